This is an optimization exercise on Yosys and OpenROAD, whose aim is small area, not a production implementation. At most, simulation tests tie the RTL to the original design; equivalence was not proved. The runs stand in the order in which they began. Some may have run side by side, so a run need not build on the results above it, and the first need not be the original design. Some runs may be left out. An edit can pass the tests and still lose a function that they never use. The RTL of run 1 was laid out without a check of its function. Power figures rest on the tool's default switching activity, not on a simulated workload. The flow treats the clock pin as an ideal source, which a real chip does not have.

==> flow/design.v <==
package axil_mem_pkg;
    typedef enum logic [1:0] {
        RESP_OKAY   = 2'b00,
        RESP_SLVERR = 2'b10,
        RESP_DECERR = 2'b11
    } resp_t;
    localparam logic [7:0] ERR_CNT_MAX = 8'hFF;
    function automatic logic [7:0] err_sat_add(input logic [7:0] cnt, input logic [1:0] inc);
        logic [8:0] sum;
        sum = {1'b0, cnt} + {7'b0, inc};
        err_sat_add = sum[8] ? ERR_CNT_MAX : sum[7:0];
    endfunction
endpackage
module axil_mem_core
#(
    parameter int DATA_WIDTH   = 32,
    parameter int DATA_DEPTH   = 64,
    parameter int ADDR_WIDTH   = 8,
    parameter int RO_LIMIT     = 10,
    parameter int READ_LATENCY = 2
) (
    input  logic                    clk,
    input  logic                    resetn,
    input  logic                    WEN,
    input  logic [ADDR_WIDTH-1:0]   AWADDR,
    input  logic [DATA_WIDTH/8-1:0] WSTRB,
    input  logic [DATA_WIDTH-1:0]   WDATA,
    output logic [1:0]              WRESP,
    output logic                    WDONE,
    input  logic                    REN,
    input  logic [ADDR_WIDTH-1:0]   ARADDR,
    output logic [DATA_WIDTH-1:0]   RDATA,
    output logic [1:0]              RRESP,
    output logic                    RDONE,
    output logic [7:0]              ERR_CNT
);
    localparam int NBYTES = DATA_WIDTH / 8;
    logic [DATA_WIDTH-1:0] mem [RO_LIMIT:DATA_DEPTH-1];
    logic w_dec, w_slv;
    assign w_dec = 32'(AWADDR) >= 32'(DATA_DEPTH);
    assign w_slv = 32'(AWADDR) <  32'(RO_LIMIT);
    genvar gi;
    generate
        for (gi = RO_LIMIT; gi < DATA_DEPTH; gi++) begin : g_word
            for (genvar gb = 0; gb < NBYTES; gb++) begin : g_byte
                always_ff @(posedge clk) begin
                    if (WEN && (32'(AWADDR) == gi) && WSTRB[gb]) begin
                        mem[gi][gb*8 +: 8] <= WDATA[gb*8 +: 8];
                    end
                end
            end
        end
    endgenerate
    logic [DATA_WIDTH-1:0] rd_dat;
    logic                  rd_dec;
    always_comb begin
        rd_dat = '0;
        for (int i = RO_LIMIT; i < DATA_DEPTH; i++) begin
            if (32'(ARADDR) == i) rd_dat = rd_dat | mem[i];
        end
        for (int i = 0; i < RO_LIMIT; i++) begin
            if (32'(ARADDR) == i) rd_dat = rd_dat | DATA_WIDTH'(RO_LIMIT - i);
        end
        rd_dec = 32'(ARADDR) >= 32'(DATA_DEPTH);
    end
    logic                  vld0, vld1, seen;
    logic [DATA_WIDTH-1:0] dat0_n, dat1_n;
    logic                  dec0, dec1;
    always_ff @(posedge clk) begin
        dat0_n <= ~rd_dat;
        dec0   <= rd_dec;
    end
    always_ff @(posedge clk) begin
        if (vld0) dat1_n <= dat0_n;
    end
    always_ff @(posedge clk or negedge resetn) begin
        if (!resetn) begin
            vld0 <= 1'b0;
            vld1 <= 1'b0;
            seen <= 1'b0;
            dec1 <= 1'b1;
        end else begin
            vld0 <= REN;
            vld1 <= vld0;
            if (vld0) begin
                seen <= 1'b1;
                dec1 <= dec0;
            end
        end
    end
    assign RDONE = vld1;
    assign RRESP = {dec1, dec1};
    assign RDATA = ~dat1_n & {DATA_WIDTH{seen}};
    always_ff @(posedge clk or negedge resetn) begin
        if (!resetn) begin
            WDONE <= 1'b0;
            WRESP <= axil_mem_pkg::RESP_DECERR;
        end else begin
            WDONE <= WEN;
            if (WEN) begin
                WRESP <= {w_dec | w_slv, w_dec};
            end
        end
    end
    logic [1:0] err_inc;
    assign err_inc = {1'b0, WDONE & WRESP[1]} + {1'b0, RDONE & dec1};
    always_ff @(posedge clk or negedge resetn) begin
        if (!resetn) begin
            ERR_CNT <= '0;
        end else begin
            ERR_CNT <= axil_mem_pkg::err_sat_add(ERR_CNT, err_inc);
        end
    end
endmodule
==> flow/run.sh <==
#!/bin/bash
# synth_recipe.tcl (not shown) runs the flow's synth.tcl, then flattens the netlist and writes it again
# the make line also repeats each setting of config.mk as NAME=value (left out here)
make -C /OpenROAD-flow-scripts/flow DESIGN_CONFIG=/design/flow/config.mk WORK_HOME=/design/flow/orfs CLKGATE_MAP_FILE= SYNTH_SCRIPT=/design/flow/synth_recipe.tcl finish
==> flow/config.mk <==
export PLATFORM = sky130hd
export DESIGN_NAME = axil_mem_core
export DESIGN_NICKNAME = axil_mem_core
export VERILOG_FILES = /design/flow/design.v
export SDC_FILE = /design/flow/constraint.sdc
export NUM_CORES = 4
export LEC_CHECK = 0
export CAP_MARGIN = 20
export CORE_MARGIN = 2
export CORE_UTILIZATION = 45
export PLACE_DENSITY = 0.6
export SLEW_MARGIN = 20
==> flow/constraint.sdc <==
create_clock -name core_clock -period 5.0 [get_ports {clk}]
set_input_delay 1.0000 -clock core_clock [delete_from_list [all_inputs] [get_ports {clk}]]
set_output_delay 1.0000 -clock core_clock [all_outputs]
set_load 0.01 [all_outputs]
==> results.py, run 1 <==
metrics = {
    "worst_setup_path": {
        "cp_cell_sequence": "clkdlybuf4s50_1 -> and3b_1 -> nand2_1 -> nor2_1 -> and2_1",
        "cpMaxStageDelayCell": "clkdlybuf4s50_1",
        "cp.arrival_ps": 4290,
        "reg2reg_slack_ps": 2620,
        "cpPeakStageDelay_ps": 1060,
        "startpoint_type": "input port",
        "crit_type": "in -> reg",
        "required_ps": 5440,
        "crit_path_max_fanout": 9,
        "cp-end-kind": "register",
    },
    "cts": {
        "cts_tree": "built",
        "clk_latency_ps": 840,
        "cts-root-to-sink-buffers": 3,
        "cts_setup_buffers": 0,
        "root_buffer": "clkbuf_16",
        "cts_sinks": 1808,
        "holdBufCountCts": 0,
        "path_clk_slew_ps": 60,
        "htree_num_levels": 4,
        "numCtsBuffers": 180,
        "ctsResizeCount": 0,
    },
    "sta": {
        "relSlewSlack": 0.190,
        "fin_setup_tns_ps": 0,
        "slew_violations": 0,
        "setup_violations": 0,
        "worst_pin_slew_ps": 1210,
        "finClkSkew_ps": 25.7,
        "fmax_mhz": 260,
        "min_period_ps": 3850,
        "min_period_over_period": 0.770,
        "rsz0062_at_grt": "no",
        "hold_viol": 0,
    },
    "floorplan": {
        "die_w_microns": 391,
        "num_io_pins": 102,
        "dieArea_sq_um": 153000,
        "fp.coreArea_sq_um": 148000,
        "start_util": 0.454,
        "dieHeight_microns": 391,
        "rows": 141,
    },
    "drt": {
        "wire_per_inst_microns": 42.9,
        "drc": 0,
        "vias": 43200,
        "drtAntennaViolNets": 0,
        "wirelength_mm": 270,
        "drt_iter0_markers": 8227,
        "via_per_inst": 6.87,
        "drtPass1Iterations": 8,
    },
    "yosys": {
        "syn-instance-count": 3830,
        "syn_avg_cell_area_sq_um": 17.6,
        "synth-edff-count": 1760,
        "synthFlopType": "edfxtp_1",
        "syn_area_sq_um": 67300,
        "synth.largest_area_cell": "edfxtp_1",
        "synthArstFlopShare": 0.00830,
        "synth_comb_area_leader": "compound AO/OA/AOI/OAI gates",
        "yosys.area_share.adder": 0.000484,
        "ys_seq_area_frac": 0.801,
        "ys_ff_latch": 1808,
        "ys_types": 72,
        "synthSimpleGateAreaFrac": 0.0736,
        "yosys.area.top_type_share": 0.786,
        "muxShareOfSynthArea": 0.00240,
        "synth_area_leaders": "edfxtp_1 79%, a22oi_1 6.5%, and2_1 2.1%",
        "synth-xor-area-share": 0.000391,
        "yosys_warnings": 2,
        "synth-compound-area-share": 0.105,
    },
    "global_routing": {
        "grt_pass1_vias": 40200,
        "grt_pass1_wl_mm": 356,
        "grt_max_degree": 55,
        "gr-usage-all-layers": 0.351,
        "grt_overflow": 0,
        "antenna_found_initial": 22,
    },
    "power": {
        "fin_total_pwr_mw": 31.3,
        "power_density_nw_per_um2": 399,
        "leakage_nw": 25.6,
        "ir_worst_vdd_uv": 337,
    },
    "final_layout": {
        "nets": 4261,
        "area_delta_synth_final_pct": 16.6,
        "drive_gt1_frac": 0.163,
    },
    "run_status": {
        "outcome": "complete, no violations",
    },
    "placed_design": {
        "portBuffers": 101,
        "hpwl_mm": 175,
        "finalWeightedCongestion": 0.989,
    },
    "min_path": {
        "hold_path.class": "reg -> reg",
    },
    "job": {
        "maxCapViolations": 0,
    },
}
[final timing paths]
check,start,depth (start not counted),to
hold / removal,dat0_n[19],0,dat1_n[19]
setup reg to reg,mem[47][17],5,dat0_n[17]
setup / recovery,WEN,5,mem[57][23]
max in group asynchronous,resetn,1,vld0
min in group asynchronous,resetn,1,ERR_CNT[5]
hold reg to reg,dat0_n[19],0,dat1_n[19]
[cell usage in the layout (no fill, tap or decap), drive strengths merged, types with 15 or more instances in the layout]
master         synthesis  routed
clkinv                 0      65
a22oi                581     581
nor2                 120     120
bufinv                 0      16
nor4                  27      27
nand4                 51      51
nand2                121     121
or4                   30      30
buf                  125     362
and3                  85      85
mux2i                 15      15
o22ai                 30      30
a22o                  80      80
a2111oi               35      35
nand3                 87      87
a21oi                 33      33
clkbuf               111     237
dfxtp                 33      33
a222oi                50      50
clkdlybuf4s50          0      65
inv                    7      17
a221oi                44      44
nor2b                 36      36
and2                 236     236
edfxtp              1760    1760
[report_power, final]
group | switching, mW | internal (mW)
sequential | 0.0634 | 16.7
combinational | 0.669 | 0.266
clock | 5.84 | 7.76
[logic make-up after synthesis]
family,after synthesis
AO/OA/AOI/OAI,901
buffers and inverters,243
AND/OR/NAND/NOR,857
adder cells (fa/ha/maj),2
flip-flops,1808
multiplexers,16
XOR/XNOR,3
[sequential cells by signal, indices dropped and copies added, names as in the netlist]
register  flops
dat0_n       32
ERR_CNT       8
WDONE         1
seen          1
dat1_n       32
mem        1728
vld0          1
WRESP         2
dec0          1
dec1          1
vld1          1
[metrics by stage]
stage | utilization | setup WS (ps) | cells | hold WS [ps] | instance area, sq um
6_report | 0.530 | 1150 | 6296 | 443 | 78400
3_3_place_gp | 0.490 | 470 | 5950 | 441 | 72500
4_1_cts | 0.529 | 970 | 6281 | 434 | 78300
2_1_floorplan | - | 2030 | 3830 | 386 | 67300
5_1_grt | 0.529 | 950 | 6282 | 449 | 78400
3_5_place_dp | 0.490 | 405 | 5950 | 422 | 72500
[critical path: cells and delay by family]
family	cells	cell delay (ps)
buffers and inverters	1	1060
AND/OR/NAND/NOR	4	2210
[cells in the mapped netlist, drive strengths merged (33+ instances only)]
master	instances
a222oi	50
and3	85
dfxtp	33
and2	236
a21oi	33
buf	125
nand3	87
a22o	80
a221oi	44
edfxtp	1760
a22oi	581
a2111oi	35
clkbuf	111
nor2b	36
nand4	51
nor2	120
nand2	121
[cell type report]
cell class              count  area [sq um]
flip-flops and latches   1808         53900
inverters                   7          26.3
clock inverters            94           926
clock buffers             237          4920
well taps                1930          2410
multi-input cells        1779         12500
fillers                 11700         69600
repair buffers            427          3650
diodes                     14          35.0
[per-layer routing]
metal	share of wire	routed length, microns	vias to the layer above	GRT usage
met4	0.054	14700	12	0.171
li1	-	-	16500	-
met5	0.0014	372	-	0.0140
met3	0.15	40300	702	0.108
met2	0.43	117000	3915	0.510
met1	0.36	97800	22100	0.479
==> run 2, diff against run 1 <==
--- a/flow/design.v
+++ b/flow/design.v
@@ -53,11 +53,15 @@
     endgenerate
-    logic [DATA_WIDTH-1:0] rd_dat;
+    localparam int NWR  = DATA_DEPTH - RO_LIMIT;
+    localparam int NGRP = (NWR + 2) / 3;
+    logic [3*NGRP-1:0]     rsel;
+    logic [DATA_WIDTH-1:0] ro_dat;
     logic                  rd_dec;
     always_comb begin
-        rd_dat = '0;
+        rsel   = '0;
+        ro_dat = '0;
         for (int i = RO_LIMIT; i < DATA_DEPTH; i++) begin
-            if (32'(ARADDR) == i) rd_dat = rd_dat | mem[i];
+            rsel[i-RO_LIMIT] = (32'(ARADDR) == i);
         end
         for (int i = 0; i < RO_LIMIT; i++) begin
-            if (32'(ARADDR) == i) rd_dat = rd_dat | DATA_WIDTH'(RO_LIMIT - i);
+            if (32'(ARADDR) == i) ro_dat = DATA_WIDTH'(RO_LIMIT - i);
         end
@@ -65,2 +69,28 @@
     end
+    logic [DATA_WIDTH-1:0] rd_dat_n;
+    generate
+        for (genvar gb = 0; gb < DATA_WIDTH; gb++) begin : g_rbit
+            logic [NGRP-1:0]  grp_n;
+            logic [3*NGRP-1:0] wd;
+            for (genvar gw = 0; gw < 3*NGRP; gw++) begin : g_wd
+                if (gw < NWR) begin : g_real
+                    assign wd[gw] = mem[gw+RO_LIMIT][gb];
+                end else begin : g_pad
+                    assign wd[gw] = 1'b0;
+                end
+            end
+            for (genvar gg = 0; gg < NGRP; gg++) begin : g_grp
+                axil_mem_aoi3 u_aoi (
+                    .a (wd[3*gg +: 3]),
+                    .s (rsel[3*gg +: 3]),
+                    .y (grp_n[gg])
+                );
+            end
+            axil_mem_nandn #(.N(NGRP)) u_or (
+                .a  (grp_n),
+                .c  (ro_dat[gb]),
+                .yn (rd_dat_n[gb])
+            );
+        end
+    endgenerate
     logic                  vld0, vld1, seen;
@@ -69,3 +99,3 @@
     always_ff @(posedge clk) begin
-        dat0_n <= ~rd_dat;
+        dat0_n <= rd_dat_n;
         dec0   <= rd_dec;
@@ -114 +144,17 @@
 endmodule
+module axil_mem_aoi3 (
+    input  logic [2:0] a,
+    input  logic [2:0] s,
+    output logic       y
+);
+    assign y = ~|(a & s);
+endmodule
+module axil_mem_nandn #(
+    parameter int N = 18
+) (
+    input  logic [N-1:0] a,
+    input  logic         c,
+    output logic         yn
+);
+    assign yn = &a & ~c;
+endmodule
--- a/flow/config.mk
+++ b/flow/config.mk
@@ -10,3 +10,7 @@
 export CORE_UTILIZATION = 45
+export CTS_BUF_LIST = sky130_fd_sc_hd__clkbuf_16
+export CTS_CLUSTER_SIZE = 30
 export PLACE_DENSITY = 0.6
 export SLEW_MARGIN = 20
+export SYNTH_HIERARCHICAL = 1
+export SYNTH_MINIMUM_KEEP_SIZE = 0
==> results.py, run 2 <==
metrics = {
    "run_status": {
        "outcome": "complete, no violations",
    },
    "power": {
        "ir_worst_vdd_uv": 270,
        "combPwrFrac": 0.025,
        "leakage_nw": 23.0,
        "p_switching_mw": 6.17,
        "power_density_nw_per_um2": 406,
        "p_clk_frac": 0.416,
        "switching_share": 0.205,
        "fin_total_pwr_mw": 30.0,
        "sequentialPowerShare": 0.559,
        "p_int_mw": 23.9,
    },
    "sta": {
        "min_period_ps": 3970,
        "setup_violations": 0,
        "finClkSkew_ps": 26.4,
        "hold_viol": 0,
        "worst_pin_slew_ps": 1240,
        "slew_violations": 0,
        "rsz0062_at_grt": "no",
        "fin_ws_ps": 1030,
        "relSlewSlack": 0.175,
        "min_period_over_period": 0.795,
        "fmax_mhz": 252,
        "fin_setup_tns_ps": 0,
    },
    "final_layout": {
        "fin_cells": 5539,
        "area_delta_synth_final_pct": 17.2,
        "nets": 3582,
        "layout_common_cells": "1,760 x edfxtp_1, 576 x a222oi_1, 225 x nor2_1",
        "drive_gt1_frac": 0.151,
        "final_common_cell": "edfxtp_1",
        "reg_top3": "mem x1728, dat0_n x32, dat1_n x32",
        "largest_register_ff_count": 1728,
        "n_antenna_cell": 0,
        "regMostFlops": "mem",
        "final_util": 0.530,
    },
    "yosys": {
        "yosys_warnings": 8,
        "post-synth-top-count-cell": "edfxtp_1",
        "synth.largest_area_cell": "edfxtp_1",
        "synthArstFlopShare": 0.00830,
        "ys_ff_latch": 1808,
        "synthFlopType": "edfxtp_1",
        "ys_seq_area_frac": 0.855,
        "synth_area_leaders": "edfxtp_1 84%, a222oi_1 9.1%, nor2_1 1.7%",
        "ys_types": 40,
        "synth-edff-count": 1760,
        "syn-instance-count": 3038,
        "syn_area_sq_um": 63100,
        "yosys.area.top_type_share": 0.838,
        "syn_avg_cell_area_sq_um": 20.8,
        "synthTopCellsByCount": "1,760 x edfxtp_1, 576 x a222oi_1, 279 x nor2_1",
    },
    "worst_setup_path": {
        "r2r_end": "ERR_CNT[6]",
        "r2r-start": "WRESP[1]",
        "cp-end-kind": "primary output",
        "cp.arrival_ps": 2970,
        "rr_worst_depth": 7,
        "reg2reg_slack_ps": 2790,
        "crit_type": "reg -> out",
        "required_ps": 4000,
        "crit_path_max_fanout": 33,
        "startpoint_type": "register",
    },
    "cts": {
        "numCtsBuffers": 179,
        "cts_tree": "built",
        "path_clk_slew_ps": 60,
        "root_buffer": "clkbuf_16",
        "holdBufCountCts": 0,
        "cts_setup_buffers": 0,
        "clk_latency_ps": 820,
        "htree_num_levels": 4,
        "cts-root-to-sink-buffers": 3,
        "ctsResizeCount": 0,
        "cts_sinks": 1808,
    },
    "drt": {
        "wirelength_mm": 187,
        "vias": 36200,
        "drt_iter0_markers": 6997,
        "drtAntennaViolNets": 0,
        "drtPass1Iterations": 14,
        "drc": 0,
        "wire_per_inst_microns": 33.8,
        "via_per_inst": 6.53,
    },
    "global_routing": {
        "met1_usage": 0.379,
        "grt_pass1_wl_mm": 262,
        "gr-usage-all-layers": 0.261,
        "grt_use_met3": 0.0576,
        "grt_overflow": 0,
        "antenna_found_initial": 8,
        "grt_pass1_vias": 34200,
        "gr-usage-met2": 0.397,
        "grt_max_degree": 55,
        "grt.busiest_layer": "met2",
    },
    "min_path": {
        "holdPathStages": 0,
        "worstHoldStart": "dat0_n[14]",
        "hold_path.class": "reg -> reg",
        "hold_end": "dat1_n[14]",
    },
    "placed_design": {
        "finalWeightedCongestion": 0.857,
        "portBuffers": 101,
        "dpl_worst_slack_ps": 566,
        "hpwl_mm": 118,
        "dp_cells": 5217,
    },
    "floorplan": {
        "dieArea_sq_um": 143000,
        "fp.coreArea_sq_um": 139000,
        "die_w_microns": 378,
        "dieHeight_microns": 378,
        "start_util": 0.453,
        "num_io_pins": 102,
        "rows": 137,
    },
    "job": {
        "maxCapViolations": 0,
    },
}
## run 2: changes by cell type after synthesis, moves of 77 or more
| cell | delta |
|---|---|
| a222oi_1 | +526 |
| a22o_1 | -80 |
| a22oi_1 | -581 |
| and2_1 | -228 |
| and3_1 | -84 |
| buf_2 | -77 |
| clkbuf_1 | -90 |
| nand2_1 | -89 |
| nand4_1 | +83 |
| nor2_1 | +163 |
## run 2: logic make-up (layout without fill, tap and decap cells)
logic type / Yosys count / count (layout) / share of synthesized area
AO/OA/AOI/OAI: 584 / 584 / 0.0921
XOR/XNOR: 3 / 3 / 0.000417
flip-flops: 1808 / 1808 / 0.855
adder cells (fa/ha/maj): 2 / 2 / 0.000516
AND/OR/NAND/NOR: 593 / 593 / 0.0487
multiplexers: 3 / 3 / 0.000536
other: 1 / 28 / 0.0000595
buffers and inverters: 44 / 642 / 0.00313
## run 2: how the worst max path moves through the flow
stage | startpoint | to | slack, ps | depth (start not counted)
final | seen | RDATA[28] | 1030 | 2
after global routing | seen | RDATA[26] | 880 | 2
after global placement | ARADDR[3] | dat0_n[25] | 560 | 8
after CTS | seen | RDATA[31] | 940 | 2
after detailed placement | ARADDR[3] | dat0_n[25] | 570 | 8
after floorplan | ARADDR[5] | dat0_n[0] | 1620 | 7
## run 2: per-module statistics from Yosys, one instance, submodules excluded, excerpt
| module | cell area, sq um | times used | flip-flops and latches | cells |
|---|---|---|---|---|
| axil_mem_core | 56000 | 1 | 1808 | 2270 |
| axil_mem_aoi3 | 10.0 | 576 | 0 | 1 |
## run 2: metal layers
metal	share of wire	vias up
met5	0.00025	-
met4	0.027	8
met3	0.12	275
met2	0.46	2480
met1	0.39	18600
li1	-	14800
## run 2: final cells by class
cell class                 instances  area [sq um]
multi-input combinational       1213          9490
timing repair buffer             319          2740
tap                             1876          2350
fill                           10800         65400
clock inverter                   135           816
clock buffer                     185          4630
sequential                      1808         53900
inverter                           3          11.3
## run 2: power groups by stage
| stage | logic [mW] | clock network [mW] | registers (mW) |
|---|---|---|---|
| 2_1_floorplan | 0.189 | 0 | 17.1 |
| 3_3_place_gp | 0.722 | 0 | 17.1 |
| 3_5_place_dp | 0.738 | 0 | 17.1 |
| 4_1_cts | 0.739 | 12.7 | 16.8 |
| 5_1_grt | 0.794 | 13.3 | 16.8 |
| 6_report | 0.745 | 12.5 | 16.8 |
## run 2: per-stage QoR
stage / hold WS [ps] / area [sq um]
after global placement: 406 / 68400
after CTS: 420 / 73800
after detailed placement: 403 / 68400
after global routing: 424 / 73900
after floorplan: 386 / 63200
final: 420 / 73900
## run 2: critical path: stages (launching register included)
cell,delay [ps]
dfrtp_2,950
nor2b_1,530
clkdlybuf4s50_1,640
==> run 3, diff against run 2 <==
--- a/flow/config.mk
+++ b/flow/config.mk
@@ -11,2 +11,3 @@
 export CTS_BUF_LIST = sky130_fd_sc_hd__clkbuf_16
+export CTS_CLUSTER_DIAMETER = 100
 export CTS_CLUSTER_SIZE = 30
==> results.py, run 3 <==
metrics = {
    "worst_setup_path": {
        "cp-end-kind": "primary output",
        "required_ps": 4000,
        "crit_path_max_fanout": 33,
        "cp.arrival_ps": 2900,
        "crit_type": "reg -> out",
        "startpoint_type": "register",
        "r2r-start": "WRESP[1]",
        "startpoint": "seen",
    },
    "cts": {
        "cts_tree": "built",
        "cts_sinks": 1808,
        "clk_latency_ps": 700,
        "ctsResizeCount": 0,
        "root_buffer": "clkbuf_16",
        "cts_setup_buffers": 0,
        "holdBufCountCts": 0,
        "htree_num_levels": 3,
        "path_clk_slew_ps": 120,
        "cts-root-to-sink-buffers": 3,
        "numCtsBuffers": 71,
    },
    "min_path": {
        "worstHoldStart": "dat0_n[27]",
        "hold_path.class": "reg -> reg",
    },
    "drt": {
        "vias": 35600,
        "drtPass1Iterations": 14,
        "drc": 0,
        "via_per_inst": 6.65,
        "drt_iter0_markers": 7270,
        "wirelength_mm": 185,
        "wire_per_inst_microns": 34.6,
        "drtAntennaViolNets": 0,
    },
    "power": {
        "p_int_mw": 19.8,
        "p_clk_frac": 0.297,
        "sequentialPowerShare": 0.673,
        "leakage_nw": 21.4,
        "p_switching_mw": 5.08,
        "switching_share": 0.204,
        "ir_worst_vdd_uv": 221,
        "combPwrFrac": 0.030,
        "power_density_nw_per_um2": 352,
    },
    "yosys": {
        "ys_seq_area_frac": 0.855,
        "synth-edff-count": 1760,
        "syn_avg_cell_area_sq_um": 20.8,
        "syn_area_sq_um": 63100,
        "ys_ff_latch": 1808,
        "yosys_warnings": 8,
        "ys_types": 40,
        "synth_area_leaders": "edfxtp_1 84%, a222oi_1 9.1%, nor2_1 1.7%",
        "yosys.area.top_type_share": 0.838,
        "synthArstFlopShare": 0.00830,
        "syn-instance-count": 3038,
        "synthFlopType": "edfxtp_1",
        "synth.largest_area_cell": "edfxtp_1",
        "synthTopCellsByCount": "1,760 x edfxtp_1, 576 x a222oi_1, 279 x nor2_1",
        "post-synth-top-count-cell": "edfxtp_1",
    },
    "placed_design": {
        "dpl_worst_slack_ps": 566,
        "dp_cells": 5217,
        "post_dp_cell_area_sq_um": 68400,
        "portBuffers": 101,
        "hpwl_mm": 118,
        "finalWeightedCongestion": 0.857,
    },
    "final_layout": {
        "layout_common_cells": "1,760 x edfxtp_1, 576 x a222oi_1, 225 x nor2_1",
        "final_common_cell": "edfxtp_1",
        "post-route-cell-area_sq_um": 70700,
        "nets": 3477,
        "fin_cells": 5346,
        "n_antenna_cell": 0,
        "reg_top3": "mem x1728, dat0_n x32, dat1_n x32",
        "drive_gt1_frac": 0.118,
        "area_delta_synth_final_pct": 12.2,
        "largest_register_ff_count": 1728,
        "regMostFlops": "mem",
    },
    "sta": {
        "finClkSkew_ps": 36.5,
        "fin_ws_ps": 1100,
        "worst_pin_slew_ps": 1210,
        "fin_setup_tns_ps": 0,
        "rsz0062_at_grt": "no",
        "relSlewSlack": 0.192,
        "hold_viol": 0,
        "min_period_ps": 3900,
        "min_period_over_period": 0.780,
        "setup_violations": 0,
        "fmax_mhz": 256,
        "slew_violations": 0,
    },
    "floorplan": {
        "start_util": 0.453,
        "num_io_pins": 102,
        "die_w_microns": 378,
        "dieArea_sq_um": 143000,
        "dieHeight_microns": 378,
        "fp.coreArea_sq_um": 139000,
        "rows": 137,
    },
    "global_routing": {
        "grt_pass1_wl_mm": 257,
        "gr-usage-met2": 0.394,
        "gr-usage-all-layers": 0.255,
        "grt_max_degree": 55,
        "antenna_found_initial": 9,
        "grt_use_met3": 0.0472,
        "grt_pass1_vias": 33100,
        "met1_usage": 0.378,
        "grt.busiest_layer": "met2",
        "grt_overflow": 0,
    },
    "job": {
        "maxCapViolations": 0,
    },
    "run_status": {
        "outcome": "complete, no violations",
    },
}
## run 3: path summary, 6_finish.rpt
check / slack [ps] / to / depth (start not counted)
worst max-delay path: 1100 / RDATA[28] / 2
worst min register to register: 430 / dat1_n[27] / 0
worst min-delay path: 430 / dat1_n[27] / 0
max in group asynchronous: 3570 / vld0 / 1
worst max register to register: 2780 / ERR_CNT[6] / 7
min in group asynchronous: 810 / ERR_CNT[5] / 1
## run 3: critical path, stage by stage (launching register included)
cell and delay [ps]:
dfrtp_2 980, nor2b_1 530, clkdlybuf4s50_1 640
## run 3: kinds of logic (layout without fill, tap and decap cells)
group                      after synthesis  in the layout  share of synthesized area
DFF                                   1808           1808                      0.855
muxes                                    3              3                   0.000536
AOI/OAI and AO/OA                      584            584                     0.0921
xor gates and xnor gates                 3              3                   0.000417
buffers and inverters                   44            449                    0.00313
and+or+nand+nor                        593            593                     0.0487
other                                    1             28                  0.0000595
adders and majority gates                2              2                   0.000516
## run 3: Yosys stat by module (local to each module, per instance), a selection
module	area, sq um	flops+latches	copies in the design	cells inside
axil_mem_core	56000	1808	1	2270
axil_mem_aoi3	10.0	0	576	1
## run 3: final cells by class
type,count,area (sq um)
well taps,1876,2350
clock inverters,48,287
clock buffers,76,1900
flip-flops and latches,1808,53900
repair buffers,322,2810
inverters,3,11.3
fillers,11100,68600
multi-input cells,1213,9490
## run 3: per-stage QoR
step	total power, mW	hold WS, ps	util
CTS	25.0	430	0.506
global placement	17.8	406	0.491
finish	24.9	429	0.508
floorplan	17.3	386	-
detailed placement	17.9	403	0.491
global route	25.6	442	0.508
## run 3: power by group through the flow
stage / sequential, mW / clock [mW] / combinational [mW]
after floorplan: 17.1 / 0 / 0.189
after global placement: 17.1 / 0 / 0.722
after detailed placement: 17.1 / 0 / 0.738
after CTS: 16.8 / 7.48 / 0.739
after global routing: 16.8 / 7.98 / 0.800
final: 16.8 / 7.41 / 0.749
## run 3: metal layers
metal  part of all wire  routed length (microns)  up-vias
met2               0.46                    85200     2380
li1                   -                        -    14500
met5            0.00025                       46        -
met1               0.39                    72600    18500
met4              0.024                     4430        8
met3               0.12                    22700      214
==> run 4, diff against run 3 <==
==> flow/flow/run.sh (new file) <==
#!/bin/bash
set -e
export BUFFER_PORTS_ARGS="-buffer_cell sky130_fd_sc_hd__buf_1"
export CTS_ARGS="-sink_clustering_enable -repair_clock_nets -dont_use_dummy_load -buf_list sky130_fd_sc_hd__clkbuf_16 -sink_clustering_size 30 -sink_clustering_max_diameter 100"
bash standard.sh finish > standard.log 2>&1
==> flow/standard.sh (new file) <==
#!/bin/bash
# synth_recipe.tcl (not shown) runs the flow's synth.tcl, then flattens the netlist and writes it again
# the make line also repeats each setting of config.mk as NAME=value (left out here)
make -C /OpenROAD-flow-scripts/flow DESIGN_CONFIG=/design/flow/config.mk WORK_HOME=/design/flow/orfs CLKGATE_MAP_FILE= SYNTH_SCRIPT=/design/flow/synth_recipe.tcl "${@:-finish}"
removed: flow/run.sh
==> results.py, run 4 <==
metrics = {
    "sta": {
        "fmax_mhz": 293,
        "finClkSkew_ps": 78.9,
        "rsz0062_at_grt": "no",
        "worst_pin_slew_ps": 1190,
        "min_period_over_period": 0.683,
        "setup_violations": 0,
        "relSlewSlack": 0.205,
        "fin_setup_tns_ps": 0,
        "slew_violations": 0,
        "min_period_ps": 3410,
        "hold_viol": 0,
    },
    "cts": {
        "cts_tree": "built",
        "ctsResizeCount": 0,
        "cts_sinks": 1808,
        "holdBufCountCts": 0,
        "path_clk_slew_ps": 110,
        "numCtsBuffers": 71,
        "root_buffer": "clkbuf_16",
        "htree_num_levels": 3,
        "cts-root-to-sink-buffers": 3,
        "clk_latency_ps": 710,
        "cts_setup_buffers": 0,
    },
    "global_routing": {
        "gr-usage-all-layers": 0.251,
        "grt_max_degree": 55,
        "grt_pass1_vias": 33300,
        "antenna_found_initial": 17,
        "grt_overflow": 0,
        "grt_pass1_wl_mm": 253,
    },
    "power": {
        "ir_worst_vdd_uv": 243,
        "p_switching_mw": 4.88,
        "leakage_nw": 20.8,
        "combPwrFrac": 0.027,
        "power_density_nw_per_um2": 349,
        "sequentialPowerShare": 0.690,
        "switching_share": 0.201,
        "p_clk_frac": 0.283,
        "p_int_mw": 19.4,
    },
    "worst_setup_path": {
        "cp-end-kind": "register",
        "required_ps": 5590,
        "cp_cell_sequence": "buf_1 -> and2_1 -> nand3_1 -> nor2_4 -> a222oi_1 -> nand4_1 -> nor4_1 -> and4b_1",
        "cpPeakStageDelay_ps": 990,
        "startpoint": "ARADDR[0]",
        "r2r-start": "WRESP[1]",
        "crit_type": "in -> reg",
        "cpLargestDelayFamily": "simple AND/OR/NAND/NOR gates",
        "crit_buf_inv": 1,
        "crit_path_max_fanout": 23,
        "cp.arrival_ps": 4000,
        "startpoint_type": "input port",
        "cpMaxStageDelayCell": "nor2_4",
    },
    "min_path": {
        "hold_path.class": "in -> async",
    },
    "floorplan": {
        "num_io_pins": 102,
        "start_util": 0.453,
        "dieArea_sq_um": 143000,
        "rows": 137,
        "fp.coreArea_sq_um": 139000,
        "dieHeight_microns": 378,
        "die_w_microns": 378,
    },
    "yosys": {
        "synthArstFlopShare": 0.00830,
        "syn_avg_cell_area_sq_um": 20.8,
        "yosys_warnings": 8,
        "ys_ff_latch": 1808,
        "syn_area_sq_um": 63100,
        "yosys.area.top_type_share": 0.838,
        "synth-edff-count": 1760,
        "synth.largest_area_cell": "edfxtp_1",
        "ys_types": 40,
        "synth_area_leaders": "edfxtp_1 84%, a222oi_1 9.1%, nor2_1 1.7%",
        "syn-instance-count": 3038,
        "synthFlopType": "edfxtp_1",
        "synthTopCellsByCount": "1,760 x edfxtp_1, 576 x a222oi_1, 279 x nor2_1",
        "ys_seq_area_frac": 0.855,
        "post-synth-top-count-cell": "edfxtp_1",
    },
    "drt": {
        "wirelength_mm": 181,
        "via_per_inst": 6.65,
        "drt_iter0_markers": 7428,
        "vias": 35200,
        "drc": 0,
        "drtPass1Iterations": 13,
        "wire_per_inst_microns": 34.3,
        "drtAntennaViolNets": 0,
    },
    "placed_design": {
        "portBuffers": 101,
        "hpwl_mm": 114,
        "finalWeightedCongestion": 0.859,
        "post_dp_cell_area_sq_um": 67900,
    },
    "final_layout": {
        "nets": 3467,
        "largest_register_ff_count": 1728,
        "final_common_cell": "edfxtp_1",
        "layout_common_cells": "1,760 x edfxtp_1, 576 x a222oi_1, 223 x nor2_1",
        "drive_gt1_frac": 0.115,
        "fill_cells": 11200,
        "reg_top3": "mem x1728, dat0_n x32, dat1_n x32",
        "area_delta_synth_final_pct": 10.5,
        "regMostFlops": "mem",
        "post-route-cell-area_sq_um": 69700,
    },
    "job": {
        "maxCapViolations": 0,
    },
    "run_status": {
        "outcome": "complete, no violations",
    },
}
-- run 4: cell counts after synthesis --
Identical to the previous run, type by type.
-- run 4: cell type report --
class	instances	area [sq um]	share of cell area
Sequential cell	1808	53900	0.774
Multi-Input combinational cell	1213	9500	0.136
Tap cell	1876	2350	0.0337
Timing Repair Buffer	312	2130	0.0306
Clock buffer	71	1780	0.0255
Inverter	3	11.3	0.000162
Antenna cell	2	5.00	0.0000718
-- run 4: cell families (layout without fill, tap and decap cells) --
| group | after synthesis | after routing | synth area share |
|---|---|---|---|
| flip-flops | 1808 | 1808 | 0.855 |
| adder cells (fa/ha/maj) | 2 | 2 | 0.000516 |
| AND/OR/NAND/NOR | 593 | 593 | 0.0487 |
| AO/OA/AOI/OAI | 584 | 584 | 0.0921 |
| XOR/XNOR | 3 | 3 | 0.000417 |
| buffers and inverters | 44 | 386 | 0.00313 |
| multiplexers | 3 | 3 | 0.000536 |
| other | 1 | 30 | 0.0000595 |
-- run 4: power groups by stage --
stage / combinational (mW) / sequential (mW) / clock (mW)
2_1_floorplan: 0.189 / 17.1 / 0
6_report: 0.666 / 16.8 / 6.87
3_3_place_gp: 0.646 / 17.1 / 0
3_5_place_dp: 0.670 / 17.1 / 0
4_1_cts: 0.669 / 16.8 / 6.96
5_1_grt: 0.717 / 16.8 / 7.43
-- run 4: layer usage --
metal,vias to the layer above,track usage,part of all wire
li1,14400,-,-
met1,18300,0.369,0.39
met2,2214,0.388,0.46
met3,219,0.0490,0.12
met4,20,0.0589,0.023
met5,-,0,0.00063
-- run 4: per-module statistics from Yosys, one instance, submodules excluded, excerpt --
module	cell area [sq um]	times used
axil_mem_core	56000	1
axil_mem_aoi3	10.0	576
-- run 4: worst paths after layout --
check	endpoint	slack [ps]	cells after the start
max	dat0_n[4]	1590	8
min	ERR_CNT[2]	270	1
max reg2reg	ERR_CNT[6]	2790	7
min reg2reg	dat1_n[21]	420	0
max in group asynchronous	seen	4330	1
min in group core_clock	vld0	390	1
-- run 4: per-stage QoR --
| step | instances | hold WS (ps) | total power [mW] | worst slack (ps) | util |
|---|---|---|---|---|---|
| 4_1_cts | 5283 | 225 | 24.4 | 1610 | 0.500 |
| 3_3_place_gp | 5210 | 389 | 17.8 | 984 | 0.487 |
| 2_1_floorplan | 3065 | 386 | 17.3 | 1620 | - |
| 5_1_grt | 5284 | 268 | 24.9 | 1520 | 0.500 |
| 3_5_place_dp | 5212 | 396 | 17.8 | 958 | 0.487 |
| 6_report | 5285 | 266 | 24.3 | 1590 | 0.500 |
==> run 5, diff against run 4 <==
--- a/flow/design.v
+++ b/flow/design.v
@@ -88,7 +88,13 @@
             end
-            axil_mem_nandn #(.N(NGRP)) u_or (
-                .a  (grp_n),
-                .c  (ro_dat[gb]),
-                .yn (rd_dat_n[gb])
-            );
+            if (gb < $clog2(RO_LIMIT + 1)) begin : g_ro
+                axil_mem_andn #(.N(NGRP + 1)) u_or (
+                    .a  ({~ro_dat[gb], grp_n}),
+                    .y  (rd_dat_n[gb])
+                );
+            end else begin : g_rw
+                axil_mem_andn #(.N(NGRP)) u_or (
+                    .a  (grp_n),
+                    .y  (rd_dat_n[gb])
+                );
+            end
         end
@@ -151,3 +157,3 @@
 endmodule
-module axil_mem_nandn #(
+module axil_mem_andn #(
     parameter int N = 18
@@ -155,6 +161,31 @@
     input  logic [N-1:0] a,
-    input  logic         c,
-    output logic         yn
+    output logic         y
 );
-    assign yn = &a & ~c;
+    logic [3:0] h;
+    logic       z;
+    for (genvar k = 0; k < 4; k++) begin : g_nand
+        axil_mem_nand4 u_nand (.a(a[4*k +: 4]), .y(h[k]));
+    end
+    axil_mem_nor4 u_nor (.a(h), .y(z));
+    axil_mem_andw #(.W(N - 15)) u_and (.a({a[N-1:16], z}), .y(y));
 endmodule
+module axil_mem_nand4 (
+    input  logic [3:0] a,
+    output logic       y
+);
+    assign y = ~&a;
+endmodule
+module axil_mem_nor4 (
+    input  logic [3:0] a,
+    output logic       y
+);
+    assign y = ~|a;
+endmodule
+module axil_mem_andw #(
+    parameter int W = 3
+) (
+    input  logic [W-1:0] a,
+    output logic         y
+);
+    assign y = &a;
+endmodule
--- a/flow/config.mk
+++ b/flow/config.mk
@@ -7,3 +7,3 @@
 export LEC_CHECK = 0
-export CAP_MARGIN = 20
+export CAP_MARGIN = 0
 export CORE_MARGIN = 2
@@ -14,3 +14,3 @@
 export PLACE_DENSITY = 0.6
-export SLEW_MARGIN = 20
+export SLEW_MARGIN = 0
 export SYNTH_HIERARCHICAL = 1
==> results.py, run 5 <==
metrics = {
    "run_status": {
        "outcome": "complete, no violations",
    },
    "power": {
        "fin_total_pwr_mw": 24.2,
        "power_density_nw_per_um2": 351,
        "leakage_nw": 20.3,
        "ir_worst_vdd_uv": 232,
    },
    "floorplan": {
        "dieHeight_microns": 379,
        "dieArea_sq_um": 143000,
        "die_w_microns": 379,
        "num_io_pins": 102,
        "start_util": 0.453,
        "rows": 137,
        "fp.coreArea_sq_um": 139000,
    },
    "sta": {
        "slew_violations": 0,
        "timing.hold.ws_ps": 395,
        "fmax_mhz": 273,
        "fin_setup_tns_ps": 0,
        "setup_violations": 0,
        "min_period_ps": 3670,
        "hold_viol": 0,
        "relSlewSlack": 0.104,
        "rsz0062_at_grt": "no",
        "finClkSkew_ps": 53.5,
        "min_period_over_period": 0.734,
        "worst_pin_slew_ps": 1340,
        "fin_ws_ps": 1330,
    },
    "global_routing": {
        "antenna_found_initial": 13,
        "grt_max_degree": 55,
        "gr-usage-all-layers": 0.254,
        "grt_pass1_wl_mm": 255,
        "grt_pass1_vias": 32600,
        "grt_overflow": 0,
    },
    "cts": {
        "root_buffer": "clkbuf_16",
        "clk_latency_ps": 710,
        "ctsResizeCount": 0,
        "holdBufCountCts": 0,
        "numCtsBuffers": 70,
        "cts_tree": "built",
        "cts_setup_buffers": 0,
        "htree_num_levels": 3,
        "cts_sinks": 1808,
        "path_clk_slew_ps": 110,
        "cts-root-to-sink-buffers": 3,
    },
    "final_layout": {
        "final_util": 0.496,
        "final_common_cell": "edfxtp_1",
        "regMostFlops": "mem",
        "area_delta_synth_final_pct": 9.46,
        "layout_common_cells": "1,760 x edfxtp_1, 576 x a222oi_1, 225 x nor2_1",
        "post-route-cell-area_sq_um": 69100,
        "nets": 3368,
        "reg_top3": "mem x1728, dat0_n x32, dat1_n x32",
        "largest_register_ff_count": 1728,
        "fin_cells": 5188,
        "fill_cells": 11200,
        "drive_gt1_frac": 0.106,
    },
    "worst_setup_path": {
        "rr_worst_depth": 4,
        "required_ps": 5300,
        "crit_type": "in -> reg",
        "startpoint": "AWADDR[7]",
        "cp-end-kind": "register",
        "cp.arrival_ps": 3970,
        "r2r_end": "dat0_n[22]",
        "crit_path_max_fanout": 16,
        "startpoint_type": "input port",
        "r2r-start": "mem[31][22]",
        "crit_end": "mem[50][14]",
        "reg2reg_slack_ps": 2930,
    },
    "placed_design": {
        "portBuffers": 101,
        "post_dp_cell_area_sq_um": 67300,
        "finalWeightedCongestion": 0.875,
        "hpwl_mm": 118,
        "dpl_worst_slack_ps": 700,
        "dp_cells": 5114,
    },
    "yosys": {
        "yosys_warnings": 8,
        "syn_area_sq_um": 63100,
        "synthFlopType": "edfxtp_1",
        "ys_types": 37,
        "synth.largest_area_cell": "edfxtp_1",
        "syn_avg_cell_area_sq_um": 20.8,
        "synthTopCellsByCount": "1,760 x edfxtp_1, 576 x a222oi_1, 279 x nor2_1",
        "synthArstFlopShare": 0.00830,
        "syn-instance-count": 3037,
        "synth_area_leaders": "edfxtp_1 84%, a222oi_1 9.1%, nor2_1 1.7%",
        "post-synth-top-count-cell": "edfxtp_1",
        "synth-edff-count": 1760,
        "yosys.area.top_type_share": 0.837,
        "ys_ff_latch": 1808,
        "ys_seq_area_frac": 0.854,
    },
    "drt": {
        "wire_per_inst_microns": 35.6,
        "drtPass1Iterations": 14,
        "drt_iter0_markers": 8105,
        "wirelength_mm": 185,
        "drtAntennaViolNets": 0,
        "drc": 0,
        "via_per_inst": 6.74,
        "vias": 34900,
    },
    "min_path": {
        "hold_path.class": "in -> reg",
    },
    "job": {
        "maxCapViolations": 0,
    },
}
run 5: cell types whose count changed after synthesis, moves of 4 or more:
cell and delta:
nor4_1 -31, and3_1 +28, and4b_1 -32, and4_1 +4, clkbuf_1 +11, buf_2 -11
nor4_2 +31
run 5: layer usage:
metal / vias up / track usage / wire length [microns] / part of all wire
met5: - / 0 / 102 / 0.00055
met4: 16 / 0.0652 / 4900 / 0.027
met3: 228 / 0.0445 / 23000 / 0.12
met2: 2324 / 0.390 / 84600 / 0.46
met1: 18200 / 0.376 / 72000 / 0.39
li1: 14200 / - / - / -
run 5: worst min-delay path by stage:
stage | end | cells after the start | start | slack [ps]
after floorplan | dat1_n[0] | 0 | dat0_n[0] | 390
after global placement | dat1_n[27] | 0 | dat0_n[27] | 400
after detailed placement | dat1_n[27] | 0 | dat0_n[27] | 390
after CTS | vld0 | 1 | REN | 370
after global routing | vld0 | 1 | REN | 390
final | vld0 | 1 | REN | 390
run 5: cells by family after synthesis:
| kind of cell | count (synthesis) | synth area share |
|---|---|---|
| multiplexers | 3 | 0.000535 |
| AND/OR/NAND/NOR | 594 | 0.0500 |
| AO/OA/AOI/OAI | 584 | 0.0920 |
| adder cells (fa/ha/maj) | 2 | 0.000515 |
| XOR/XNOR | 3 | 0.000416 |
| flip-flops | 1808 | 0.854 |
| buffers and inverters | 43 | 0.00279 |
run 5: modules after synthesis (local to each module, per instance), a selection:
module          area, sq um  cells inside
axil_mem_aoi3          10.0             1
axil_mem_nor4          12.5             1
axil_mem_core         55900          2269
axil_mem_nand4         6.26             1
run 5: critical path: stages:
cell and delay (ps):
buf_1 80, nor2_2 720, nand4_1 1010, nor2_1 1120
run 5: cell type report:
| type | instances | area (sq um) | area share |
|---|---|---|---|
| flip-flops and latches | 1808 | 53900 | 0.780 |
| multi-input cells | 1186 | 9490 | 0.137 |
| well taps | 1876 | 2350 | 0.0340 |
| clock buffers | 70 | 1750 | 0.0254 |
| repair buffers | 241 | 1600 | 0.0231 |
| inverters | 3 | 11.3 | 0.000163 |
| diodes | 4 | 10.0 | 0.000145 |
run 5: where the power goes:
group	internal [mW]	switching (mW)
Sequential	16.7	0.0942
Combinational	0.145	0.513
Clock	2.54	4.26
Total	19.4	4.87
==> run 6, diff against run 5 <==
--- a/flow/config.mk
+++ b/flow/config.mk
@@ -9,3 +9,3 @@
 export CORE_MARGIN = 2
-export CORE_UTILIZATION = 45
+export CORE_UTILIZATION = 55
 export CTS_BUF_LIST = sky130_fd_sc_hd__clkbuf_16
@@ -13,3 +13,3 @@
 export CTS_CLUSTER_SIZE = 30
-export PLACE_DENSITY = 0.6
+export PLACE_DENSITY = 0.7
 export SLEW_MARGIN = 0
==> results.py, run 6 <==
metrics = {
    "sta": {
        "rsz0062_at_grt": "no",
        "setup_violations": 0,
        "fmax_mhz": 281,
        "min_period_over_period": 0.712,
        "hold_viol": 0,
        "worst_pin_slew_ps": 1320,
        "timing.hold.ws_ps": 379,
        "fin_setup_tns_ps": 0,
        "slew_violations": 0,
        "min_period_ps": 3560,
        "relSlewSlack": 0.119,
        "finClkSkew_ps": 41.3,
        "fin_ws_ps": 1440,
    },
    "yosys": {
        "ys_types": 37,
        "synthFlopType": "edfxtp_1",
        "ys_seq_area_frac": 0.854,
        "synth.largest_area_cell": "edfxtp_1",
        "yosys_warnings": 8,
        "synth_area_leaders": "edfxtp_1 84%, a222oi_1 9.1%, nor2_1 1.7%",
        "synthTopCellsByCount": "1,760 x edfxtp_1, 576 x a222oi_1, 279 x nor2_1",
        "synthArstFlopShare": 0.00830,
        "syn-instance-count": 3037,
        "ys_ff_latch": 1808,
        "yosys.area.top_type_share": 0.837,
        "synth-edff-count": 1760,
        "post-synth-top-count-cell": "edfxtp_1",
        "syn_area_sq_um": 63100,
        "syn_avg_cell_area_sq_um": 20.8,
    },
    "worst_setup_path": {
        "cpLargestDelayFamily": "simple AND/OR/NAND/NOR gates",
        "startpoint": "ARADDR[7]",
        "rr_worst_depth": 4,
        "r2r_end": "dat0_n[22]",
        "required_ps": 5620,
        "crit_buf_inv": 3,
        "crit_path_max_fanout": 17,
        "reg2reg_slack_ps": 2760,
        "cp.arrival_ps": 4180,
        "crit_end": "dat0_n[22]",
        "cpPeakStageDelay_ps": 700,
        "cp-end-kind": "register",
        "crit_type": "in -> reg",
        "r2r-start": "mem[25][22]",
        "path_depth": 10,
        "startpoint_type": "input port",
        "worst_path_most_repeated_cell": "buf_4",
        "cp_cell_sequence": "buf_1 -> nor2_1 -> nand3b_1 -> buf_4 -> nor2_2 -> buf_4 -> a222oi_1 -> nand4_1 -> nor4_2 -> and3_1",
        "cpMaxStageDelayCell": "a222oi_1",
    },
    "cts": {
        "path_clk_slew_ps": 110,
        "root_buffer": "clkbuf_16",
        "numCtsBuffers": 70,
        "holdBufCountCts": 0,
        "ctsResizeCount": 0,
        "cts_tree": "built",
        "cts_sinks": 1808,
        "cts_setup_buffers": 0,
        "clk_latency_ps": 690,
        "cts-root-to-sink-buffers": 3,
        "htree_num_levels": 3,
    },
    "drt": {
        "drtAntennaViolNets": 0,
        "wire_per_inst_microns": 35.9,
        "drtPass1Iterations": 14,
        "via_per_inst": 7.29,
        "wl_met3_mm": 24.8,
        "top_layer": "met5",
        "wl_met2_mm": 80.8,
        "drc": 0,
        "vias": 35200,
        "met1_length_mm": 60.7,
        "wirelength_mm": 173,
        "drt_iter0_markers": 8378,
    },
    "placed_design": {
        "dp_cells": 4749,
        "finalWeightedCongestion": 0.916,
        "portBuffers": 101,
        "dpl_worst_slack_ps": 915,
        "hpwl_mm": 112,
        "post_dp_cell_area_sq_um": 66500,
    },
    "final_layout": {
        "final_util": 0.598,
        "fin_cells": 4821,
        "final_common_cell": "edfxtp_1",
        "reg_top3": "mem x1728, dat0_n x32, dat1_n x32",
        "drive_gt1_frac": 0.106,
        "regMostFlops": "mem",
        "post-route-cell-area_sq_um": 68200,
        "layout_common_cells": "1,760 x edfxtp_1, 576 x a222oi_1, 225 x nor2_1",
        "nets": 3367,
        "largest_register_ff_count": 1728,
        "area_delta_synth_final_pct": 8.12,
    },
    "power": {
        "fin_total_pwr_mw": 24.1,
        "power_density_nw_per_um2": 353,
        "leakage_nw": 20.2,
        "ir_worst_vdd_uv": 218,
    },
    "floorplan": {
        "dieHeight_microns": 343,
        "num_io_pins": 102,
        "die_w_microns": 343,
        "dieArea_sq_um": 117000,
        "fp.coreArea_sq_um": 114000,
        "start_util": 0.554,
        "rows": 124,
    },
    "run_status": {
        "outcome": "complete, no violations",
    },
    "global_routing": {
        "gr-usage-all-layers": 0.289,
        "grt_pass1_wl_mm": 241,
        "grt_max_degree": 55,
        "grt_pass1_vias": 33300,
        "grt_overflow": 0,
        "antenna_found_initial": 10,
    },
    "job": {
        "maxCapViolations": 0,
    },
    "min_path": {
        "hold_path.class": "in -> async",
    },
}
[run 6: cell count changes in the layout (fill, tap and decap cells not counted), moves of 4 or more]
cell,previous run,this run
nand2_2,4,8
buf_12,10,1
nand2_1,28,24
nor2_2,1,55
buf_4,130,138
nor2_4,54,0
[run 6: cell type report]
type / instances / area, sq um
Sequential cell: 1808 / 53900
Fill cell: 7914 / 45800
Multi-Input combinational cell: 1186 / 9220
Tap cell: 1512 / 1890
Clock buffer: 70 / 1750
Timing Repair Buffer: 240 / 1480
Inverter: 3 / 11.3
Antenna cell: 2 / 5.00
[run 6: cells by family (layout without fill, tap and decap cells)]
group                    after synthesis  in the layout  share of synthesized area
flip-flops                          1808           1808                      0.854
AND/OR/NAND/NOR                      594            594                     0.0500
AO/OA/AOI/OAI                        584            584                     0.0920
buffers and inverters                 43            313                    0.00279
XOR/XNOR                               3              3                   0.000416
multiplexers                           3              3                   0.000535
adder cells (fa/ha/maj)                2              2                   0.000515
other                                  0              2                          0
[run 6: worst min-delay path by stage]
| stage | from | to | slack, ps |
|---|---|---|---|
| global placement | dat0_n[28] | dat1_n[28] | 410 |
| global route | resetn | seen | 450 |
| detailed placement | dat0_n[28] | dat1_n[28] | 400 |
| floorplan | dat0_n[0] | dat1_n[0] | 390 |
| finish | resetn | vld0 | 380 |
| CTS | resetn | vld0 | 390 |
[run 6: report_power, final]
group | switching [mW] | internal, mW | leakage (nW)
clock network | 4.14 | 2.54 | 0.863
registers | 0.0735 | 16.7 | 16.2
logic | 0.513 | 0.142 | 3.13
[run 6: modules after synthesis (local to each module, per instance), excerpt]
module	cells inside	flops+latches	copies in the design
axil_mem_core	2269	1808	1
axil_mem_nand4	1	0	128
axil_mem_aoi3	1	0	576
axil_mem_nor4	1	0	32
[run 6: worst register-to-register path, cell delays in order (launching register included)]
cell and delay, ps:
edfxtp_1 390, a222oi_1 700, nand4_1 460, nor4_2 440, and3_1 200
[run 6: per-layer routing]
layer / GRT usage / up-vias
met5: 0 / -
met2: 0.454 / 2890
met1: 0.410 / 17800
li1: - / 14200
met3: 0.0613 / 326
met4: 0.0953 / 10
==> run 7, diff against run 6 <==
--- a/flow/design.v
+++ b/flow/design.v
@@ -37,2 +37,3 @@
     localparam int NBYTES = DATA_WIDTH / 8;
+    localparam int IDX_W  = (DATA_DEPTH > 1) ? $clog2(DATA_DEPTH) : 1;
     logic [DATA_WIDTH-1:0] mem [RO_LIMIT:DATA_DEPTH-1];
@@ -58,2 +59,4 @@
     logic                  rd_dec;
+    logic [IDX_W-1:0]      ra_idx;
+    assign ra_idx = ARADDR[IDX_W-1:0];
     always_comb begin
@@ -62,6 +65,6 @@
         for (int i = RO_LIMIT; i < DATA_DEPTH; i++) begin
-            rsel[i-RO_LIMIT] = (32'(ARADDR) == i);
+            rsel[i-RO_LIMIT] = (32'(ra_idx) == i);
         end
         for (int i = 0; i < RO_LIMIT; i++) begin
-            if (32'(ARADDR) == i) ro_dat = DATA_WIDTH'(RO_LIMIT - i);
+            if (32'(ra_idx) == i) ro_dat = DATA_WIDTH'(RO_LIMIT - i);
         end
@@ -101,3 +104,3 @@
     endgenerate
-    logic                  vld0, vld1, seen;
+    logic                  vld0, vld1;
     logic [DATA_WIDTH-1:0] dat0_n, dat1_n;
@@ -115,3 +118,2 @@
             vld1 <= 1'b0;
-            seen <= 1'b0;
             dec1 <= 1'b1;
@@ -121,3 +123,2 @@
             if (vld0) begin
-                seen <= 1'b1;
                 dec1 <= dec0;
@@ -128,3 +129,3 @@
     assign RRESP = {dec1, dec1};
-    assign RDATA = ~dat1_n & {DATA_WIDTH{seen}};
+    assign RDATA = ~(dat1_n | {DATA_WIDTH{dec1}});
     always_ff @(posedge clk or negedge resetn) begin
@@ -168,4 +169,11 @@
     end
-    axil_mem_nor4 u_nor (.a(h), .y(z));
-    axil_mem_andw #(.W(N - 15)) u_and (.a({a[N-1:16], z}), .y(y));
+    if (N <= 18) begin : g_n2
+        logic [1:0] zz;
+        axil_mem_nor2 u_nor0 (.a(h[1:0]), .y(zz[0]));
+        axil_mem_nor2 u_nor1 (.a(h[3:2]), .y(zz[1]));
+        axil_mem_andw #(.W(N - 14)) u_and (.a({a[N-1:16], zz}), .y(y));
+    end else begin : g_n4
+        axil_mem_nor4 u_nor (.a(h), .y(z));
+        axil_mem_andw #(.W(N - 15)) u_and (.a({a[N-1:16], z}), .y(y));
+    end
 endmodule
@@ -176,2 +184,8 @@
     assign y = ~&a;
+endmodule
+module axil_mem_nor2 (
+    input  logic [1:0] a,
+    output logic       y
+);
+    assign y = ~|a;
 endmodule
==> results.py, run 7 <==
metrics = {
    "yosys": {
        "syn_avg_cell_area_sq_um": 20.6,
        "synth-compound-area-share": 0.0922,
        "ys_ff_latch": 1807,
        "synthArstFlopShare": 0.00775,
        "syn_area_sq_um": 63000,
        "yosys_warnings": 8,
        "synthTopCellsByCount": "1,760 x edfxtp_1, 576 x a222oi_1, 367 x nor2_1",
        "yosys.area.top_type_share": 0.839,
        "synth_area_leaders": "edfxtp_1 84%, a222oi_1 9.1%, nor2_1 2.2%",
        "syn-instance-count": 3066,
        "muxShareOfSynthArea": 0.000357,
        "synthSimpleGateAreaFrac": 0.0483,
        "ys_types": 39,
        "synth.largest_area_cell": "edfxtp_1",
        "yosys.area_share.adder": 0.000516,
        "synth-edff-count": 1760,
        "ys_seq_area_frac": 0.855,
        "post-synth-top-count-cell": "edfxtp_1",
        "synth_comb_area_leader": "compound AO/OA/AOI/OAI gates",
        "synth-xor-area-share": 0.000417,
        "synthFlopType": "edfxtp_1",
    },
    "final_layout": {
        "area_delta_synth_final_pct": 7.75,
        "reg_top3": "mem x1728, dat0_n x32, dat1_n x32",
        "final_common_cell": "edfxtp_1",
        "largest_register_ff_count": 1728,
        "nets": 3364,
        "multiInputGateArea_sq_um": 9090,
        "fin_cells": 4824,
        "regArea_sq_um": 53900,
        "post-route-cell-area_sq_um": 67900,
        "fill_cells": 8023,
        "layout_common_cells": "1,760 x edfxtp_1, 576 x a222oi_1, 313 x nor2_1",
        "drive_gt1_frac": 0.0899,
        "regMostFlops": "mem",
    },
    "job": {
        "maxCapViolations": 0,
    },
    "drt": {
        "drc": 0,
        "drtPass1Iterations": 14,
        "wire_per_inst_microns": 36.0,
        "vias": 35600,
        "wirelength_mm": 174,
        "drt_iter0_markers": 8709,
        "drtAntennaViolNets": 0,
        "via_per_inst": 7.37,
    },
    "sta": {
        "hold_viol": 0,
        "slew_violations": 0,
        "rsz0062_at_grt": "no",
        "finClkSkew_ps": 46.2,
        "min_period_ps": 3640,
        "min_period_over_period": 0.727,
        "relSlewSlack": 0.0627,
        "fmax_mhz": 275,
        "fin_setup_tns_ps": 0,
        "worst_pin_slew_ps": 1400,
        "timing.hold.ws_ps": 338,
        "setup_violations": 0,
    },
    "floorplan": {
        "dieHeight_microns": 343,
        "die_w_microns": 343,
        "num_io_pins": 102,
        "fp.coreArea_sq_um": 114000,
        "rows": 124,
        "start_util": 0.553,
        "dieArea_sq_um": 117000,
    },
    "worst_setup_path": {
        "crit_path_max_fanout": 17,
        "cp.arrival_ps": 4210,
        "rr_worst_depth": 7,
        "reg2reg_slack_ps": 2310,
        "crit_type": "in -> reg",
        "r2r-start": "dec1",
        "required_ps": 5570,
        "startpoint_type": "input port",
        "cp-end-kind": "register",
        "r2r_end": "ERR_CNT[6]",
    },
    "cts": {
        "path_clk_slew_ps": 110,
        "cts-root-to-sink-buffers": 3,
        "numCtsBuffers": 70,
        "clk_latency_ps": 700,
        "htree_num_levels": 3,
        "cts_tree": "built",
        "root_buffer": "clkbuf_16",
        "cts_sinks": 1807,
        "ctsResizeCount": 0,
        "cts_setup_buffers": 0,
        "holdBufCountCts": 0,
    },
    "global_routing": {
        "grt_max_degree": 55,
        "grt_pass1_wl_mm": 244,
        "grt_pass1_vias": 33700,
        "grt_overflow": 0,
        "antenna_found_initial": 14,
        "gr-usage-all-layers": 0.293,
    },
    "min_path": {
        "hold_path.class": "in -> async",
    },
    "placed_design": {
        "dp_cells": 4746,
        "finalWeightedCongestion": 0.894,
        "hpwl_mm": 112,
        "portBuffers": 101,
        "post_dp_cell_area_sq_um": 66100,
    },
    "power": {
        "fin_total_pwr_mw": 24.4,
        "ir_worst_vdd_uv": 251,
        "leakage_nw": 20.1,
        "power_density_nw_per_um2": 359,
    },
    "run_status": {
        "outcome": "complete, no violations",
    },
}
-- run 7: cell families after synthesis --
| kind of cell | count (synthesis) |
|---|---|
| AND/OR/NAND/NOR | 622 |
| flip-flops | 1807 |
| AO/OA/AOI/OAI | 585 |
| buffers and inverters | 45 |
| adder cells (fa/ha/maj) | 2 |
| multiplexers | 2 |
| XOR/XNOR | 3 |
-- run 7: worst max-delay path, cell delays in order --
cell	delay, ps
buf_1	130
nand2b_1	700
nor2_2	1300
buf_4	430
a222oi_1	130
nand4_1	170
nor2_1	130
and4_1	180
-- run 7: layer usage --
layer / vias to the layer above / GRT usage / share of wire
met5: - / 0 / 0.00030
met1: 18100 / 0.414 / 0.34
met4: 4 / 0.0965 / 0.036
li1: 14200 / - / -
met3: 288 / 0.0670 / 0.15
met2: 2991 / 0.458 / 0.47
-- run 7: report_power, final --
group / leakage [nW] / switching, mW / internal [mW]
Sequential: 16.3 / 0.154 / 16.7
Combinational: 2.96 / 0.638 / 0.197
Clock: 0.863 / 4.15 / 2.54
Total: 20.1 / 4.94 / 19.5
-- run 7: through the flow --
step	setup WS, ps	utilization
after floorplan	1770	-
after global placement	899	0.580
after detailed placement	837	0.580
after CTS	1530	0.595
after global routing	1320	0.595
final	1360	0.596
-- run 7: modules after synthesis (local to each module, per instance), excerpt --
| module | times used | flip-flops and latches | cell area, sq um |
|---|---|---|---|
| axil_mem_aoi3 | 576 | 0 | 10.0 |
| axil_mem_core | 1 | 1807 | 55900 |
| axil_mem_nand4 | 128 | 0 | 6.26 |
| axil_mem_nor2 | 56 | 0 | 3.75 |
| axil_mem_nor4 | 4 | 0 | 12.5 |
-- run 7: cell type report --
| type | count | area share |
|---|---|---|
| diodes | 8 | 0.000295 |
| repair buffers | 211 | 0.0189 |
| well taps | 1512 | 0.0279 |
| inverters | 2 | 0.000111 |
| clock buffers | 70 | 0.0258 |
| flip-flops and latches | 1807 | 0.793 |
| multi-input cells | 1214 | 0.134 |
-- run 7: worst max path at each step --
stage | from | to | slack, ps | cells after the start
2_1_floorplan | ARADDR[1] | dat0_n[0] | 1770 | 8
3_3_place_gp | ARADDR[4] | dat0_n[29] | 900 | 8
3_5_place_dp | ARADDR[5] | dat0_n[2] | 840 | 9
4_1_cts | ARADDR[4] | dat0_n[27] | 1530 | 8
5_1_grt | ARADDR[5] | dat0_n[2] | 1320 | 9
6_report | ARADDR[4] | dat0_n[13] | 1360 | 8
==> run 8, diff against run 7 <==
--- a/flow/config.mk
+++ b/flow/config.mk
@@ -9,3 +9,3 @@
 export CORE_MARGIN = 2
-export CORE_UTILIZATION = 55
+export CORE_UTILIZATION = 60
 export CTS_BUF_LIST = sky130_fd_sc_hd__clkbuf_16
@@ -13,3 +13,3 @@
 export CTS_CLUSTER_SIZE = 30
-export PLACE_DENSITY = 0.7
+export PLACE_DENSITY = 0.75
 export SLEW_MARGIN = 0
==> results.py, run 8 <==
metrics = {
    "placed_design": {
        "finalWeightedCongestion": 0.949,
        "dpl_worst_slack_ps": 965,
        "hpwl_mm": 105,
        "portBuffers": 101,
    },
    "yosys": {
        "synthFlopType": "edfxtp_1",
        "ys_ff_latch": 1807,
        "ys_types": 39,
        "syn-instance-count": 3066,
        "post-synth-top-count-cell": "edfxtp_1",
        "synthArstFlopShare": 0.00775,
        "yosys_warnings": 8,
        "syn_avg_cell_area_sq_um": 20.6,
        "synth-edff-count": 1760,
        "yosys.area.top_type_share": 0.839,
        "synth.largest_area_cell": "edfxtp_1",
        "syn_area_sq_um": 63000,
        "synth_area_leaders": "edfxtp_1 84%, a222oi_1 9.1%, nor2_1 2.2%",
        "synthTopCellsByCount": "1,760 x edfxtp_1, 576 x a222oi_1, 367 x nor2_1",
        "ys_seq_area_frac": 0.855,
    },
    "cts": {
        "cts_setup_buffers": 0,
        "numCtsBuffers": 70,
        "cts_tree": "built",
        "holdBufCountCts": 0,
        "ctsResizeCount": 0,
        "root_buffer": "clkbuf_16",
        "clk_latency_ps": 680,
        "cts_sinks": 1807,
        "htree_num_levels": 3,
        "cts-root-to-sink-buffers": 3,
        "path_clk_slew_ps": 100,
    },
    "worst_setup_path": {
        "reg2reg_slack_ps": 2340,
        "startpoint_type": "register",
        "required_ps": 4000,
        "crit_path_max_fanout": 36,
        "cpLargestDelayFamily": "flip-flops",
        "crit_type": "reg -> out",
        "crit_buf_inv": 1,
        "r2r_end": "ERR_CNT[6]",
        "r2r-start": "dec1",
        "cp_cell_sequence": "nor2_1 -> buf_1",
        "cpMaxStageDelayCell": "dfstp_2",
        "cp-end-kind": "primary output",
        "cp.arrival_ps": 2430,
        "cpPeakStageDelay_ps": 1130,
        "path_depth": 2,
        "rr_worst_depth": 7,
    },
    "sta": {
        "hold_viol": 0,
        "rsz0062_at_grt": "no",
        "relSlewSlack": 0.119,
        "slew_violations": 0,
        "setup_violations": 0,
        "fmax_mhz": 292,
        "fin_ws_ps": 1570,
        "fin_setup_tns_ps": 0,
        "min_period_ps": 3430,
        "worst_pin_slew_ps": 1320,
        "min_period_over_period": 0.686,
        "finClkSkew_ps": 63.7,
    },
    "final_layout": {
        "regArea_sq_um": 53900,
        "drive_gt1_frac": 0.0831,
        "nets": 3345,
        "fill_cells": 6606,
        "final_common_cell": "edfxtp_1",
        "largest_register_ff_count": 1728,
        "layout_common_cells": "1,760 x edfxtp_1, 576 x a222oi_1, 313 x nor2_1",
        "area_delta_synth_final_pct": 7.16,
        "regMostFlops": "mem",
        "reg_top3": "mem x1728, dat0_n x32, dat1_n x32",
        "multiInputGateArea_sq_um": 9070,
    },
    "floorplan": {
        "num_io_pins": 102,
        "dieArea_sq_um": 108000,
        "die_w_microns": 328,
        "dieHeight_microns": 328,
        "rows": 118,
        "start_util": 0.607,
        "fp.coreArea_sq_um": 104000,
    },
    "drt": {
        "drc": 0,
        "wire_per_inst_microns": 35.2,
        "via_per_inst": 7.50,
        "drtPass1Iterations": 15,
        "wirelength_mm": 164,
        "vias": 35000,
        "drtAntennaViolNets": 0,
        "drt_iter0_markers": 8266,
    },
    "global_routing": {
        "grt_overflow": 0,
        "grt_pass1_vias": 33700,
        "grt_max_degree": 55,
        "grt_pass1_wl_mm": 233,
        "gr-usage-all-layers": 0.303,
        "antenna_found_initial": 9,
    },
    "power": {
        "ir_worst_vdd_uv": 396,
        "power_density_nw_per_um2": 360,
        "leakage_nw": 20.0,
        "fin_total_pwr_mw": 24.3,
    },
    "run_status": {
        "outcome": "complete, no violations",
    },
    "min_path": {
        "hold_path.class": "in -> async",
    },
    "job": {
        "maxCapViolations": 0,
    },
}
## run 8: area by class of cell
| class | instances | area share |
|---|---|---|
| Antenna cell | 4 | 0.000148 |
| Clock buffer | 70 | 0.0259 |
| Inverter | 2 | 0.000111 |
| Multi-Input combinational cell | 1214 | 0.134 |
| Sequential cell | 1807 | 0.798 |
| Tap cell | 1380 | 0.0256 |
| Timing Repair Buffer | 192 | 0.0163 |
## run 8: kinds of logic after synthesis
| logic type | count (synthesis) | share of synthesized area |
|---|---|---|
| AND/OR/NAND/NOR | 622 | 0.0483 |
| adder cells (fa/ha/maj) | 2 | 0.000516 |
| AO/OA/AOI/OAI | 585 | 0.0922 |
| XOR/XNOR | 3 | 0.000417 |
| multiplexers | 2 | 0.000357 |
| buffers and inverters | 45 | 0.00351 |
| flip-flops | 1807 | 0.855 |
## run 8: worst register-to-register path, cell delays in order (launching register included)
cell	delay, ps
dfstp_2	1130
nand2_1	150
fa_1	440
inv_1	70
ha_1	190
and2_1	180
nand4_1	110
mux2_2	280
## run 8: how the worst max path moves through the flow
stage	startpoint	to
final	dec1	RDATA[1]
after global routing	dec1	RDATA[0]
after CTS	dec1	RDATA[0]
after detailed placement	AWADDR[7]	mem[55][9]
after global placement	AWADDR[7]	mem[55][9]
after floorplan	ARADDR[1]	dat0_n[0]
## run 8: modules after synthesis (local to each module, per instance), a selection
module	cell area, sq um	cells
axil_mem_aoi3	10.0	1
axil_mem_core	55900	2270
axil_mem_nand4	6.26	1
axil_mem_nor2	3.75	1
axil_mem_nor4	12.5	1
## run 8: through the flow
| stage | area [sq um] | util | hold WS, ps | std cells |
|---|---|---|---|---|
| final | 67500 | 0.651 | 344 | 4669 |
| after global placement | 65800 | 0.634 | 399 | 4595 |
| after global routing | 67500 | 0.651 | 397 | 4668 |
| after detailed placement | 65800 | 0.634 | 396 | 4595 |
| after CTS | 67500 | 0.651 | 350 | 4665 |
| after floorplan | 63000 | - | 386 | 3066 |
## run 8: report_power, final
part	internal, mW	switching [mW]
Sequential	16.7	0.119
Combinational	0.193	0.634
Clock	2.54	4.08
Total	19.5	4.84
## run 8: layer usage
layer | vias to the layer above | wire length [microns] | GRT usage
met5 | - | 82 | 0
met4 | 10 | 7510 | 0.118
met3 | 405 | 24800 | 0.0714
met2 | 3020 | 76400 | 0.470
met1 | 17400 | 55500 | 0.423
li1 | 14100 | - | -
==> run 9, diff against run 8 <==
==> flow/flow/run.sh (replaced) <==
#!/bin/bash
set -e
export BUFFER_PORTS_ARGS="-buffer_cell sky130_fd_sc_hd__buf_1"
export CTS_ARGS="-sink_clustering_enable -repair_clock_nets -dont_use_dummy_load -buf_list sky130_fd_sc_hd__clkbuf_16 -sink_clustering_size 33 -sink_clustering_max_diameter 100"
bash standard.sh finish > standard.log 2>&1
--- a/flow/config.mk
+++ b/flow/config.mk
@@ -12,3 +12,3 @@
 export CTS_CLUSTER_DIAMETER = 100
-export CTS_CLUSTER_SIZE = 30
+export CTS_CLUSTER_SIZE = 33
 export PLACE_DENSITY = 0.75
==> results.py, run 9 <==
metrics = {
    "global_routing": {
        "gr-usage-all-layers": 0.301,
        "grt_max_degree": 55,
        "grt_pass1_vias": 33700,
        "antenna_found_initial": 8,
        "grt_pass1_wl_mm": 233,
        "grt_overflow": 0,
    },
    "yosys": {
        "ys_ff_latch": 1807,
        "post-synth-top-count-cell": "edfxtp_1",
        "muxShareOfSynthArea": 0.000357,
        "synth-edff-count": 1760,
        "syn_area_sq_um": 63000,
        "yosys.area_share.adder": 0.000516,
        "ys_types": 39,
        "syn-instance-count": 3066,
        "synth.largest_area_cell": "edfxtp_1",
        "syn_avg_cell_area_sq_um": 20.6,
        "yosys_warnings": 8,
        "synthFlopType": "edfxtp_1",
        "synthTopCellsByCount": "1,760 x edfxtp_1, 576 x a222oi_1, 367 x nor2_1",
        "synth_comb_area_leader": "compound AO/OA/AOI/OAI gates",
        "synth_area_leaders": "edfxtp_1 84%, a222oi_1 9.1%, nor2_1 2.2%",
        "yosys.area.top_type_share": 0.839,
        "synth-compound-area-share": 0.0922,
        "ys_seq_area_frac": 0.855,
        "synthArstFlopShare": 0.00775,
        "synthSimpleGateAreaFrac": 0.0483,
        "synth-xor-area-share": 0.000417,
    },
    "floorplan": {
        "rows": 118,
        "num_io_pins": 102,
        "dieArea_sq_um": 108000,
        "die_w_microns": 328,
        "start_util": 0.607,
        "fp.coreArea_sq_um": 104000,
        "dieHeight_microns": 328,
    },
    "power": {
        "combPwrFrac": 0.035,
        "fin_total_pwr_mw": 23.9,
        "p_clk_frac": 0.259,
        "ir_worst_vdd_uv": 328,
        "switching_share": 0.200,
        "power_density_nw_per_um2": 355,
        "leakage_nw": 19.9,
        "p_switching_mw": 4.77,
        "sequentialPowerShare": 0.706,
        "p_int_mw": 19.1,
    },
    "worst_setup_path": {
        "cp.arrival_ps": 2450,
        "r2r-start": "dec1",
        "startpoint_type": "register",
        "crit_type": "reg -> out",
        "required_ps": 4000,
        "crit_path_max_fanout": 36,
        "reg2reg_slack_ps": 2330,
        "cp-end-kind": "primary output",
        "r2r_end": "ERR_CNT[6]",
        "rr_worst_depth": 7,
    },
    "cts": {
        "holdBufCountCts": 0,
        "cts_setup_buffers": 0,
        "clk_latency_ps": 740,
        "numCtsBuffers": 60,
        "ctsResizeCount": 0,
        "cts-root-to-sink-buffers": 3,
        "path_clk_slew_ps": 120,
        "cts_tree": "built",
        "root_buffer": "clkbuf_16",
        "cts_sinks": 1807,
        "htree_num_levels": 2,
    },
    "placed_design": {
        "hpwl_mm": 105,
        "finalWeightedCongestion": 0.949,
        "portBuffers": 101,
    },
    "drt": {
        "wire_per_inst_microns": 35.1,
        "drtAntennaViolNets": 0,
        "vias": 35000,
        "wirelength_mm": 164,
        "drtPass1Iterations": 15,
        "drc": 0,
        "via_per_inst": 7.52,
        "drt_iter0_markers": 8739,
    },
    "sta": {
        "min_period_ps": 3450,
        "worst_pin_slew_ps": 1380,
        "fin_setup_tns_ps": 0,
        "hold_viol": 0,
        "fmax_mhz": 290,
        "min_period_over_period": 0.689,
        "finClkSkew_ps": 38.9,
        "slew_violations": 0,
        "setup_violations": 0,
        "rsz0062_at_grt": "no",
        "relSlewSlack": 0.0776,
    },
    "final_layout": {
        "nets": 3335,
        "final_common_cell": "edfxtp_1",
        "drive_gt1_frac": 0.0803,
        "area_delta_synth_final_pct": 6.77,
        "layout_common_cells": "1,760 x edfxtp_1, 576 x a222oi_1, 313 x nor2_1",
        "regMostFlops": "mem",
        "fill_cells": 6638,
        "largest_register_ff_count": 1728,
        "reg_top3": "mem x1728, dat0_n x32, dat1_n x32",
    },
    "run_status": {
        "outcome": "complete, no violations",
    },
    "min_path": {
        "hold_path.class": "in -> async",
    },
    "job": {
        "maxCapViolations": 0,
    },
}
run 9: logic make-up after synthesis:
| family | count (synthesis) |
|---|---|
| AOI/OAI and AO/OA | 585 |
| xor gates and xnor gates | 3 |
| adders and majority gates | 2 |
| buffers and inverters | 45 |
| DFF | 1807 |
| muxes | 2 |
| and+or+nand+nor | 622 |
run 9: layer usage:
metal | up-vias | part of all wire | wire length, microns | track usage
met1 | 17500 | 0.34 | 55600 | 0.426
met3 | 383 | 0.15 | 24500 | 0.0631
met4 | 10 | 0.045 | 7410 | 0.113
met5 | - | 0.00056 | 91 | 0
li1 | 14100 | - | - | -
met2 | 2968 | 0.46 | 76100 | 0.469
run 9: worst max-delay path by stage:
stage                     startpoint    endpoint  slack (ps)  depth (start not counted)
after floorplan            ARADDR[1]   dat0_n[0]        1770                          8
after global placement     AWADDR[7]  mem[55][9]        1130                          4
after detailed placement   AWADDR[7]  mem[55][9]         970                          4
after CTS                       dec1    RDATA[0]        1610                          2
after global routing            dec1    RDATA[0]        1500                          2
final                           dec1    RDATA[1]        1550                          2
run 9: through the flow:
stage / setup WS, ps / hold slack (ps) / cells / utilization / area (sq um)
after global routing: 1500 / 367 / 4658 / 0.648 / 67300
after floorplan: 1770 / 386 / 3066 / - / 63000
final: 1550 / 314 / 4660 / 0.648 / 67300
after global placement: 1130 / 399 / 4595 / 0.634 / 65800
after CTS: 1610 / 309 / 4655 / 0.648 / 67300
after detailed placement: 965 / 396 / 4595 / 0.634 / 65800
run 9: area by class of cell:
type	instances	area, sq um	area share
Timing Repair Buffer	192	1100	0.0164
Tap cell	1380	1730	0.0257
Sequential cell	1807	53900	0.801
Clock buffer	60	1500	0.0223
Multi-Input combinational cell	1214	9070	0.135
Antenna cell	5	12.5	0.000186
Inverter	2	7.51	0.000112
run 9: Yosys stat by module, one instance, submodules excluded, excerpt:
module | flops+latches | times used | area, sq um
axil_mem_core | 1807 | 1 | 55900
axil_mem_nor4 | 0 | 4 | 12.5
axil_mem_aoi3 | 0 | 576 | 10.0
axil_mem_nand4 | 0 | 128 | 6.26
axil_mem_nor2 | 0 | 56 | 3.75
run 9: worst max-delay path: stages, from the launching register on:
cell	delay, ps
dfstp_2	1120
nor2_1	390
buf_1	220
run 9: power by group through the flow:
| stage | logic [mW] | clock network, mW | registers (mW) |
|---|---|---|---|
| after CTS | 0.815 | 6.19 | 16.8 |
| after detailed placement | 0.812 | 0 | 17.2 |
| after global routing | 0.868 | 6.62 | 16.9 |
| final | 0.830 | 6.18 | 16.9 |
| after floorplan | 0.289 | 0 | 17.1 |
| after global placement | 0.776 | 0 | 17.2 |

[separate check: timing with driven ports]
In the flow no input, the clock included, has a driving cell. The finished layouts below were timed again as built, in two steps.
Step 1: set_driving_cell puts a clkbuf_16 on clk and a buf_2 on each other input, an assumption about the parent block.
Step 2 also shifts input and output timing later by t, the mid clock arrival at the registers, as if the neighbouring blocks saw the same clock.
a / b / c = ideal ports / drivers / drivers and shift; a / b = the first two.
run | shift t [ns] | setup slack, ns | hold slack, ns
run 1 | 0.913 | 1.151 / 1.090 / 0.297 | 0.443 / 0.443 / 0.443
run 2 | 0.882 | 1.025 / 0.954 / 0.507 | 0.420 / 0.420 / 0.420
run 3 | 0.760 | 1.099 / 1.029 / 0.482 | 0.429 / 0.429 / 0.429
run 4 | 0.746 | 1.587 / 1.586 / 0.866 | 0.266 / 0.213 / 0.425
run 5 | 0.760 | 1.331 / 1.390 / 0.630 | 0.395 / 0.341 / 0.416
run 6 | 0.742 | 1.439 / 1.478 / 0.736 | 0.379 / 0.340 / 0.423
run 7 | 0.728 | 1.363 / 1.343 / 0.616 | 0.338 / 0.298 / 0.477
run 8 | 0.726 | 1.572 / 1.497 / 0.909 | 0.344 / 0.296 / 0.391
run 9 | 0.795 | 1.554 / 1.478 / 0.920 | 0.314 / 0.266 / 0.403
After both steps setup and hold are still met in every run listed. The setup slack of run 1, which loses most, moves by -0.061 ns with the drivers and by -0.854 ns with both steps.
